From an optimization exercise on the open Yosys and OpenROAD flow, aimed at a short achievable clock period and few clock cycles; shortcuts taken in it are not production practice.
At most, simulation tests tie the RTL to the original design; equivalence was not proved.
Runs are listed by start time; runs that overlapped did not see each other's results, and the first one shown may already differ from the original design.
The series may have gaps, and a smaller design here may also do less where the tests do not look.
Function not checked in runs 2 and 4: the RTL went through the layout flow alone.
Power is estimated from default activity; no workload was simulated.

==> design.v <==
`default_nettype none
package cpu_pkg;
    typedef logic [31:0] word_t;       
    typedef logic [4:0]  reg_addr_t;   
    typedef logic [5:0]  opcode_t;     
    localparam opcode_t OP_RTYPE = 6'b000_000;
    localparam opcode_t OP_J     = 6'b000_010;
    localparam opcode_t OP_BEQ   = 6'b000_100;
    localparam opcode_t OP_BNE   = 6'b000_101;
    localparam opcode_t OP_ADDIU = 6'b001_001;
    localparam opcode_t OP_LW    = 6'b100_011;
    localparam opcode_t OP_SW    = 6'b101_011;
    localparam logic [5:0] FUNCT_ADDU = 6'b100_001;
    localparam logic [5:0] FUNCT_OR   = 6'b100_101;
    localparam logic [5:0] FUNCT_SLT  = 6'b101_010;
    typedef struct packed {
        opcode_t   op;
        reg_addr_t rs;
        reg_addr_t rt;
        logic [15:0] imm16;   
    } instr_t;
    typedef enum logic [1:0] {alu_add, alu_sub, alu_or, alu_slt} alu_op_e;
    typedef enum logic {src_a_pc, src_a_reg} src_a_e;
    typedef enum logic [1:0] {
        src_b_reg, src_b_four, src_b_imm, src_b_imm_shift
    } src_b_e;
    typedef enum logic [1:0] {pc_src_alu, pc_src_alu_out, pc_src_jump} pc_src_e;
    typedef struct packed {
        logic    pc_write;       
        logic    pc_write_beq;   
        logic    pc_write_bne;   
        logic    mem_read;
        logic    mem_write;
        logic    reg_write;
        logic    mem_to_reg;     
        logic    reg_dst_rd;     
        pc_src_e pc_src;
        alu_op_e alu_op;
        src_a_e  src_a;
        src_b_e  src_b;
    } ctrl_t;
endpackage
`default_nettype wire
`default_nettype none
module mips_cpu
#(
    parameter cpu_pkg::word_t reset_pc = '0
)
(
    input  wire logic  clk,
    input  wire logic  rst,
    input  cpu_pkg::word_t      instruction,   
    input  cpu_pkg::word_t      read_data,     
    output cpu_pkg::word_t      pc,
    output cpu_pkg::word_t      address,
    output cpu_pkg::word_t      write_data,
    output logic       mem_read,
    output logic       mem_write
);
    logic        sel_r, sel_h, sel_p, sel_s;
    logic [31:0] redir_pc;
    logic [31:0] fpc;
    logic [31:0] seq_pc;
    logic        valid_d;
    logic        stall;        
    logic [31:0] ir_d;
    logic [31:0] pc_d;
    logic [31:0] pc4_d;
    logic [31:0] ptgt_d;       
    logic        valid_e;
    logic [4:0]  rd_e;
    logic        lw_e, sw_e, beq_e, bne_e, j_e, or_e, slt_e;
    logic        fa_e, fb_e, fc_e;
    logic [31:0] a_e, b_e, c_e;
    logic [31:0] tgt_e;
    logic [31:0] seq_e;
    logic [4:0]  rd_m;
    logic        lw_m;
    logic        sw_m;
    logic [31:0] res_m;
    logic [31:0] sd_m;
    logic [4:0]  rd_w;
    logic [31:0] val_w;
    logic [31:0] regs [32];
    logic [31:0] rvalid;
    logic        mispredict;
    assign pc = ({32{sel_r}} & redir_pc)
              | ({32{sel_h}} & fpc)
              | ({32{sel_p}} & ptgt_d)
              | ({32{sel_s}} & seq_pc);
    logic [5:0]  f_op;
    logic [4:0]  f_rs, f_rt;
    logic        f_j, f_beq, f_bne, f_pred;
    logic        f_use_rs, f_use_rt;
    logic [9:0]  f_boff;
    logic [31:0] f_tgt;
    logic [31:0] pc_plus4;
    logic        f_hazard;
    assign f_op  = instruction[31:26];
    assign f_rs  = instruction[25:21];
    assign f_rt  = instruction[20:16];
    assign f_j   = (f_op == cpu_pkg::OP_J);
    assign f_beq = (f_op == cpu_pkg::OP_BEQ);
    assign f_bne = (f_op == cpu_pkg::OP_BNE);
    assign f_pred = f_j | (f_beq & (f_rs == f_rt)) | (f_bne & (f_rs != f_rt));
    assign f_use_rs = (f_op == cpu_pkg::OP_RTYPE) | (f_op == cpu_pkg::OP_ADDIU)
                    | (f_op == cpu_pkg::OP_LW) | (f_op == cpu_pkg::OP_SW)
                    | f_beq | f_bne;
    assign f_use_rt = (f_op == cpu_pkg::OP_RTYPE) | (f_op == cpu_pkg::OP_SW)
                    | f_beq | f_bne;
    assign f_boff = pc[11:2] + instruction[9:0] + 10'd1;
    assign f_tgt  = f_j ? {pc[31:28], instruction[25:0], 2'b00}
                        : {pc[31:12], f_boff, 2'b00};
    assign pc_plus4 = pc + 32'd4;
    assign f_hazard = valid_d & (ir_d[31:26] == cpu_pkg::OP_LW) & (ir_d[20:16] != 5'd0)
                    & ((f_use_rs & (f_rs == ir_d[20:16])) | (f_use_rt & (f_rt == ir_d[20:16])));
    always_ff @(posedge clk)
    begin
        fpc <= pc;
        if (rst)
        begin
            sel_r  <= 1'b0;
            sel_h  <= 1'b0;
            sel_p  <= 1'b0;
            sel_s  <= 1'b1;
            seq_pc <= reset_pc;
            stall  <= 1'b0;
        end
        else
        begin
            seq_pc <= pc_plus4;
            sel_r  <= mispredict;
            sel_h  <= ~mispredict & stall;
            sel_p  <= ~mispredict & ~stall & f_pred;
            sel_s  <= ~mispredict & ~stall & ~f_pred;
            stall  <= ~mispredict & ~stall & f_hazard;
        end
    end
    always_ff @(posedge clk)
    begin
        if (rst | mispredict)
            valid_d <= 1'b0;
        else if (~stall)
            valid_d <= 1'b1;
        if (~stall)
        begin
            ir_d   <= instruction;
            pc_d   <= pc;
            pc4_d  <= pc_plus4;
            ptgt_d <= f_tgt;
        end
    end
    logic [5:0]  d_op;
    logic [4:0]  d_rs, d_rt, d_rd;
    logic [5:0]  d_funct;
    logic [31:0] d_imm;
    logic        d_rtype, d_addiu, d_lw, d_sw, d_beq, d_bne, d_j;
    logic [4:0]  d_dest;
    logic        d_use_imm;
    logic [31:0] d_tgt;
    logic [31:0] rs_val, rt_val;
    logic        d_go;
    assign d_op    = ir_d[31:26];
    assign d_rs    = ir_d[25:21];
    assign d_rt    = ir_d[20:16];
    assign d_rd    = ir_d[15:11];
    assign d_funct = ir_d[5:0];
    assign d_imm   = {{16{ir_d[15]}}, ir_d[15:0]};
    assign d_rtype = (d_op == cpu_pkg::OP_RTYPE);
    assign d_addiu = (d_op == cpu_pkg::OP_ADDIU);
    assign d_lw    = (d_op == cpu_pkg::OP_LW);
    assign d_sw    = (d_op == cpu_pkg::OP_SW);
    assign d_beq   = (d_op == cpu_pkg::OP_BEQ);
    assign d_bne   = (d_op == cpu_pkg::OP_BNE);
    assign d_j     = (d_op == cpu_pkg::OP_J);
    assign d_dest    = d_rtype ? d_rd : ((d_addiu | d_lw) ? d_rt : 5'd0);
    assign d_use_imm = d_addiu | d_lw | d_sw;
    assign d_tgt = d_j ? {pc4_d[31:28], ir_d[25:0], 2'b00}
                       : (pc4_d + {d_imm[29:0], 2'b00});
    logic [31:0] rf_rs, rf_rt;
    assign rf_rs = rvalid[d_rs] ? regs[d_rs] : 32'd0;
    assign rf_rt = rvalid[d_rt] ? regs[d_rt] : 32'd0;
    always_comb
    begin
        if ((rd_m != 5'd0) && (rd_m == d_rs))
            rs_val = lw_m ? read_data : res_m;
        else if ((rd_w != 5'd0) && (rd_w == d_rs))
            rs_val = val_w;
        else
            rs_val = rf_rs;
        if ((rd_m != 5'd0) && (rd_m == d_rt))
            rt_val = lw_m ? read_data : res_m;
        else if ((rd_w != 5'd0) && (rd_w == d_rt))
            rt_val = val_w;
        else
            rt_val = rf_rt;
    end
    assign d_go = valid_d & ~stall & ~mispredict;
    always_ff @(posedge clk)
    begin
        if (rst | ~d_go)
        begin
            valid_e <= 1'b0;
            rd_e    <= 5'd0;
            lw_e    <= 1'b0;
            sw_e    <= 1'b0;
            beq_e   <= 1'b0;
            bne_e   <= 1'b0;
            j_e     <= 1'b0;
        end
        else
        begin
            valid_e <= 1'b1;
            rd_e    <= d_dest;
            lw_e    <= d_lw;
            sw_e    <= d_sw;
            beq_e   <= d_beq;
            bne_e   <= d_bne;
            j_e     <= d_j;
        end
        or_e  <= d_rtype & (d_funct == cpu_pkg::FUNCT_OR);
        slt_e <= d_rtype & (d_funct == cpu_pkg::FUNCT_SLT);
        fa_e  <= (rd_e != 5'd0) & (rd_e == d_rs);
        fb_e  <= (rd_e != 5'd0) & (rd_e == d_rt) & ~d_use_imm;
        fc_e  <= (rd_e != 5'd0) & (rd_e == d_rt);
        a_e   <= rs_val;
        b_e   <= d_use_imm ? d_imm : rt_val;
        c_e   <= rt_val;
        tgt_e <= d_tgt;
        seq_e <= pc4_d;
    end
    logic [31:0] op_a, op_b, op_c;
    logic [31:0] alu;
    logic        eq, taken, hit_t, hit_s;
    assign op_a = fa_e ? res_m : a_e;
    assign op_b = fb_e ? res_m : b_e;
    assign op_c = fc_e ? res_m : c_e;
    always_comb
    begin
        if (or_e)
            alu = op_a | op_b;
        else if (slt_e)
            alu = ($signed(op_a) < $signed(op_b)) ? 32'd1 : 32'd0;
        else
            alu = op_a + op_b;
    end
    assign eq    = (op_a == op_c);
    assign taken = j_e | (beq_e & eq) | (bne_e & ~eq);
    assign hit_t = valid_d & (tgt_e == pc_d);
    assign hit_s = valid_d & (seq_e == pc_d);
    assign mispredict = valid_e & (taken ? ~hit_t : ~hit_s);
    always_ff @(posedge clk)
    begin
        redir_pc <= taken ? tgt_e : seq_e;
        if (rst)
        begin
            rd_m <= 5'd0;
            lw_m <= 1'b0;
            sw_m <= 1'b0;
        end
        else
        begin
            rd_m <= rd_e;
            lw_m <= lw_e;
            sw_m <= sw_e;
        end
        res_m <= alu;
        sd_m  <= op_c;
    end
    assign address    = res_m;
    assign write_data = sd_m;
    assign mem_read   = lw_m;
    assign mem_write  = sw_m;
    always_ff @(posedge clk)
    begin
        if (rst)
            rd_w <= 5'd0;
        else
            rd_w <= rd_m;
        val_w <= lw_m ? read_data : res_m;
    end
    always_ff @(posedge clk)
    begin
        if (rd_w != 5'd0)
            regs[rd_w] <= val_w;
    end
    always_ff @(posedge clk)
    begin
        if (rst)
            rvalid <= '0;
        else if (rd_w != 5'd0)
            rvalid[rd_w] <= 1'b1;
    end
endmodule
`default_nettype wire
==> run.sh <==
#!/bin/bash
# synth_recipe.tcl (not shown) runs the flow's synth.tcl, then flattens the netlist and writes it again
# the make line also repeats each setting of config.mk as NAME=value (left out here)
make -C /OpenROAD-flow-scripts/flow DESIGN_CONFIG=/design/flow/config.mk WORK_HOME=/design/flow/orfs CLKGATE_MAP_FILE= SYNTH_SCRIPT=/design/flow/synth_recipe.tcl finish
==> config.mk <==
export PLATFORM = sky130hd
export DESIGN_NAME = mips_cpu
export DESIGN_NICKNAME = mips_cpu
export VERILOG_FILES = /design/flow/design.v
export SDC_FILE = /design/flow/constraint.sdc
export NUM_CORES = 4
export LEC_CHECK = 0
export ABC_CLOCK_PERIOD_IN_PS = 2500
export CAP_MARGIN = 20
export CORE_MARGIN = 2
export CORE_UTILIZATION = 40
export SETUP_SLACK_MARGIN = 5
export SLEW_MARGIN = 20
==> constraint.sdc <==
create_clock -name core_clock -period 10.0 [get_ports {clk}]
set_input_delay 2.0000 -clock core_clock [delete_from_list [all_inputs] [get_ports {clk}]]
set_output_delay 2.0000 -clock core_clock [all_outputs]
set_load 0.01 [all_outputs]
==> key figures, run 1 <==
Place
  • Gpl congestion: roughly 0.87
  • Port Buffers: about 160
  • Placed Area: slightly below 0.08 sq mm
  • DP HPWL: roughly 130000 um

Timing
  • Total negative slack: 0 ns
  • RSZ-0062 raised after global routing: no
  • Setup clock skew after layout: 0.0352 ns
  • Worst slew margin: 0.215
  • Fmax: between 0.2 and 0.25 GHz
  • Fin crit period: between 4 and 5 ns
  • Least-Margin Pin Slew: approximately 1.2 ns
  • Fin. Hold Viols: 0
  • Tcrit/Tclk final: 0.481
  • Final setup viols: 0
  • Final Max Slew Viols: 0

Logic synthesis
  • Main synth FF type: edfxtp_1
  • Post-synthesis sequential area ratio: 0.585
  • Compound-Gate Fraction of Synth Area: 0.0628
  • Asr flop ratio synth: 0
  • Synth Warn #: 1
  • Unique cell type count in the Yosys netlist: between 70 and 80
  • Synthesized-area fraction occupied by adder cells: 0.0245
  • Multiplexer share of the synthesized area: 0.234
  • Syn_nets: about 4.8k
  • Netlist Area Pre-Place: 0.0733 sq mm
  • Combinational family with the most area after synthesis: multiplexers
  • Synth area leaders: edfxtp_1 47%, mux4_2 20%, dfxtp_1 12%
  • Post-synth top area cell: edfxtp_1
  • EDFF count, synth: ~1.1k
  • Average instance area after synthesis: 16.0 sq um
  • Cell count after synthesis: about 4.6k
  • FF+latch count, synth: 1572
  • Simple-gate share of the synthesized area: 0.0370
  • XOR/XNOR Fraction of Synth Area: 0.0275
  • Share of the synthesized area in the top cell type: 0.468

Floorplan
  • Overall die width: 432 um
  • Die height: approximately 430 um
  • IO Pins: about 160
  • Initial Util: 0.401
  • Row Count: ~160
  • Die area: ~0.19 sq mm
  • Core area: 0.183 sq mm

Cells and area
  • Ratio of cells with drive above 1 in the final layout: 0.249
  • Total Nets Final: 4921
  • Reg area: between 0.04 and 0.05 sq mm
  • Filler Cell Count: approximately 16k
  • Area occupied by multi-input gates: 0.0286 sq mm
  • Design Area, Final: between 0.08 and 0.09 sq mm
  • Area delta synth->final: 13.2%

Power and ir drop
  • Gate power share: 0.059
  • Internal power: approximately 11 mW
  • Clock power frac: 0.430
  • Sequential fraction of design power: 0.511
  • VDD IR-drop max: 175 uV
  • Leak Pwr: approximately 28 nW
  • Sw Share: 0.221
  • Pwr Total: about 14 mW
  • Pwr dens: 168 mW/mm^2
  • Switching power: ~3.1 mW

Clock network
  • Root buf cell: clkbuf_16
  • Clk buf depth: 3
  • TritonCTS buffer count: 162
  • # clock sinks: roughly 1.6k
  • Clock latency (worst-skew pair): between 0.8 and 0.9 ns
  • H-tree depth: 4
  • Hold buffer count at CTS: 0
  • CTS clk-pin slew, worst paths: around 0.06 ns
  • Clock tree from TritonCTS: built

Outcome
  • Status: no timing/DRC/antenna violations

Detailed routing
  • Drt first pass iters: 6
  • DRC viols: 0
  • Routed Antenna Nets: 0
  • Routed length per placed instance: 31.5 um
  • Final WL: approximately 230000 um
  • Vias: about 45k
  • DRT iter0 DRCs: ~5.7k
  • Via/cell ratio: around 6.2

Worst hold path
  • Hold Crit Class: flip-flop to flip-flop

GRT
  • Vias in the first global route: around 44k
  • Largest net degree at the start of global routing: between 100 and 150
  • First-pass GRT wire length: 324000 um
  • Total track usage: 0.242
  • Congestion Overflow GR: 0
  • Initial antenna violation count: 5

Setup path
  • CP endpoint kind: output pin
  • Critical path peak fanout: 32
  • Worst path max stage delay: a little under 0.7 ns
  • Crit path cell chain: a22oi_1 -> nand2_1 -> clkdlybuf4s50_1
  • Critical Path RT: 8.00 ns
  • WP data arrival: 2.81 ns
  • Setup Crit Path Kind: flip-flop to output pin
  • Critical path's slowest cell: dfxtp_4
  • CP Launch Type: flip-flop

Flow run
  • Max-cap violations: 0
[per-layer routing]
metal  wire length (um)  share of wire  GRT usage  vias to the layer above
met5                 13       0.000057          0                        -
met4               8900          0.039     0.0933                        2
met3              18800          0.082     0.0391                      373
met2             109000           0.48      0.388                     2149
met1              91800           0.40      0.331                    23500
li1                   -              -          -                    18500
[worst max-delay path: cells and delay by family (launching register included)]
| kind | cells | cell delay [ns] |
|---|---|---|
| AND/OR/NAND/NOR | 1 | 0.43 |
| buffers and inverters | 1 | 0.65 |
| flip-flops | 1 | 0.69 |
| AO/OA/AOI/OAI | 1 | 0.22 |
[layout make-up]
class | instances | share of cell area
flip-flops and latches | 1572 | 0.518
clock inverters | 63 | 0.00591
inverters | 225 | 0.0102
repair buffers | 253 | 0.0289
well taps | 2385 | 0.0359
diodes | 2 | 0.0000603
clock buffers | 234 | 0.0570
multi-input cells | 2499 | 0.344
[placed cells by master (no fill, tap or decap), drive strengths merged, types with 12 or more instances in the layout]
cell | netlist | layout
edfxtp | 1144 | 1144
mux4 | 660 | 660
dfxtp | 428 | 428
clkbuf | 175 | 234
inv | 225 | 227
a21oi | 204 | 204
nand2 | 173 | 173
clkdlybuf4s50 | 0 | 162
nor2 | 161 | 161
xnor2 | 160 | 160
mux2 | 141 | 141
ha | 139 | 139
a221oi | 114 | 114
o21ai | 98 | 98
buf | 125 | 91
a22oi | 79 | 79
xor2 | 70 | 70
mux2i | 68 | 68
nor2b | 47 | 47
clkinv | 0 | 47
o21a | 42 | 42
nand4 | 32 | 32
nand3 | 31 | 31
nor3 | 30 | 30
o21bai | 28 | 28
o22ai | 25 | 25
a31oi | 24 | 24
nor4 | 24 | 24
a21o | 20 | 20
nand2b | 15 | 15
and2 | 12 | 12
a221o | 12 | 12
[power by group through the flow]
stage	sequential (mW)	combinational (mW)	clock [mW]
after global routing	7.13	0.876	6.32
final	7.12	0.824	6.00
after detailed placement	7.26	0.824	0
after floorplan	7.18	0.617	0
after global placement	7.26	0.824	0
after CTS	7.12	0.827	6.08
[state kept, by name (all words and copies together) (netlist names), 27 cells and up, named ones only]
register  cells
a_e          32
b_e          32
c_e          32
fpc          32
ir_d         32
pc4_d        30
pc_d         31
ptgt_d       27
redir_pc     32
regs       1024
res_m        32
rvalid       32
sd_m         32
seq_e        32
seq_pc       32
tgt_e        32
val_w        32
[kinds of logic after synthesis]
kind of cell,Yosys count
flip-flops,1572
multiplexers,869
AO/OA/AOI/OAI,692
AND/OR/NAND/NOR,566
buffers and inverters,525
XOR/XNOR,230
adder cells (fa/ha/maj),142
[per-stage QoR]
stage / hold slack, ns / setup slack [ns] / std cells / utilization
2_1_floorplan: 0.355 / 5.97 / 4596 / -
3_3_place_gp: 0.370 / 5.17 / 6929 / 0.425
3_5_place_dp: 0.367 / 5.25 / 6931 / 0.425
4_1_cts: 0.378 / 5.17 / 7228 / 0.454
5_1_grt: 0.394 / 5.10 / 7232 / 0.454
6_report: 0.378 / 5.19 / 7233 / 0.454
[Yosys cell counts, types with 85 or more instances]
cell type / number
nand2_1: 173
a221oi_1: 114
ha_1: 139
o21ai_0: 85
mux4_2: 660
clkbuf_1: 175
mux2_2: 132
dfxtp_1: 428
nor2_1: 160
xnor2_1: 160
inv_1: 225
a21oi_1: 204
edfxtp_1: 1144
[final timing paths]
check,from,endpoint,slack (ns),cells after the start
worst max-delay path,sel_r$_SDFF_PP0_,pc[12],5.19,3
worst min-delay path,pc4_d[9]$_DFFE_PN_,seq_e[9]$_DFF_P_,0.38,0
worst max register to register,flip-flop,b_e[0]$_DFF_P_,5.47,8
worst min register to register,pc4_d[9]$_DFFE_PN_,seq_e[9]$_DFF_P_,0.38,0
[repair_timing]
| action | CTS | global route |
|---|---|---|
| resized for setup | 4 | 1 |
| setup endpoints to repair | 8 | 1 |
| setup buffers | 0 | 0 |
Testbench counts, summed over its fixed seeds: cycles 44,571.
==> inputs of run 2 (changes only) <==
--- a/design.v
+++ b/design.v
@@ -43,4 +43,44 @@
 `default_nettype wire
 `default_nettype none
+module ks_add
+#(
+    parameter int W = 32
+)
+(
+    input  wire logic [W-1:0] a,
+    input  wire logic [W-1:0] b,
+    input  wire logic         cin,
+    output logic      [W-1:0] s,
+    output logic              co
+);
+    localparam int LV = $clog2(W);
+    logic [W-1:0] p;
+    logic [W-1:0] gk [LV+1];   
+    logic [W-1:0] pk [LV+1];   
+    assign p      = a ^ b;
+    assign pk[0]  = p;
+    assign gk[0]  = (a & b) | {{(W-1){1'b0}}, p[0] & cin};
+    for (genvar l = 0; l < LV; l++)
+    begin : g_lv
+        localparam int D = 1 << l;
+        for (genvar i = 0; i < W; i++)
+        begin : g_bit
+            if (i >= D)
+            begin : g_op
+                assign gk[l+1][i] = gk[l][i] | (pk[l][i] & gk[l][i-D]);
+                assign pk[l+1][i] = pk[l][i] & pk[l][i-D];
+            end
+            else
+            begin : g_pass
+                assign gk[l+1][i] = gk[l][i];
+                assign pk[l+1][i] = pk[l][i];
+            end
+        end
+    end
+    assign s  = p ^ {gk[LV][W-2:0], cin};
+    assign co = gk[LV][W-1];
+endmodule
+`default_nettype wire
+`default_nettype none
 module mips_cpu
 #(
@@ -58,19 +98,19 @@
     output logic       mem_write
 );
-    logic        sel_r, sel_h, sel_p, sel_s;
-    logic [31:0] redir_pc;
-    logic [31:0] fpc;
-    logic [31:0] seq_pc;
+    logic [31:0] pc_q;           
+    logic        stall;          
     logic        valid_d;
-    logic        stall;        
     logic [31:0] ir_d;
-    logic [31:0] pc_d;
     logic [31:0] pc4_d;
-    logic [31:0] ptgt_d;       
+    logic        pred_d;         
+    logic        pok_d;          
     logic        valid_e;
-    logic [4:0]  rd_e;
+    logic [4:0]  rd_e;           
     logic        lw_e, sw_e, beq_e, bne_e, j_e, or_e, slt_e;
-    logic        fa_e, fb_e, fc_e;
-    logic [31:0] a_e, b_e, c_e;
+    logic        pred_e, pok_e;
+    logic        same_e;         
+    logic [31:0] a_e, b_e, c_e;  
+    logic        fa_e, fb_e, fc_e;   
+    logic        fl_e;           
     logic [31:0] tgt_e;
     logic [31:0] seq_e;
@@ -85,8 +125,6 @@
     logic [31:0] rvalid;
     logic        mispredict;
-    assign pc = ({32{sel_r}} & redir_pc)
-              | ({32{sel_h}} & fpc)
-              | ({32{sel_p}} & ptgt_d)
-              | ({32{sel_s}} & seq_pc);
+    logic [31:0] redir_pc;
+    assign pc = pc_q;
     logic [5:0]  f_op;
     logic [4:0]  f_rs, f_rt;
@@ -94,6 +132,9 @@
     logic        f_use_rs, f_use_rt;
     logic [9:0]  f_boff;
-    logic [31:0] f_tgt;
+    logic        f_co10;
+    logic [31:0] f_ptgt;
+    logic        f_pok;
     logic [31:0] pc_plus4;
+    logic        unused_co0;
     logic        f_hazard;
     assign f_op  = instruction[31:26];
@@ -107,32 +148,37 @@
                     | (f_op == cpu_pkg::OP_LW) | (f_op == cpu_pkg::OP_SW)
                     | f_beq | f_bne;
-    assign f_use_rt = (f_op == cpu_pkg::OP_RTYPE) | (f_op == cpu_pkg::OP_SW)
-                    | f_beq | f_bne;
-    assign f_boff = pc[11:2] + instruction[9:0] + 10'd1;
-    assign f_tgt  = f_j ? {pc[31:28], instruction[25:0], 2'b00}
-                        : {pc[31:12], f_boff, 2'b00};
-    assign pc_plus4 = pc + 32'd4;
+    assign f_use_rt = (f_op == cpu_pkg::OP_RTYPE) | f_beq | f_bne;
+    ks_add #(.W(30)) u_pc_inc (
+        .a (pc_q[31:2]), .b (30'd0), .cin (1'b1), .s (pc_plus4[31:2]), .co (unused_co0)
+    );
+    assign pc_plus4[1:0] = pc_q[1:0];
+    ks_add #(.W(10)) u_boff (
+        .a (pc_q[11:2]), .b (instruction[9:0]), .cin (1'b1), .s (f_boff), .co (f_co10)
+    );
+    assign f_ptgt = f_j ? {pc_q[31:28], instruction[25:0], 2'b00}
+                        : {pc_q[31:12], f_boff, 2'b00};
+    assign f_pok = f_j ? ~(&pc_q[27:2])
+                       : (((instruction[15:10] == 6'h00) & ~f_co10)
+                        | ((instruction[15:10] == 6'h3f) &  f_co10));
     assign f_hazard = valid_d & (ir_d[31:26] == cpu_pkg::OP_LW) & (ir_d[20:16] != 5'd0)
                     & ((f_use_rs & (f_rs == ir_d[20:16])) | (f_use_rt & (f_rt == ir_d[20:16])));
     always_ff @(posedge clk)
     begin
-        fpc <= pc;
         if (rst)
         begin
-            sel_r  <= 1'b0;
-            sel_h  <= 1'b0;
-            sel_p  <= 1'b0;
-            sel_s  <= 1'b1;
-            seq_pc <= reset_pc;
-            stall  <= 1'b0;
+            pc_q  <= reset_pc;
+            stall <= 1'b0;
         end
         else
         begin
-            seq_pc <= pc_plus4;
-            sel_r  <= mispredict;
-            sel_h  <= ~mispredict & stall;
-            sel_p  <= ~mispredict & ~stall & f_pred;
-            sel_s  <= ~mispredict & ~stall & ~f_pred;
-            stall  <= ~mispredict & ~stall & f_hazard;
+            if (mispredict)
+                pc_q <= redir_pc;
+            else if (stall)
+                pc_q <= pc_q;
+            else if (f_pred)
+                pc_q <= f_ptgt;
+            else
+                pc_q <= pc_plus4;
+            stall <= ~mispredict & ~stall & f_hazard;
         end
     end
@@ -146,7 +192,7 @@
         begin
             ir_d   <= instruction;
-            pc_d   <= pc;
             pc4_d  <= pc_plus4;
-            ptgt_d <= f_tgt;
+            pred_d <= f_pred;
+            pok_d  <= f_pok;
         end
     end
@@ -158,7 +204,10 @@
     logic [4:0]  d_dest;
     logic        d_use_imm;
-    logic [31:0] d_tgt;
+    logic [29:0] d_btgt;
+    logic        unused_co1;
+    logic [31:0] rf_a, rf_b;
     logic [31:0] rs_val, rt_val;
-    logic        d_go;
+    logic        e_live;
+    logic        d_fa, d_fb;
     assign d_op    = ir_d[31:26];
     assign d_rs    = ir_d[25:21];
@@ -176,9 +225,17 @@
     assign d_dest    = d_rtype ? d_rd : ((d_addiu | d_lw) ? d_rt : 5'd0);
     assign d_use_imm = d_addiu | d_lw | d_sw;
-    assign d_tgt = d_j ? {pc4_d[31:28], ir_d[25:0], 2'b00}
-                       : (pc4_d + {d_imm[29:0], 2'b00});
-    logic [31:0] rf_rs, rf_rt;
-    assign rf_rs = rvalid[d_rs] ? regs[d_rs] : 32'd0;
-    assign rf_rt = rvalid[d_rt] ? regs[d_rt] : 32'd0;
+    ks_add #(.W(30)) u_btgt (
+        .a (pc4_d[31:2]), .b (d_imm[29:0]), .cin (1'b0), .s (d_btgt), .co (unused_co1)
+    );
+    always_comb
+    begin
+        rf_a = '0;
+        rf_b = '0;
+        for (int i = 1; i < 32; i++)
+        begin
+            rf_a = rf_a | ({32{rvalid[i] & (d_rs == 5'(i))}} & regs[i]);
+            rf_b = rf_b | ({32{rvalid[i] & (d_rt == 5'(i))}} & regs[i]);
+        end
+    end
     always_comb
     begin
@@ -188,5 +245,5 @@
             rs_val = val_w;
         else
-            rs_val = rf_rs;
+            rs_val = rf_a;
         if ((rd_m != 5'd0) && (rd_m == d_rt))
             rt_val = lw_m ? read_data : res_m;
@@ -194,46 +251,53 @@
             rt_val = val_w;
         else
-            rt_val = rf_rt;
+            rt_val = rf_b;
     end
-    assign d_go = valid_d & ~stall & ~mispredict;
+    assign e_live = valid_e & (rd_e != 5'd0);
+    assign d_fa   = e_live & (rd_e == d_rs);
+    assign d_fb   = e_live & (rd_e == d_rt);
     always_ff @(posedge clk)
     begin
-        if (rst | ~d_go)
-        begin
+        if (rst | mispredict | stall | ~valid_d)
             valid_e <= 1'b0;
-            rd_e    <= 5'd0;
-            lw_e    <= 1'b0;
-            sw_e    <= 1'b0;
-            beq_e   <= 1'b0;
-            bne_e   <= 1'b0;
-            j_e     <= 1'b0;
-        end
         else
-        begin
             valid_e <= 1'b1;
-            rd_e    <= d_dest;
-            lw_e    <= d_lw;
-            sw_e    <= d_sw;
-            beq_e   <= d_beq;
-            bne_e   <= d_bne;
-            j_e     <= d_j;
-        end
-        or_e  <= d_rtype & (d_funct == cpu_pkg::FUNCT_OR);
-        slt_e <= d_rtype & (d_funct == cpu_pkg::FUNCT_SLT);
-        fa_e  <= (rd_e != 5'd0) & (rd_e == d_rs);
-        fb_e  <= (rd_e != 5'd0) & (rd_e == d_rt) & ~d_use_imm;
-        fc_e  <= (rd_e != 5'd0) & (rd_e == d_rt);
-        a_e   <= rs_val;
-        b_e   <= d_use_imm ? d_imm : rt_val;
-        c_e   <= rt_val;
-        tgt_e <= d_tgt;
+        rd_e   <= d_dest;
+        lw_e   <= d_lw;
+        sw_e   <= d_sw;
+        beq_e  <= d_beq;
+        bne_e  <= d_bne;
+        j_e    <= d_j;
+        or_e   <= d_rtype & (d_funct == cpu_pkg::FUNCT_OR);
+        slt_e  <= d_rtype & (d_funct == cpu_pkg::FUNCT_SLT);
+        pred_e <= pred_d;
+        pok_e  <= pok_d;
+        same_e <= (ir_d[15:0] == 16'd0);
+        a_e <= rs_val;
+        b_e <= d_use_imm ? d_imm : rt_val;
+        c_e <= rt_val;
+        fa_e <= d_fa & ~lw_e;
+        fb_e <= d_fb & ~lw_e & ~d_use_imm;
+        fc_e <= d_fb & ~lw_e;
+        fl_e <= d_fb & lw_e;
+        tgt_e <= d_j ? {pc4_d[31:28], ir_d[25:0], 2'b00} : {d_btgt, 2'b00};
         seq_e <= pc4_d;
     end
-    logic [31:0] op_a, op_b, op_c;
+    logic [31:0] op_a, op_b, op_c, sd;
     logic [31:0] alu;
-    logic        eq, taken, hit_t, hit_s;
+    logic        eq, taken;
     assign op_a = fa_e ? res_m : a_e;
     assign op_b = fb_e ? res_m : b_e;
     assign op_c = fc_e ? res_m : c_e;
+    assign sd   = fl_e ? read_data : op_c;   
+    logic [31:0] sum, diff;
+    logic        unused_co3, unused_co4;
+    logic        lt;
+    ks_add #(.W(32)) u_add (
+        .a (op_a), .b (op_b), .cin (1'b0), .s (sum), .co (unused_co3)
+    );
+    ks_add #(.W(32)) u_sub (
+        .a (op_a), .b (~op_b), .cin (1'b1), .s (diff), .co (unused_co4)
+    );
+    assign lt = (op_a[31] ^ op_b[31]) ? op_a[31] : diff[31];
     always_comb
     begin
@@ -241,16 +305,14 @@
             alu = op_a | op_b;
         else if (slt_e)
-            alu = ($signed(op_a) < $signed(op_b)) ? 32'd1 : 32'd0;
+            alu = {31'd0, lt};
         else
-            alu = op_a + op_b;
+            alu = sum;
     end
     assign eq    = (op_a == op_c);
     assign taken = j_e | (beq_e & eq) | (bne_e & ~eq);
-    assign hit_t = valid_d & (tgt_e == pc_d);
-    assign hit_s = valid_d & (seq_e == pc_d);
-    assign mispredict = valid_e & (taken ? ~hit_t : ~hit_s);
+    assign mispredict = valid_e & ~(same_e & ~j_e) & (taken ? ~(pred_e & pok_e) : pred_e);
+    assign redir_pc   = taken ? tgt_e : seq_e;
     always_ff @(posedge clk)
     begin
-        redir_pc <= taken ? tgt_e : seq_e;
         if (rst)
         begin
@@ -261,10 +323,10 @@
         else
         begin
-            rd_m <= rd_e;
-            lw_m <= lw_e;
-            sw_m <= sw_e;
+            rd_m <= valid_e ? rd_e : 5'd0;
+            lw_m <= valid_e & lw_e;
+            sw_m <= valid_e & sw_e;
         end
         res_m <= alu;
-        sd_m  <= op_c;
+        sd_m  <= sd;
     end
     assign address    = res_m;
@@ -280,8 +342,11 @@
         val_w <= lw_m ? read_data : res_m;
     end
-    always_ff @(posedge clk)
-    begin
-        if (rd_w != 5'd0)
-            regs[rd_w] <= val_w;
+    for (genvar i = 1; i < 32; i++)
+    begin : g_reg
+        always_ff @(posedge clk)
+        begin
+            if (rd_w == 5'(i))
+                regs[i] <= val_w;
+        end
     end
     always_ff @(posedge clk)
==> flow/run.sh (new file) <==
#!/bin/bash
set -o pipefail
MARGIN=${MARGIN:-7}
bash standard.sh SETUP_SLACK_MARGIN=$MARGIN finish > flow_standard.log 2>&1
==> standard.sh (new file) <==
#!/bin/bash
# synth_recipe.tcl (not shown) runs the flow's synth.tcl, then flattens the netlist and writes it again
# the make line also repeats each setting of config.mk as NAME=value (left out here)
make -C /OpenROAD-flow-scripts/flow DESIGN_CONFIG=/design/flow/config.mk WORK_HOME=/design/flow/orfs CLKGATE_MAP_FILE= SYNTH_SCRIPT=/design/flow/synth_recipe.tcl "${@:-finish}"
--- a/config.mk
+++ b/config.mk
@@ -6,8 +6,6 @@
 export NUM_CORES = 4
 export LEC_CHECK = 0
-export ABC_CLOCK_PERIOD_IN_PS = 2500
 export CAP_MARGIN = 20
 export CORE_MARGIN = 2
-export CORE_UTILIZATION = 40
-export SETUP_SLACK_MARGIN = 5
+export CORE_UTILIZATION = 80
 export SLEW_MARGIN = 20
removed: run.sh
==> run 2 against run 1 <==
  * The run now fails in 4_1_cts
  * Synthesized cell count grew 11%
  * Synthesized area is 14% lower
==> key figures, run 2 <==
Outcome
  • Status: did not finish
  • Fail Step: 4_1_cts
  • Log Error: [ERROR DPL-0033] detailed placement checks failed during check placement.

Logic synthesis
  • Average instance area after synthesis: 12.4 sq um (-23%)
  • Synthesized-area fraction occupied by adder cells: 0.0289 (+0.00440)
  • EDFF count, synth: 1058 (-7.5%)
  • Compound-Gate Fraction of Synth Area: 0.182 (+0.119)
  • Combinational family with the most area after synthesis: compound AO/OA/AOI/OAI gates
  • Netlist Area Pre-Place: 0.0633 sq mm (-14%)
  • Multiplexer share of the synthesized area: 0.0278 (-0.206)
  • Top-count cell post-synth: edfxtp_1
  • Simple-gate share of the synthesized area: 0.0868 (+0.0498)
  • XOR/XNOR Fraction of Synth Area: 0.0275 (+0.0000634)
  • Top cells by count, synth: 1058 x edfxtp_1, 577 x a22oi_1, 351 x dfxtp_1
  • Post-synthesis sequential area ratio: 0.613 (+0.0276)
  • Synth Warn #: 11 (+10)
  • Syn_nets: 5333 (+11%)
  • FF+latch count, synth: 1409 (-10%)
  • Post-synth top area cell: edfxtp_1
  • Unique cell type count in the Yosys netlist: 78 (+6.8%)
  • Asr flop ratio synth: 0 (unchanged)
  • Cell count after synthesis: 5123 (+11%)
  • Share of the synthesized area in the top cell type: 0.502 (+0.0334)
  • Main synth FF type: edfxtp_1
  • Synth area leaders: edfxtp_1 50%, dfxtp_1 11%, a22oi_1 6.8%

Clock network
  • # clock sinks: 1409 (-10%)
  • Post-CTS Setup Inserts: 234 (+234)
  • Root buf cell: clkbuf_16
  • TritonCTS buffer count: 137 (-15%)
  • Clk buf depth: 3 (unchanged)
  • H-tree depth: 4 (unchanged)
  • Post_cts resized: 1385 (+1381)
  • Hold buffer count at CTS: 0 (unchanged)

Place
  • Placed Cells: 6058 (-13%)
  • Port Buffers: 163 (unchanged)
  • Pre-CTS setup slack: 4.51 ns (-0.739 ns)
  • Gpl congestion: 1.00 (+16%)
  • DP HPWL: 140000 um (+4.5%)

Floorplan
  • IO Pins: 164 (unchanged)
  • Row Count: 103 (-34%)
  • Initial Util: 0.805 (+0.404)
  • Overall die width: 285 um (-34%)
  • Die height: 285 um (-34%)
-- run 2: cell count changes after synthesis, moves of 71 or more --
| cell | delta |
|---|---|
| a22o_1 | +174 |
| a22oi_1 | +498 |
| clkbuf_1 | +154 |
| dfxtp_1 | -77 |
| edfxtp_1 | -86 |
| inv_1 | -71 |
| mux2_2 | -89 |
| mux4_2 | -660 |
| nand3_1 | +141 |
| nand4_1 | +94 |
| nor2_1 | +143 |
-- run 2: power by group through the flow --
stage,logic (mW),clock network (mW),registers (mW)
detailed placement,0.280,0,6.49
global placement,0.272,0,6.48
floorplan,0.177,0,6.45
-- run 2: metrics by stage --
stage / util / cell area (sq um)
floorplan: - / 63700
global placement: 0.842 / 66200
detailed placement: 0.842 / 66200
-- run 2: kinds of logic after synthesis --
family / Yosys count
xor gates and xnor gates: 199
AOI/OAI and AO/OA: 1556
buffers and inverters: 554
muxes: 167
and+or+nand+nor: 1094
DFF: 1409
adders and majority gates: 144
-- run 2: how the worst max path moves through the flow --
| stage | start | end | slack, ns | depth (start not counted) |
|---|---|---|---|---|
| 2_1_floorplan | instruction[0] | pc_q[8]$_SDFFE_PP0P_ | 6.01 | 14 |
| 3_5_place_dp | instruction[19] | pc_q[14]$_SDFFE_PP0P_ | 4.51 | 11 |
| 3_3_place_gp | instruction[18] | pc_q[14]$_SDFFE_PP0P_ | 4.59 | 11 |
==> inputs of run 3 (changes only) <==
==> design.v (replaced) <==
`default_nettype none
package cpu_pkg;
    typedef logic [31:0] word_t;       
    typedef logic [4:0]  reg_addr_t;   
    typedef logic [5:0]  opcode_t;     
    localparam opcode_t OP_RTYPE = 6'b000_000;
    localparam opcode_t OP_J     = 6'b000_010;
    localparam opcode_t OP_BEQ   = 6'b000_100;
    localparam opcode_t OP_BNE   = 6'b000_101;
    localparam opcode_t OP_ADDIU = 6'b001_001;
    localparam opcode_t OP_LW    = 6'b100_011;
    localparam opcode_t OP_SW    = 6'b101_011;
    localparam logic [5:0] FUNCT_ADDU = 6'b100_001;
    localparam logic [5:0] FUNCT_OR   = 6'b100_101;
    localparam logic [5:0] FUNCT_SLT  = 6'b101_010;
    typedef struct packed {
        opcode_t   op;
        reg_addr_t rs;
        reg_addr_t rt;
        logic [15:0] imm16;   
    } instr_t;
    typedef enum logic [1:0] {alu_add, alu_sub, alu_or, alu_slt} alu_op_e;
    typedef enum logic {src_a_pc, src_a_reg} src_a_e;
    typedef enum logic [1:0] {
        src_b_reg, src_b_four, src_b_imm, src_b_imm_shift
    } src_b_e;
    typedef enum logic [1:0] {pc_src_alu, pc_src_alu_out, pc_src_jump} pc_src_e;
    typedef struct packed {
        logic    pc_write;       
        logic    pc_write_beq;   
        logic    pc_write_bne;   
        logic    mem_read;
        logic    mem_write;
        logic    reg_write;
        logic    mem_to_reg;     
        logic    reg_dst_rd;     
        pc_src_e pc_src;
        alu_op_e alu_op;
        src_a_e  src_a;
        src_b_e  src_b;
    } ctrl_t;
endpackage
`default_nettype wire
`default_nettype none
module mips_cpu
#(
    parameter cpu_pkg::word_t reset_pc = '0
)
(
    input  wire logic  clk,
    input  wire logic  rst,
    input  cpu_pkg::word_t      instruction,   
    input  cpu_pkg::word_t      read_data,     
    output cpu_pkg::word_t      pc,
    output cpu_pkg::word_t      address,
    output cpu_pkg::word_t      write_data,
    output logic       mem_read,
    output logic       mem_write
);
    logic [31:0] pc_q;         
    logic        valid_d;
    logic        stall;        
    logic [31:0] ir_d;
    logic [31:0] pc_d;
    logic [31:0] pc4_d;
    logic        valid_e;
    logic [4:0]  rd_e;
    logic        lw_e, sw_e, beq_e, bne_e, j_e, or_e, slt_e;
    logic        fa_e, fb_e, fc_e;
    logic [31:0] a_e, b_e, c_e;
    logic [31:0] tgt_e;
    logic [31:0] seq_e;
    logic [4:0]  rd_m;
    logic        lw_m;
    logic        sw_m;
    logic [31:0] res_m;
    logic [31:0] sd_m;
    logic [4:0]  rd_w;
    logic [31:0] val_w;
    logic [31:0] regs [32];
    logic [31:0] rvalid;
    logic        mispredict;
    assign pc = pc_q;
    logic [5:0]  f_op;
    logic [4:0]  f_rs, f_rt;
    logic        f_j, f_beq, f_bne, f_pred;
    logic        f_use_rs, f_use_rt;
    logic [9:0]  f_boff;
    logic [31:0] f_tgt;
    logic [31:0] pc_plus4;
    logic        f_hazard;
    logic [31:0] redir_pc;
    assign f_op  = instruction[31:26];
    assign f_rs  = instruction[25:21];
    assign f_rt  = instruction[20:16];
    assign f_j   = (f_op == cpu_pkg::OP_J);
    assign f_beq = (f_op == cpu_pkg::OP_BEQ);
    assign f_bne = (f_op == cpu_pkg::OP_BNE);
    assign f_pred = f_j | (f_beq & (f_rs == f_rt)) | (f_bne & (f_rs != f_rt));
    assign f_use_rs = (f_op == cpu_pkg::OP_RTYPE) | (f_op == cpu_pkg::OP_ADDIU)
                    | (f_op == cpu_pkg::OP_LW) | (f_op == cpu_pkg::OP_SW)
                    | f_beq | f_bne;
    assign f_use_rt = (f_op == cpu_pkg::OP_RTYPE) | (f_op == cpu_pkg::OP_SW)
                    | f_beq | f_bne;
    assign f_boff = pc[11:2] + instruction[9:0] + 10'd1;
    assign f_tgt  = f_j ? {pc[31:28], instruction[25:0], 2'b00}
                        : {pc[31:12], f_boff, 2'b00};
    assign pc_plus4 = pc + 32'd4;
    assign f_hazard = valid_d & (ir_d[31:26] == cpu_pkg::OP_LW) & (ir_d[20:16] != 5'd0)
                    & ((f_use_rs & (f_rs == ir_d[20:16])) | (f_use_rt & (f_rt == ir_d[20:16])));
    always_ff @(posedge clk)
    begin
        if (rst)
        begin
            pc_q  <= reset_pc;
            stall <= 1'b0;
        end
        else
        begin
            if (mispredict)
                pc_q <= redir_pc;
            else if (stall)
                pc_q <= pc_q;
            else if (f_pred)
                pc_q <= f_tgt;
            else
                pc_q <= pc_plus4;
            stall <= ~mispredict & ~stall & f_hazard;
        end
    end
    always_ff @(posedge clk)
    begin
        if (rst | mispredict)
            valid_d <= 1'b0;
        else if (~stall)
            valid_d <= 1'b1;
        if (~stall)
        begin
            ir_d   <= instruction;
            pc_d   <= pc;
            pc4_d  <= pc_plus4;
        end
    end
    logic [5:0]  d_op;
    logic [4:0]  d_rs, d_rt, d_rd;
    logic [5:0]  d_funct;
    logic [31:0] d_imm;
    logic        d_rtype, d_addiu, d_lw, d_sw, d_beq, d_bne, d_j;
    logic [4:0]  d_dest;
    logic        d_use_imm;
    logic [31:0] d_tgt;
    logic [31:0] rs_val, rt_val;
    logic        d_go;
    assign d_op    = ir_d[31:26];
    assign d_rs    = ir_d[25:21];
    assign d_rt    = ir_d[20:16];
    assign d_rd    = ir_d[15:11];
    assign d_funct = ir_d[5:0];
    assign d_imm   = {{16{ir_d[15]}}, ir_d[15:0]};
    assign d_rtype = (d_op == cpu_pkg::OP_RTYPE);
    assign d_addiu = (d_op == cpu_pkg::OP_ADDIU);
    assign d_lw    = (d_op == cpu_pkg::OP_LW);
    assign d_sw    = (d_op == cpu_pkg::OP_SW);
    assign d_beq   = (d_op == cpu_pkg::OP_BEQ);
    assign d_bne   = (d_op == cpu_pkg::OP_BNE);
    assign d_j     = (d_op == cpu_pkg::OP_J);
    assign d_dest    = d_rtype ? d_rd : ((d_addiu | d_lw) ? d_rt : 5'd0);
    assign d_use_imm = d_addiu | d_lw | d_sw;
    assign d_tgt = d_j ? {pc4_d[31:28], ir_d[25:0], 2'b00}
                       : (pc4_d + {d_imm[29:0], 2'b00});
    logic [31:0] rf_rs, rf_rt;
    assign rf_rs = rvalid[d_rs] ? regs[d_rs] : 32'd0;
    assign rf_rt = rvalid[d_rt] ? regs[d_rt] : 32'd0;
    always_comb
    begin
        if ((rd_m != 5'd0) && (rd_m == d_rs))
            rs_val = lw_m ? read_data : res_m;
        else if ((rd_w != 5'd0) && (rd_w == d_rs))
            rs_val = val_w;
        else
            rs_val = rf_rs;
        if ((rd_m != 5'd0) && (rd_m == d_rt))
            rt_val = lw_m ? read_data : res_m;
        else if ((rd_w != 5'd0) && (rd_w == d_rt))
            rt_val = val_w;
        else
            rt_val = rf_rt;
    end
    assign d_go = valid_d & ~stall & ~mispredict;
    always_ff @(posedge clk)
    begin
        if (rst | ~d_go)
        begin
            valid_e <= 1'b0;
            rd_e    <= 5'd0;
            lw_e    <= 1'b0;
            sw_e    <= 1'b0;
            beq_e   <= 1'b0;
            bne_e   <= 1'b0;
            j_e     <= 1'b0;
        end
        else
        begin
            valid_e <= 1'b1;
            rd_e    <= d_dest;
            lw_e    <= d_lw;
            sw_e    <= d_sw;
            beq_e   <= d_beq;
            bne_e   <= d_bne;
            j_e     <= d_j;
        end
        or_e  <= d_rtype & (d_funct == cpu_pkg::FUNCT_OR);
        slt_e <= d_rtype & (d_funct == cpu_pkg::FUNCT_SLT);
        fa_e  <= (rd_e != 5'd0) & (rd_e == d_rs);
        fb_e  <= (rd_e != 5'd0) & (rd_e == d_rt) & ~d_use_imm;
        fc_e  <= (rd_e != 5'd0) & (rd_e == d_rt);
        a_e   <= rs_val;
        b_e   <= d_use_imm ? d_imm : rt_val;
        c_e   <= rt_val;
        tgt_e <= d_tgt;
        seq_e <= pc4_d;
    end
    logic [31:0] op_a, op_b, op_c;
    logic [31:0] alu;
    logic        eq, taken, hit_t, hit_s;
    assign op_a = fa_e ? res_m : a_e;
    assign op_b = fb_e ? res_m : b_e;
    assign op_c = fc_e ? res_m : c_e;
    always_comb
    begin
        if (or_e)
            alu = op_a | op_b;
        else if (slt_e)
            alu = ($signed(op_a) < $signed(op_b)) ? 32'd1 : 32'd0;
        else
            alu = op_a + op_b;
    end
    assign eq    = (op_a == op_c);
    assign taken = j_e | (beq_e & eq) | (bne_e & ~eq);
    assign hit_t = valid_d & (tgt_e == pc_d);
    assign hit_s = valid_d & (seq_e == pc_d);
    assign mispredict = valid_e & (taken ? ~hit_t : ~hit_s);
    assign redir_pc   = taken ? tgt_e : seq_e;
    always_ff @(posedge clk)
    begin
        if (rst)
        begin
            rd_m <= 5'd0;
            lw_m <= 1'b0;
            sw_m <= 1'b0;
        end
        else
        begin
            rd_m <= rd_e;
            lw_m <= lw_e;
            sw_m <= sw_e;
        end
        res_m <= alu;
        sd_m  <= op_c;
    end
    assign address    = res_m;
    assign write_data = sd_m;
    assign mem_read   = lw_m;
    assign mem_write  = sw_m;
    always_ff @(posedge clk)
    begin
        if (rst)
            rd_w <= 5'd0;
        else
            rd_w <= rd_m;
        val_w <= lw_m ? read_data : res_m;
    end
    always_ff @(posedge clk)
    begin
        if (rd_w != 5'd0)
            regs[rd_w] <= val_w;
    end
    always_ff @(posedge clk)
    begin
        if (rst)
            rvalid <= '0;
        else if (rd_w != 5'd0)
            rvalid[rd_w] <= 1'b1;
    end
endmodule
`default_nettype wire
--- a/config.mk
+++ b/config.mk
@@ -6,6 +6,8 @@
 export NUM_CORES = 4
 export LEC_CHECK = 0
+export ABC_CLOCK_PERIOD_IN_PS = 2500
 export CAP_MARGIN = 20
 export CORE_MARGIN = 2
-export CORE_UTILIZATION = 80
+export CORE_UTILIZATION = 40
+export SETUP_SLACK_MARGIN = 5
 export SLEW_MARGIN = 20
==> run 3 against run 2 <==
  * The run now finishes clean
  * Synthesized area rose by 11%
  * Synthesized cell count is 16% lower
==> key figures, run 3 <==
Outcome
  • Status: no timing/DRC/antenna violations

Timing
  • Tcrit/Tclk final: 0.358
  • Setup clock skew after layout: ~0.029 ns
  • Final setup margin: between 6 and 7 ns
  • Fin. Hold Viols: 0
  • Fin crit period: ~3.6 ns
  • Total negative slack: 0 ns
  • RSZ-0062 raised after global routing: yes
  • Fmax: about 0.28 GHz
  • Final setup viols: 0
  • Worst slew margin: 0.164
  • Least-Margin Pin Slew: roughly 1.3 ns
  • Final Max Slew Viols: 0

Worst hold path
  • Hold path start: pc4_d[23]$_DFFE_PN_
  • Hold Path Sink: seq_e[23]$_DFF_P_
  • Hold Crit Class: flip-flop to flip-flop
  • Hold Path Cell Cnt: 0

Setup path
  • Buffers & Inverters on Critical Path: 3
  • CP top delay family: compound AO/OA/AOI/OAI gates
  • WP data arrival: 4.29 ns
  • RR Endpoint: pc_q[5]$_SDFFE_PP0P_
  • CP Launch Type: primary input
  • Critical path's slowest cell: fa_2
  • R2R depth: 15
  • Crit Reg-Reg Startpoint: fa_e$_DFF_P_
  • Setup Crit Path Kind: primary input to flip-flop
  • CP endpoint kind: flip-flop
  • Worst path max stage delay: between 0.3 and 0.4 ns
  • Critical Path RT: 10.71 ns
  • Flop2flop setup slack: 6.45 ns
  • Critical path peak fanout: 3
  • Crit path cell chain: buf_12 -> inv_12 -> ha_4 -> inv_2 -> fa_2 -> a21o_1 -> a21oi_2 -> nor2b_2 -> o311a_1 -> o21a_1 -> nor2_1 -> xor2_1 -> a211oi_2 -> a211o_1 -> and3_1

Logic synthesis
  • Cell count after synthesis: 4294 (-16%)
  • Post-synthesis sequential area ratio: 0.580 (-0.0329)
  • Synth area leaders: edfxtp_1 48%, mux4_2 21%, dfxtp_1 10%
  • Post-synth top area cell: edfxtp_1
  • Netlist Area Pre-Place: 0.0703 sq mm (+11%)
  • Top cells by count, synth: 1118 x edfxtp_1, 660 x mux4_2, 360 x dfxtp_1
  • Syn_nets: 4502 (-16%)
  • Share of the synthesized area in the top cell type: 0.478 (-0.0244)
  • Unique cell type count in the Yosys netlist: 69 (-12%)
  • Synth Warn #: 1 (-10)
  • EDFF count, synth: 1118 (+5.7%)
  • Asr flop ratio synth: 0 (unchanged)
  • Average instance area after synthesis: 16.4 sq um (+33%)
  • Top-count cell post-synth: edfxtp_1
  • FF+latch count, synth: 1478 (+4.9%)
  • Main synth FF type: edfxtp_1

Place
  • DP HPWL: 130000 um (-6.6%)
  • Port Buffers: 163 (unchanged)
  • Gpl congestion: 0.894 (-11%)
  • Pre-CTS setup slack: 5.07 ns (+0.563 ns)
  • Placed Cells: 6591 (+8.8%)

Clock network
  • # clock sinks: 1478 (+4.9%)
  • H-tree depth: 4 (unchanged)
  • Clock tree from TritonCTS: built
  • Clk buf depth: 3 (unchanged)
  • TritonCTS buffer count: 155 (+13%)
  • Clock latency (worst-skew pair): between 0.8 and 0.9 ns
  • Root buf cell: clkbuf_16
  • CTS clk-pin slew, worst paths: about 0.06 ns

Detailed routing
  • Vias: between 40k and 50k
  • Final WL: approximately 240000 um
  • Routed Antenna Nets: 0
  • Routed length per placed instance: 33.7 um
  • Drt first pass iters: 5
  • DRT iter0 DRCs: roughly 5.8k
  • Via/cell ratio: roughly 6.2
  • DRC viols: 0

Power and ir drop
  • Leak Pwr: slightly above 30 nW
  • Pwr Total: ~14 mW
  • VDD IR-drop max: roughly 120 uV
  • Pwr dens: around 160 mW/mm^2

Floorplan
  • Initial Util: 0.404 (-0.402)
  • Core area: approximately 0.17 sq mm
  • IO Pins: 164 (unchanged)
  • Die area: approximately 0.18 sq mm
  • Overall die width: 423 um (+48%)
  • Row Count: 153 (+49%)
  • Die height: 423 um (+48%)

Cells and area
  • Core Util, Final: 0.508
  • Fin cells: between 7k and 8k
  • Ratio of cells with drive above 1 in the final layout: 0.423
  • Max FFs per register: between 1k and 1.5k
  • Total Nets Final: around 5.0k
  • Reg with most FFs: regs
  • Filler Cell Count: ~14k
  • Commonest non-fill, non-tap cell in the layout: edfxtp_1
  • Ant. Diodes: 0
  • Most frequent cells in the layout: 1118 x edfxtp_1, 660 x mux4_2, 235 x dfxtp_1
  • Area delta synth->final: 25.9%

Flow run
  • Max-cap violations: 0

GRT
  • Largest net degree at the start of global routing: 73
  • First-pass GRT wire length: ~340000 um
  • Initial antenna violation count: 2
  • Vias in the first global route: between 40k and 50k
  • Congestion Overflow GR: 0
  • Total track usage: 0.265
-- run 3: changes by cell type after synthesis, sizes merged, moves of 64 or more --
cell,before,now
mux4,0,660
nor2,305,191
nand4,126,22
a22oi,577,7
a22o,175,0
a221oi,171,67
clkbuf,329,192
nand3,172,54
mux2,44,142
a222oi,64,0
-- run 3: cell type report --
type / instances / area [sq um] / area share
timing repair buffer: 611 / 7660 / 0.0865
inverter: 141 / 544 / 0.00615
clock buffer: 209 / 4310 / 0.0487
sequential: 1478 / 41100 / 0.465
clock inverter: 78 / 826 / 0.00933
multi-input combinational: 2398 / 31100 / 0.352
tap: 2325 / 2910 / 0.0329
-- run 3: cell families (layout without fill, tap and decap cells) --
family	Yosys count	in the layout	share of synthesized area
compound gates	502	502	0.0468
fa+ha+maj	142	142	0.0256
xor+xnor	275	275	0.0343
mux	935	935	0.253
simple gates	542	544	0.0371
buf+inv	420	1039	0.0230
flops	1478	1478	0.580
-- run 3: timing repair --
action	CTS	global route
setup buffers	205	91
hold buffers	0	0
gates resized for setup	1100	313
gates cloned	49	17
endpoints found under the setup margin	1303	327
pin swaps	69	110
-- run 3: metal layers --
| metal | share of wire | routed length (um) | GRT usage | vias to the layer above |
|---|---|---|---|---|
| met5 | 0.00051 | 124 | 0.00511 | - |
| met4 | 0.057 | 14000 | 0.124 | 2 |
| met3 | 0.088 | 21600 | 0.0435 | 571 |
| met2 | 0.47 | 115000 | 0.422 | 2509 |
| met1 | 0.38 | 93500 | 0.355 | 23800 |
| li1 | - | - | - | 18300 |
-- run 3: power breakdown --
part           total [mW]  internal, mW  switching (mW)
Sequential           6.74          6.62           0.123
Clock                5.90          3.38            2.52
Combinational        1.32         0.688           0.636
-- run 3: how the worst max path moves through the flow --
stage	start	endpoint	slack (ns)	cells past startpoint
after global routing	fa_e$_DFF_P_	pc_q[5]$_SDFFE_PP0P_	6.36	15
after CTS	a_e[6]$_DFF_P_	pc_q[14]$_SDFFE_PP0P_	6.45	11
after floorplan	instruction[0]	pc_q[10]$_SDFFE_PP0P_	5.90	14
final	instruction[0]	pc_q[10]$_SDFFE_PP0P_	6.42	15
after detailed placement	instruction[25]	pc_q[12]$_SDFFE_PP0P_	5.07	10
after global placement	instruction[0]	pc_q[10]$_SDFFE_PP0P_	5.09	15
-- run 3: worst register-to-register path: cells and delay by family (launching register included) --
| kind | cells | cell delay [ns] |
|---|---|---|
| xor+xnor | 1 | 0.11 |
| flops | 1 | 0.42 |
| mux | 1 | 0.28 |
| buf+inv | 5 | 0.80 |
| compound gates | 5 | 1.24 |
| simple gates | 3 | 0.62 |
-- run 3: stage by stage --
stage | hold WS [ns] | instance area (sq um)
after floorplan | 0.355 | 70900
after global placement | 0.361 | 75000
after detailed placement | 0.364 | 75000
after CTS | 0.377 | 85900
after global routing | 0.388 | 88500
final | 0.381 | 88500
Testbench counts for the RTL of run 3, summed over its fixed seeds: cycles 44,571.
==> inputs of run 4 (changes only) <==
--- a/design.v
+++ b/design.v
@@ -68,4 +68,5 @@
     logic        lw_e, sw_e, beq_e, bne_e, j_e, or_e, slt_e;
     logic        fa_e, fb_e, fc_e;
+    logic        fl_e;           
     logic [31:0] a_e, b_e, c_e;
     logic [31:0] tgt_e;
@@ -86,5 +87,5 @@
     logic        f_j, f_beq, f_bne, f_pred;
     logic        f_use_rs, f_use_rt;
-    logic [9:0]  f_boff;
+    logic [7:0]  f_boff;
     logic [31:0] f_tgt;
     logic [31:0] pc_plus4;
@@ -101,9 +102,8 @@
                     | (f_op == cpu_pkg::OP_LW) | (f_op == cpu_pkg::OP_SW)
                     | f_beq | f_bne;
-    assign f_use_rt = (f_op == cpu_pkg::OP_RTYPE) | (f_op == cpu_pkg::OP_SW)
-                    | f_beq | f_bne;
-    assign f_boff = pc[11:2] + instruction[9:0] + 10'd1;
+    assign f_use_rt = (f_op == cpu_pkg::OP_RTYPE) | f_beq | f_bne;
+    assign f_boff = pc[9:2] + instruction[7:0] + 8'd1;
     assign f_tgt  = f_j ? {pc[31:28], instruction[25:0], 2'b00}
-                        : {pc[31:12], f_boff, 2'b00};
+                        : {pc[31:10], f_boff, 2'b00};
     assign pc_plus4 = pc + 32'd4;
     assign f_hazard = valid_d & (ir_d[31:26] == cpu_pkg::OP_LW) & (ir_d[20:16] != 5'd0)
@@ -214,5 +214,6 @@
         fa_e  <= (rd_e != 5'd0) & (rd_e == d_rs);
         fb_e  <= (rd_e != 5'd0) & (rd_e == d_rt) & ~d_use_imm;
-        fc_e  <= (rd_e != 5'd0) & (rd_e == d_rt);
+        fc_e  <= (rd_e != 5'd0) & (rd_e == d_rt) & ~lw_e;
+        fl_e  <= (rd_e != 5'd0) & (rd_e == d_rt) & lw_e;
         a_e   <= rs_val;
         b_e   <= d_use_imm ? d_imm : rt_val;
@@ -227,4 +228,15 @@
     assign op_b = fb_e ? res_m : b_e;
     assign op_c = fc_e ? res_m : c_e;
+    logic [31:0] sum00, sum10, sum01, sum11, sum;
+    logic        lt00, lt10, lt01, lt;
+    assign sum00 = a_e + b_e;
+    assign sum10 = res_m + b_e;
+    assign sum01 = a_e + res_m;
+    assign sum11 = {res_m[30:0], 1'b0};
+    assign lt00  = $signed(a_e) < $signed(b_e);
+    assign lt10  = $signed(res_m) < $signed(b_e);
+    assign lt01  = $signed(a_e) < $signed(res_m);
+    assign sum = fa_e ? (fb_e ? sum11 : sum10) : (fb_e ? sum01 : sum00);
+    assign lt  = fa_e ? (~fb_e & lt10) : (fb_e ? lt01 : lt00);
     always_comb
     begin
@@ -232,13 +244,22 @@
             alu = op_a | op_b;
         else if (slt_e)
-            alu = ($signed(op_a) < $signed(op_b)) ? 32'd1 : 32'd0;
-        else
-            alu = op_a + op_b;
-    end
-    assign eq    = (op_a == op_c);
-    assign taken = j_e | (beq_e & eq) | (bne_e & ~eq);
+            alu = {31'd0, lt};
+        else
+            alu = sum;
+    end
+    logic        q00, q10, q01;
+    logic        t_eq, t_ne, mis_eq, mis_ne;
+    assign q00 = (a_e == c_e);
+    assign q10 = (res_m == c_e);
+    assign q01 = (a_e == res_m);
+    assign eq  = fa_e ? (fc_e | q10) : (fc_e ? q01 : q00);
     assign hit_t = valid_d & (tgt_e == pc_d);
     assign hit_s = valid_d & (seq_e == pc_d);
-    assign mispredict = valid_e & (taken ? ~hit_t : ~hit_s);
+    assign t_eq   = j_e | beq_e;
+    assign t_ne   = j_e | bne_e;
+    assign mis_eq = valid_e & (t_eq ? ~hit_t : ~hit_s);
+    assign mis_ne = valid_e & (t_ne ? ~hit_t : ~hit_s);
+    assign taken      = eq ? t_eq : t_ne;
+    assign mispredict = eq ? mis_eq : mis_ne;
     assign redir_pc   = taken ? tgt_e : seq_e;
     always_ff @(posedge clk)
@@ -257,5 +278,5 @@
         end
         res_m <= alu;
-        sd_m  <= op_c;
+        sd_m  <= fl_e ? read_data : op_c;
     end
     assign address    = res_m;
==> run 4 against run 3 <==
  * Largest power group unchanged
  * Highest routed layer is now met4
  * Still clean
  * Via count rose by 10%
  * Largest cell class unchanged
  * Core utilization shrank 0.54 points
  * Clock power hardly changed
  * Worst hold slack gained 0.0051 ns
==> key figures, run 4 <==
Place
  • DP HPWL: 143000 um (+9.5%)
  • Placed Cells: 7298 (+11%)
  • Gpl congestion: 0.912 (+2.0%)
  • Port Buffers: 163 (unchanged)
  • Placed Area: 0.0785 sq mm (+4.6%)

Logic synthesis
  • Combinational family with the most area after synthesis: multiplexers
  • Top-count cell post-synth: edfxtp_1
  • Share of the synthesized area in the top cell type: 0.455 (-0.0225)
  • XOR/XNOR Fraction of Synth Area: 0.0350 (+0.000758)
  • FF+latch count, synth: 1479 (+0.068%)
  • Synthesized-area fraction occupied by adder cells: 0.0348 (+0.00924)
  • EDFF count, synth: 1118 (unchanged)
  • Average instance area after synthesis: 15.1 sq um (-7.7%)
  • Compound-Gate Fraction of Synth Area: 0.0742 (+0.0274)
  • Syn_nets: 5154 (+14%)
  • Main synth FF type: edfxtp_1
  • Netlist Area Pre-Place: 0.0738 sq mm (+5.0%)
  • Top cells by count, synth: 1118 x edfxtp_1, 660 x mux4_2, 361 x dfxtp_1
  • Unique cell type count in the Yosys netlist: 85 (+23%)
  • Multiplexer share of the synthesized area: 0.228 (-0.0253)
  • Synth Warn #: 1 (unchanged)
  • Post-synthesis sequential area ratio: 0.553 (-0.0271)
  • Cell count after synthesis: 4885 (+14%)
  • Post-synth top area cell: edfxtp_1
  • Synth area leaders: edfxtp_1 46%, mux4_2 20%, dfxtp_1 9.8%
  • Simple-gate share of the synthesized area: 0.0484 (+0.0113)
  • Asr flop ratio synth: 0 (unchanged)

GRT
  • First-pass GRT wire length: 359000 um (+6.7%)
  • Vias in the first global route: 48.8k (+10%)
  • Total track usage: 0.269 (+0.00371)
  • Initial antenna violation count: 11 (+9)
  • Congestion Overflow GR: 0 (unchanged)
  • Largest net degree at the start of global routing: 72 (-1.4%)

Setup path
  • CP Launch Type: primary input
  • CP endpoint kind: flip-flop
  • WP data arrival: 4.14 ns (-0.15 ns)
  • Buffers & Inverters on Critical Path: 5 (+2)
  • Critical path's slowest cell: a2111oi_0
  • Crit path cell chain: buf_8 -> inv_8 -> ha_4 -> inv_2 -> fa_2 -> a21o_1 -> a21oi_2 -> buf_4 -> buf_6 -> xnor2_2 -> o211ai_1 -> o21ai_1 -> nor2_1 -> a211oi_1 -> a2111oi_0
  • Critical Path RT: 10.66 ns (-0.05 ns)
  • Critical path peak fanout: 2 (-1)
  • Setup Crit Path Kind: primary input to flip-flop
  • Worst path max stage delay: 0.37 ns (+0.03 ns)
  • CP top delay family: compound AO/OA/AOI/OAI gates

Outcome
  • Status: no timing/DRC/antenna violations

Clock network
  • H-tree depth: 4 (unchanged)
  • Hold buffer count at CTS: 0 (unchanged)
  • Clock latency (worst-skew pair): 0.81 ns (-0.02 ns)
  • CTS clk-pin slew, worst paths: 0.06 ns (about the same)
  • Root buf cell: clkbuf_16
  • # clock sinks: 1479 (+0.068%)
  • Clk buf depth: 3 (unchanged)
  • Clock tree from TritonCTS: built
  • TritonCTS buffer count: 158 (+1.9%)

Power and ir drop
  • VDD IR-drop max: 167 uV (+39%)
  • Pwr dens: 153 mW/mm^2 (-2.8%)
  • Leak Pwr: 31.7 nW (+2.3%)

Cells and area
  • Core Util, Final: 0.503 (-0.00538)
  • Most frequent cells in the layout: 1118 x edfxtp_1, 660 x mux4_2, 273 x buf_4
  • Max FFs per register: 1024 (unchanged)
  • Fin cells: 7975 (+10%)
  • Total Nets Final: 5644 (+13%)
  • Design Area, Final: 0.0921 sq mm (+4.1%)
  • Reg with most FFs: regs
  • Commonest non-fill, non-tap cell in the layout: edfxtp_1
  • Ratio of cells with drive above 1 in the final layout: 0.392 (-0.0308)
  • Filler Cell Count: 15.0k (+6.4%)
  • Area delta synth->final: 24.9%

Detailed routing
  • Via/cell ratio: 6.24 (about the same)
  • Routed length per placed instance: 32.4 um (-4.0%)
  • Final WL: 258000 um (+5.7%)
  • DRC viols: 0 (unchanged)
  • Routed Antenna Nets: 0 (unchanged)
  • Drt first pass iters: 8 (+3)
  • Vias: 49.8k (+10%)
  • DRT iter0 DRCs: 6389 (+10%)

Floorplan
  • Overall die width: 433 um (+2.4%)
  • Die height: 433 um (+2.4%)
  • Die area: 0.188 sq mm (+4.9%)
  • Initial Util: 0.403 (-0.000985)
  • Row Count: 157 (+2.6%)
  • Core area: 0.183 sq mm (+5.2%)
  • IO Pins: 164 (unchanged)

Timing
  • Fin crit period: 3.49 ns (-0.0980 ns)
  • Fin. Hold Viols: 0 (unchanged)
  • Final setup viols: 0 (unchanged)
  • Fmax: 0.287 GHz (+2.8%)
  • RSZ-0062 raised after global routing: yes
  • Total negative slack: 0 ns (unchanged)
  • Least-Margin Pin Slew: 1.30 ns (+0.0436 ns)
  • Tcrit/Tclk final: 0.349 (-0.00980)
  • Final Max Slew Viols: 0 (unchanged)
  • Setup clock skew after layout: 0.0329 ns (+0.00362 ns)
  • Worst slew margin: 0.135 (-0.0291)

Flow run
  • Max-cap violations: 0 (unchanged)

Worst hold path
  • Hold Crit Class: flip-flop to flip-flop
==> run 4: changes by cell type in the layout (fill, tap and decap cells not counted), moves of 49 or more <==
cell     change
o21ai_0     +87
a21oi_1     +73
nor2_1      +73
ha_1        +60
nand2_1     +60
o21ai_1     +49
==> run 4: worst paths after layout <==
kind | from | to | slack, ns | depth (start not counted)
max | instruction[0] | pc_q[6]$_SDFFE_PP0P_ | 6.51 | 15
min reg2reg | pc4_d[27]$_DFFE_PN_ | seq_e[27]$_DFF_P_ | 0.39 | 0
max reg2reg | res_m[31]$_DFF_P_ | pc_q[8]$_SDFFE_PP0P_ | 6.60 | 15
min | pc4_d[27]$_DFFE_PN_ | seq_e[27]$_DFF_P_ | 0.39 | 0
==> run 4: final cells by class <==
type	count	area, sq um	share of cell area
Antenna cell	8	20.0	0.000217
Timing Repair Buffer	636	7720	0.0838
Clock inverter	67	662	0.00718
Tap cell	2464	3080	0.0335
Sequential cell	1479	41200	0.447
Inverter	175	676	0.00733
Multi-Input combinational cell	2925	34300	0.373
Clock buffer	221	4480	0.0487
==> run 4: stage by stage <==
stage               setup WS (ns)  power (mW)  hold WS, ns
global placement             4.44        8.02        0.369
floorplan                    6.16        7.62        0.355
detailed placement           4.33        8.02        0.370
CTS                          6.53        14.1        0.387
finish                       6.51        14.1        0.386
global route                 6.43        14.5        0.394
==> run 4: timing repair <==
| item | 4_1_cts | 5_1_grt |
|---|---|---|
| setup endpoints to repair | 1304 | 1003 |
| pin swaps | 199 | 138 |
| gates resized for setup | 1329 | 238 |
| gates cloned | 53 | 11 |
| setup buffers | 246 | 71 |
==> run 4: logic make-up after synthesis <==
| group | count (synthesis) |
|---|---|
| muxes | 841 |
| AOI/OAI and AO/OA | 830 |
| DFF | 1479 |
| buffers and inverters | 486 |
| and+or+nand+nor | 751 |
| xor gates and xnor gates | 295 |
| adders and majority gates | 203 |
==> run 4: metal layers <==
layer  up-vias  wire, um  GRT usage
met3       584     22600     0.0451
li1      20600         -          -
met5         -         0          0
met4         0     13300      0.126
met2      2852    124000      0.431
met1     25700     98700      0.356
==> run 4: where the power goes <==
group	leakage [nW]	internal [mW]	total, mW	switching (mW)
logic	15.6	0.720	1.45	0.730
clock network	2.52	3.42	5.92	2.50
registers	13.5	6.63	6.77	0.132
==> inputs of run 5 (changes only) <==
--- a/design.v
+++ b/design.v
@@ -228,15 +228,4 @@
     assign op_b = fb_e ? res_m : b_e;
     assign op_c = fc_e ? res_m : c_e;
-    logic [31:0] sum00, sum10, sum01, sum11, sum;
-    logic        lt00, lt10, lt01, lt;
-    assign sum00 = a_e + b_e;
-    assign sum10 = res_m + b_e;
-    assign sum01 = a_e + res_m;
-    assign sum11 = {res_m[30:0], 1'b0};
-    assign lt00  = $signed(a_e) < $signed(b_e);
-    assign lt10  = $signed(res_m) < $signed(b_e);
-    assign lt01  = $signed(a_e) < $signed(res_m);
-    assign sum = fa_e ? (fb_e ? sum11 : sum10) : (fb_e ? sum01 : sum00);
-    assign lt  = fa_e ? (~fb_e & lt10) : (fb_e ? lt01 : lt00);
     always_comb
     begin
@@ -244,7 +233,7 @@
             alu = op_a | op_b;
         else if (slt_e)
-            alu = {31'd0, lt};
+            alu = ($signed(op_a) < $signed(op_b)) ? 32'd1 : 32'd0;
         else
-            alu = sum;
+            alu = op_a + op_b;
     end
     logic        q00, q10, q01;
==> run 5 against run 4 <==
  * Clock power about the same
  * Core utilization decreased by 0.16 points
  * Power decreased by 1.4%
  * Synthesized cell count decreased by 10%
  * First-iteration DRC count decreased by 4.4%
  * Via count decreased by 8.6%
  * Still clean
  * Worst hold slack got worse by 0.0073 ns
  * Largest power group unchanged
  * Cell area decreased by 4.3%
  * Final cell count decreased by 8.2%
==> key figures, run 5 <==
Outcome
  • Status: no timing/DRC/antenna violations

Clock network
  • CTS clk-pin slew, worst paths: 0.06 ns (about the same)
  • # clock sinks: 1479 (unchanged)
  • Clock tree from TritonCTS: built
  • Hold buffer count at CTS: 0 (unchanged)
  • TritonCTS buffer count: 153 (-3.2%)
  • Clk buf depth: 3 (unchanged)
  • Clock latency (worst-skew pair): 0.83 ns (+0.02 ns)
  • H-tree depth: 4 (unchanged)
  • Root buf cell: clkbuf_16

Timing
  • Worst slew margin: 0.224 (+0.0883)
  • Fin crit period: 3.55 ns (+0.0620 ns)
  • Fin. Hold Viols: 0 (unchanged)
  • Setup clock skew after layout: 0.0262 ns (-0.00667 ns)
  • Final Max Slew Viols: 0 (unchanged)
  • Fmax: 0.282 GHz (-1.7%)
  • Tcrit/Tclk final: 0.355 (+0.00620)
  • RSZ-0062 raised after global routing: yes
  • Total negative slack: 0 ns (unchanged)
  • Least-Margin Pin Slew: 1.13 ns (-0.165 ns)
  • Final setup margin: 6.45 ns (-0.0620 ns)
  • Final setup viols: 0 (unchanged)

Logic synthesis
  • Synth Warn #: 1 (unchanged)
  • Share of the synthesized area in the top cell type: 0.475 (+0.0196)
  • Synth area leaders: edfxtp_1 47%, mux4_2 21%, dfxtp_1 10%
  • Top cells by count, synth: 1118 x edfxtp_1, 660 x mux4_2, 361 x dfxtp_1
  • EDFF count, synth: 1118 (unchanged)
  • Post-synthesis sequential area ratio: 0.577 (+0.0239)
  • Asr flop ratio synth: 0 (unchanged)
  • Cell count after synthesis: 4390 (-10%)
  • Main synth FF type: edfxtp_1
  • Top-count cell post-synth: edfxtp_1
  • Post-synth top area cell: edfxtp_1
  • Average instance area after synthesis: 16.1 sq um (+6.7%)
  • FF+latch count, synth: 1479 (unchanged)
  • Unique cell type count in the Yosys netlist: 76 (-11%)
  • Netlist Area Pre-Place: 0.0707 sq mm (-4.1%)
  • Syn_nets: 4596 (-11%)

GRT
  • Grt met1 use: 0.345 (-0.0113)
  • Busiest layer in global routing: met2
  • Congestion Overflow GR: 0 (unchanged)
  • M3 GR Usage: 0.0469 (+0.00187)
  • Vias in the first global route: 45.0k (-7.8%)
  • M2 GR Usage: 0.428 (-0.00334)
  • Total track usage: 0.262 (-0.00647)
  • Initial antenna violation count: 3 (-8)
  • Largest net degree at the start of global routing: 78 (+8.3%)
  • First-pass GRT wire length: 336000 um (-6.4%)

Power and ir drop
  • VDD IR-drop max: 114 uV (-32%)
  • Pwr Total: 13.9 mW (-1.4%)
  • Pwr dens: 158 mW/mm^2 (+3.0%)
  • Leak Pwr: 30.9 nW (-2.4%)

Floorplan
  • Row Count: 154 (-1.9%)
  • Core area: 0.176 sq mm (-4.0%)
  • Initial Util: 0.402 (-0.000528)
  • Overall die width: 425 um (-2.1%)
  • Die height: 425 um (-2.1%)
  • IO Pins: 164 (unchanged)
  • Die area: 0.180 sq mm (-4.1%)

Detailed routing
  • Vias: 45.5k (-8.6%)
  • Final WL: 242000 um (-6.2%)
  • Routed Antenna Nets: 0 (unchanged)
  • Drt first pass iters: 6 (-2)
  • DRT iter0 DRCs: 6108 (-4.4%)
  • DRC viols: 0 (unchanged)
  • Via/cell ratio: 6.21 (-0.45%)
  • Routed length per placed instance: 33.1 um (+2.2%)

Cells and area
  • Area delta synth->final: 24.6%
  • Filler Cell Count: 14.4k (-3.7%)
  • Max FFs per register: 1024 (unchanged)
  • Design Area, Final: 0.0882 sq mm (-4.3%)
  • Total Nets Final: 5059 (-10%)
  • Ratio of cells with drive above 1 in the final layout: 0.415 (+0.0234)
  • Reg with most FFs: regs
  • Commonest non-fill, non-tap cell in the layout: edfxtp_1
  • Most frequent cells in the layout: 1118 x edfxtp_1, 660 x mux4_2, 235 x dfxtp_1

Setup path
  • CP endpoint kind: flip-flop
  • CP Launch Type: primary input
  • Critical Path RT: 10.70 ns (+0.04 ns)
  • Critical path peak fanout: 2 (unchanged)
  • WP data arrival: 4.25 ns (+0.11 ns)
  • Setup Crit Path Kind: primary input to flip-flop

Flow run
  • Max-cap violations: 0 (unchanged)

Worst hold path
  • Hold Crit Class: flip-flop to flip-flop

Place
  • DP HPWL: 131000 um (-8.1%)
  • Pre-CTS setup slack: 4.29 ns (-0.0377 ns)
  • Port Buffers: 163 (unchanged)
  • Gpl congestion: 0.905 (-0.78%)
  • Placed Area: 0.0754 sq mm (-4.0%)
-- run 5: path summary, 6_finish.rpt --
kind / endpoint / slack [ns] / depth (start not counted) / from
setup reg to reg: pc_q[13]$_SDFFE_PP0P_ / 6.46 / 11 / fc_e$_DFF_P_
hold reg to reg: seq_e[25]$_DFF_P_ / 0.38 / 0 / pc4_d[25]$_DFFE_PN_
setup / recovery: pc_q[6]$_SDFFE_PP0P_ / 6.45 / 15 / instruction[0]
hold / removal: seq_e[25]$_DFF_P_ / 0.38 / 0 / pc4_d[25]$_DFFE_PN_
-- run 5: final cells by class --
cell class	count	area, sq um	area share
clock inverter	68	781	0.00886
antenna	2	5.00	0.0000568
multi-input combinational	2477	31300	0.355
tap	2340	2930	0.0332
inverter	157	604	0.00685
clock buffer	215	4340	0.0492
timing repair buffer	585	7050	0.0800
sequential	1479	41200	0.467
-- run 5: routing by layer --
metal	share of wire	vias to the layer above
li1	-	18600
met1	0.38	24000
met2	0.48	2431
met3	0.087	467
met4	0.048	0
met5	0	-
-- run 5: cell families after synthesis --
kind of cell | Yosys count | synth area share
flops | 1479 | 0.577
buf+inv | 442 | 0.0249
simple gates | 624 | 0.0431
xor+xnor | 264 | 0.0327
mux | 924 | 0.250
fa+ha+maj | 140 | 0.0251
compound gates | 517 | 0.0473
-- run 5: critical path: stages --
cell and delay, ns:
buf_12 0.11, inv_12 0.04, ha_4 0.13, inv_2 0.04
fa_2 0.35, a21o_1 0.18, a21oi_2 0.18, buf_4 0.14
buf_6 0.08, buf_6 0.09, xnor2_2 0.10, mux2i_1 0.12
a211oi_2 0.28, a21oi_2 0.05, a2111oi_2 0.36
-- run 5: per-stage QoR --
stage | utilization | std cells | hold slack (ns)
2_1_floorplan | - | 4390 | 0.355
3_3_place_gp | 0.428 | 6695 | 0.359
3_5_place_dp | 0.428 | 6696 | 0.367
4_1_cts | 0.489 | 7251 | 0.383
5_1_grt | 0.501 | 7322 | 0.382
6_report | 0.501 | 7323 | 0.378
-- run 5: repair_timing --
action	CTS	global route
setup endpoints to repair	1306	677
pin swaps	101	109
resized for setup	1092	335
cloned	47	11
setup buffers	225	56
-- run 5: where the power goes --
group	internal [mW]	switching [mW]	total, mW
logic	0.646	0.640	1.29
clock network	3.37	2.53	5.89
registers	6.63	0.126	6.75
total	10.6	3.29	13.9
Testbench counts for the RTL of run 5, summed over its fixed seeds: cycles 44,478.
==> inputs of run 6 (changes only) <==
--- a/design.v
+++ b/design.v
@@ -109,4 +109,8 @@
     assign f_hazard = valid_d & (ir_d[31:26] == cpu_pkg::OP_LW) & (ir_d[20:16] != 5'd0)
                     & ((f_use_rs & (f_rs == ir_d[20:16])) | (f_use_rt & (f_rt == ir_d[20:16])));
+    logic [31:0] pc_alt;         
+    logic        f_take;
+    assign pc_alt = mispredict ? redir_pc : (stall ? pc_q : pc_plus4);
+    assign f_take = f_pred & ~mispredict & ~stall;
     always_ff @(posedge clk)
     begin
@@ -118,12 +122,5 @@
         else
         begin
-            if (mispredict)
-                pc_q <= redir_pc;
-            else if (stall)
-                pc_q <= pc_q;
-            else if (f_pred)
-                pc_q <= f_tgt;
-            else
-                pc_q <= pc_plus4;
+            pc_q <= f_take ? f_tgt : pc_alt;
             stall <= ~mispredict & ~stall & f_hazard;
         end
==> run 6 against run 5 <==
  * Still clean on timing, DRC and antenna
  * Synthesized cell count decreased by 0.30%
  * Critical path depth decreased by 1
  * Flip-flop and latch count unchanged
  * Cell area grew 1.2%
  * Sequential power is essentially flat
  * Clock skew grew 0.014 ns
  * Sequential share of layout area fell by 0.55 points
  * Maximum frequency rose by 2.9%
  * Critical path type is now flip-flop to flip-flop
  * Largest cell class unchanged
  * Largest power group unchanged
==> key figures, run 6 <==
Floorplan
  • Die area: 0.180 sq mm (-0.14%)
  • Die height: 424 um (about the same)
  • IO Pins: 164 (unchanged)
  • Initial Util: 0.402 (about the same)
  • Core area: 0.176 sq mm (-0.11%)
  • Row Count: 154 (unchanged)
  • Overall die width: 424 um (about the same)

Logic synthesis
  • Asr flop ratio synth: 0 (unchanged)
  • FF+latch count, synth: 1479 (unchanged)
  • Share of the synthesized area in the top cell type: 0.475 (+0.000690)
  • Synth Warn #: 1 (unchanged)
  • Post-synth top area cell: edfxtp_1
  • Syn_nets: 4584 (-0.26%)
  • EDFF count, synth: 1118 (unchanged)
  • Top-count cell post-synth: edfxtp_1
  • Average instance area after synthesis: 16.1 sq um (+0.15%)
  • Top cells by count, synth: 1118 x edfxtp_1, 660 x mux4_2, 361 x dfxtp_1
  • Netlist Area Pre-Place: 0.0706 sq mm (-0.15%)
  • Synth area leaders: edfxtp_1 48%, mux4_2 21%, dfxtp_1 10%
  • Main synth FF type: edfxtp_1
  • Unique cell type count in the Yosys netlist: 76 (unchanged)
  • Cell count after synthesis: 4377 (-0.30%)
  • Post-synthesis sequential area ratio: 0.578 (+0.000838)

Clock network
  • # clock sinks: 1479 (unchanged)
  • CTS clk-pin slew, worst paths: 0.06 ns (about the same)
  • Clk buf depth: 3 (unchanged)
  • Clock latency (worst-skew pair): 0.82 ns (about the same)
  • Root buf cell: clkbuf_16
  • Clock tree from TritonCTS: built
  • H-tree depth: 4 (unchanged)
  • TritonCTS buffer count: 155 (+1.3%)

GRT
  • First-pass GRT wire length: 334000 um (-0.73%)
  • Initial antenna violation count: 10 (+7)
  • Congestion Overflow GR: 0 (unchanged)
  • Total track usage: 0.258 (-0.00405)
  • Vias in the first global route: 45.0k (+0.038%)
  • Largest net degree at the start of global routing: 65 (-17%)

Setup path
  • Critical path peak fanout: 11 (+9)
  • CP Launch Type: flip-flop
  • R2R depth: 14 (+3)
  • Setup Crit Path Kind: flip-flop to flip-flop
  • Flop2flop setup slack: 6.55 ns (+0.09 ns)
  • WP data arrival: 4.14 ns (-0.11 ns)
  • Crit Reg-Reg Startpoint: fc_e$_DFF_P_
  • RR Endpoint: rd_e[1]$_SDFF_PN0_
  • Critical Path RT: 10.69 ns (about the same)
  • CP endpoint kind: flip-flop

Flow run
  • Max-cap violations: 0 (unchanged)

Timing
  • Final setup viols: 0 (unchanged)
  • Total negative slack: 0 ns (unchanged)
  • Setup clock skew after layout: 0.0397 ns (+0.0135 ns)
  • Fmax: 0.290 GHz (+2.9%)
  • Least-Margin Pin Slew: 1.18 ns (+0.0496 ns)
  • Final Max Slew Viols: 0 (unchanged)
  • Tcrit/Tclk final: 0.345 (-0.00988)
  • Fin crit period: 3.45 ns (-0.0988 ns)
  • Worst slew margin: 0.211 (-0.0126)
  • RSZ-0062 raised after global routing: yes
  • Fin. Hold Viols: 0 (unchanged)

Power and ir drop
  • Clock power frac: 0.415 (-0.008)
  • Pwr dens: 155 mW/mm^2 (-2.1%)
  • Gate power share: 0.096 (+0.004)
  • Internal power: 10.5 mW (-0.89%)
  • VDD IR-drop max: 114 uV (-0.21%)
  • Switching power: 3.26 mW (-1.2%)
  • Sequential fraction of design power: 0.489 (+0.004)
  • Leak Pwr: 31.2 nW (+0.90%)
  • Sw Share: 0.236 (-0.000478)

Detailed routing
  • Routed length per placed instance: 32.4 um (-2.0%)
  • Drt first pass iters: 6 (unchanged)
  • Vias: 45.6k (+0.18%)
  • Via/cell ratio: 6.20 (-0.17%)
  • Routed Antenna Nets: 0 (unchanged)
  • DRC viols: 0 (unchanged)
  • Final WL: 238000 um (-1.7%)
  • DRT iter0 DRCs: 5870 (-3.9%)

Cells and area
  • Area delta synth->final: 26.3%
  • Max FFs per register: 1024 (unchanged)
  • Design Area, Final: 0.0892 sq mm (+1.2%)
  • Most frequent cells in the layout: 1118 x edfxtp_1, 660 x mux4_2, 228 x buf_4
  • Commonest non-fill, non-tap cell in the layout: edfxtp_1
  • Total Nets Final: 5083 (+0.47%)
  • Reg with most FFs: regs
  • Ratio of cells with drive above 1 in the final layout: 0.437 (+0.0214)
  • Core Util, Final: 0.508 (+0.00658)

Worst hold path
  • Hold path start: pc4_d[22]$_DFFE_PN_
  • Hold Crit Class: flip-flop to flip-flop
  • Hold Path Cell Cnt: 0 (unchanged)
  • Hold Path Sink: seq_e[22]$_DFF_P_

Place
  • Gpl congestion: 0.909 (+0.50%)
  • Port Buffers: 163 (unchanged)
  • Placed Area: 0.0754 sq mm (about the same)
  • DP HPWL: 129000 um (-1.9%)

Outcome
  • Status: no timing/DRC/antenna violations
run 6: changes by cell type after synthesis, moves of 8 or more:
cell and delta:
xor2_1 +22, o21a_1 -8, nand2_1 +16, a211oi_1 -8
mux2_2 +8, nor2_1 -31, mux2i_1 -8, o21ai_0 -14
nand4_1 -10, buf_1 +11, a21oi_1 +10, xnor2_1 -29
a22oi_1 +12
run 6: final cells by class:
type                    instances  area [sq um]
diodes                          6          15.0
clock buffers                 212          4350
clock inverters                72           594
fillers                     14200         86500
inverters                     163           614
multi-input cells            2458         31900
flip-flops and latches       1479         41200
well taps                    2340          2930
repair buffers                619          7690
run 6: per-stage QoR:
step	hold WS [ns]	worst slack (ns)	instances	power, mW
3_5_place_dp	0.363	4.51	6684	7.89
2_1_floorplan	0.355	6.07	4377	7.52
3_3_place_gp	0.359	4.53	6684	7.89
6_report	0.377	6.55	7349	13.8
4_1_cts	0.375	6.54	7231	13.7
5_1_grt	0.391	6.51	7349	14.2
run 6: repair_timing:
action / CTS / global route
hold buffers: 0 / 0
pin swaps: 118 / 150
cloned: 46 / 15
setup buffers: 217 / 97
setup endpoints to repair: 1301 / 642
gates resized for setup: 1313 / 335
run 6: worst max-delay path by stage:
stage / start / endpoint / slack (ns)
global route: fc_e$_DFF_P_ / rd_e[1]$_SDFF_PN0_ / 6.51
CTS: lw_m$_SDFF_PP0_ / mem_read / 6.54
finish: fc_e$_DFF_P_ / rd_e[1]$_SDFF_PN0_ / 6.55
floorplan: instruction[23] / pc_q[2]$_SDFFE_PP0P_ / 6.07
detailed placement: instruction[23] / pc_q[31]$_SDFFE_PP0P_ / 4.51
global placement: instruction[23] / pc_q[29]$_SDFFE_PP0P_ / 4.53
run 6: kinds of logic (layout without fill, tap and decap cells):
group	count (synthesis)	after routing	share of synthesized area
XOR/XNOR	257	257	0.0319
flip-flops	1479	1479	0.578
buffers and inverters	448	1066	0.0248
multiplexers	915	920	0.249
AO/OA/AOI/OAI	535	535	0.0502
AND/OR/NAND/NOR	602	605	0.0413
adder cells (fa/ha/maj)	141	141	0.0253
other	0	6	0
run 6: metal layers:
layer,global-route usage,share of wire
met5,0,0
met3,0.0420,0.089
met2,0.412,0.47
met4,0.108,0.047
met1,0.352,0.39
run 6: power by group through the flow:
stage	clock network, mW	logic [mW]	registers, mW
4_1_cts	5.78	1.21	6.75
5_1_grt	6.01	1.38	6.75
6_report	5.72	1.32	6.75
3_5_place_dp	0	0.964	6.92
3_3_place_gp	0	0.962	6.92
2_1_floorplan	0	0.688	6.84
run 6: worst max-delay path, stage by stage (launching register included):
cell     delay, ns
dfxtp_4       0.37
buf_12        0.14
buf_12        0.14
mux2_4        0.35
xnor2_4       0.21
nand4_1       0.13
nor4_2        0.35
a32oi_2       0.26
mux2i_4       0.28
buf_12        0.18
mux2_8        0.42
nand4_1       0.12
buf_6         0.17
buf_4         0.12
nor2_1        0.04
Testbench counts for the RTL of run 6, summed over its fixed seeds: cycles 44,478.
==> inputs of run 7 (changes only) <==
--- a/design.v
+++ b/design.v
@@ -185,32 +185,24 @@
     end
     assign d_go = valid_d & ~stall & ~mispredict;
+    logic        e_live;         
+    assign e_live = valid_e & (rd_e != 5'd0);
     always_ff @(posedge clk)
     begin
         if (rst | ~d_go)
-        begin
             valid_e <= 1'b0;
-            rd_e    <= 5'd0;
-            lw_e    <= 1'b0;
-            sw_e    <= 1'b0;
-            beq_e   <= 1'b0;
-            bne_e   <= 1'b0;
-            j_e     <= 1'b0;
-        end
-        else
-        begin
+        else
             valid_e <= 1'b1;
-            rd_e    <= d_dest;
-            lw_e    <= d_lw;
-            sw_e    <= d_sw;
-            beq_e   <= d_beq;
-            bne_e   <= d_bne;
-            j_e     <= d_j;
-        end
+        rd_e  <= d_dest;
+        lw_e  <= d_lw;
+        sw_e  <= d_sw;
+        beq_e <= d_beq;
+        bne_e <= d_bne;
+        j_e   <= d_j;
         or_e  <= d_rtype & (d_funct == cpu_pkg::FUNCT_OR);
         slt_e <= d_rtype & (d_funct == cpu_pkg::FUNCT_SLT);
-        fa_e  <= (rd_e != 5'd0) & (rd_e == d_rs);
-        fb_e  <= (rd_e != 5'd0) & (rd_e == d_rt) & ~d_use_imm;
-        fc_e  <= (rd_e != 5'd0) & (rd_e == d_rt) & ~lw_e;
-        fl_e  <= (rd_e != 5'd0) & (rd_e == d_rt) & lw_e;
+        fa_e  <= e_live & (rd_e == d_rs);
+        fb_e  <= e_live & (rd_e == d_rt) & ~d_use_imm;
+        fc_e  <= e_live & (rd_e == d_rt) & ~lw_e;
+        fl_e  <= e_live & (rd_e == d_rt) & lw_e;
         a_e   <= rs_val;
         b_e   <= d_use_imm ? d_imm : rt_val;
@@ -259,7 +251,7 @@
         else
         begin
-            rd_m <= rd_e;
-            lw_m <= lw_e;
-            sw_m <= sw_e;
+            rd_m <= valid_e ? rd_e : 5'd0;
+            lw_m <= valid_e & lw_e;
+            sw_m <= valid_e & sw_e;
         end
         res_m <= alu;
==> run 7 against run 6 <==
  * Worst hold slack better by 0.00052 ns
  * Critical endpoint is now pc_q[31]$_SDFFE_PP0P_
  * Clock-buffer cell count is 4 higher
  * Critical path depth is 4 lower
  * Clock skew is 0.012 ns higher
  * Largest cell class unchanged
==> key figures, run 7 <==
Setup path
  • Critical path peak fanout: 8 (-3)
  • Setup Crit Path Kind: primary input to flip-flop
  • RR Endpoint: pc_q[5]$_SDFFE_PP0P_
  • CP Launch Type: primary input
  • Flop2flop setup slack: 6.50 ns (-0.05 ns)
  • Critical Path Start: instruction[27]
  • Critical Path RT: 10.69 ns (about the same)
  • CP endpoint: pc_q[31]$_SDFFE_PP0P_
  • CP endpoint kind: flip-flop
  • Crit Reg-Reg Startpoint: fc_e$_DFF_P_
  • R2R depth: 13 (-1)
  • WP data arrival: 4.19 ns (+0.05 ns)

GRT
  • Initial antenna violation count: 5 (-5)
  • First-pass GRT wire length: 335000 um (+0.34%)
  • Total track usage: 0.260 (+0.00241)
  • Congestion Overflow GR: 0 (unchanged)
  • Vias in the first global route: 44.7k (-0.73%)
  • Largest net degree at the start of global routing: 73 (+12%)

Timing
  • Fmax: 0.285 GHz (-1.6%)
  • Final setup viols: 0 (unchanged)
  • Tcrit/Tclk final: 0.351 (+0.00570)
  • Total negative slack: 0 ns (unchanged)
  • Worst slew margin: 0.235 (+0.0245)
  • Setup clock skew after layout: 0.0513 ns (+0.0116 ns)
  • RSZ-0062 raised after global routing: yes
  • Least-Margin Pin Slew: 1.15 ns (-0.0366 ns)
  • Fin. Hold Viols: 0 (unchanged)
  • Final Max Slew Viols: 0 (unchanged)
  • Fin crit period: 3.51 ns (+0.0570 ns)

Clock network
  • H-tree depth: 4 (unchanged)
  • # clock sinks: 1479 (unchanged)
  • Clk buf depth: 3 (unchanged)
  • TritonCTS buffer count: 157 (+1.3%)
  • CTS clk-pin slew, worst paths: 0.06 ns (about the same)
  • Clock latency (worst-skew pair): 0.81 ns (about the same)
  • Clock tree from TritonCTS: built
  • Root buf cell: clkbuf_16

Detailed routing
  • DRC viols: 0 (unchanged)
  • Drt first pass iters: 5 (-1)
  • Via/cell ratio: 6.24 (+0.63%)
  • DRT iter0 DRCs: 6032 (+2.8%)
  • Vias: 45.6k (+0.094%)
  • Final WL: 242000 um (+1.5%)
  • Routed Antenna Nets: 0 (unchanged)
  • Routed length per placed instance: 33.1 um (+2.1%)

Logic synthesis
  • Post-synth top area cell: edfxtp_1
  • Netlist Area Pre-Place: 0.0707 sq mm (about the same)
  • Asr flop ratio synth: 0 (unchanged)
  • EDFF count, synth: 1118 (unchanged)
  • XOR/XNOR Fraction of Synth Area: 0.0323 (+0.000474)
  • Share of the synthesized area in the top cell type: 0.475 (about the same)
  • FF+latch count, synth: 1479 (unchanged)
  • Synth Warn #: 1 (unchanged)
  • Average instance area after synthesis: 16.1 sq um (about the same)
  • Cell count after synthesis: 4377 (unchanged)
  • Simple-gate share of the synthesized area: 0.0410 (-0.000276)
  • Unique cell type count in the Yosys netlist: 77 (+1.3%)
  • Syn_nets: 4584 (unchanged)
  • Multiplexer share of the synthesized area: 0.249 (about the same)
  • Top cells by count, synth: 1118 x edfxtp_1, 660 x mux4_2, 361 x dfxtp_1
  • Post-synthesis sequential area ratio: 0.577 (about the same)
  • Top-count cell post-synth: edfxtp_1
  • Combinational family with the most area after synthesis: multiplexers
  • Synthesized-area fraction occupied by adder cells: 0.0253 (about the same)
  • Synth area leaders: edfxtp_1 48%, mux4_2 21%, dfxtp_1 10%
  • Main synth FF type: edfxtp_1
  • Compound-Gate Fraction of Synth Area: 0.0501 (about the same)

Floorplan
  • IO Pins: 164 (unchanged)
  • Initial Util: 0.402 (about the same)
  • Row Count: 154 (unchanged)
  • Core area: 0.176 sq mm (+0.11%)
  • Die area: 0.180 sq mm (about the same)
  • Die height: 424 um (about the same)
  • Overall die width: 424 um (about the same)

Cells and area
  • Ratio of cells with drive above 1 in the final layout: 0.425 (-0.0117)
  • Reg area: 0.0412 sq mm (about the same)
  • Most frequent cells in the layout: 1118 x edfxtp_1, 660 x mux4_2, 235 x dfxtp_1
  • Area occupied by multi-input gates: 0.0318 sq mm (about the same)
  • Area delta synth->final: 25.4%
  • Fin cells: 7310 (-0.53%)
  • Commonest non-fill, non-tap cell in the layout: edfxtp_1
  • Filler Cell Count: 14.3k (+0.86%)
  • Reg with most FFs: regs
  • Core Util, Final: 0.504 (-0.00391)
  • Total Nets Final: 5042 (-0.81%)
  • Max FFs per register: 1024 (unchanged)

Power and ir drop
  • Gate power share: 0.097 (about the same)
  • Clock power frac: 0.418 (+0.003)
  • Internal power: 10.6 mW (+0.70%)
  • Sequential fraction of design power: 0.485 (-0.004)
  • VDD IR-drop max: 153 uV (+34%)
  • Pwr dens: 158 mW/mm^2 (+2.1%)
  • Sw Share: 0.241 (+0.00522)
  • Switching power: 3.37 mW (+3.6%)
  • Pwr Total: 14.0 mW (+1.4%)
  • Leak Pwr: 30.7 nW (-1.4%)

Worst hold path
  • Hold Crit Class: flip-flop to flip-flop

Place
  • Placed Cells: 6693 (+0.13%)
  • DP HPWL: 132000 um (+2.8%)
  • Gpl congestion: 0.907 (-0.29%)
  • Port Buffers: 163 (unchanged)

Outcome
  • Status: no timing/DRC/antenna violations

Flow run
  • Max-cap violations: 0 (unchanged)
## run 7: cell types whose count changed after synthesis, moves of 8 or more
cell and delta:
a22oi_1 -11, nor2_1 +12, o21bai_1 -8, a211oi_1 +11, nand2b_1 -10, xnor2_1 +31, o22ai_1 +11, a21oi_1 -14
xor2_1 -27
## run 7: through the flow
| step | hold slack [ns] | cell area, sq um | worst slack [ns] |
|---|---|---|---|
| final | 0.378 | 88600 | 6.49 |
| after global routing | 0.395 | 88600 | 6.44 |
| after CTS | 0.378 | 86200 | 6.57 |
| after detailed placement | 0.368 | 75400 | 4.68 |
| after global placement | 0.356 | 75400 | 4.75 |
| after floorplan | 0.355 | 71200 | 6.11 |
## run 7: final cells by class
cell class	count	area share
sequential	1479	0.464
tap	2340	0.0330
clock buffer	216	0.0490
multi-input combinational	2458	0.359
inverter	162	0.00703
clock inverter	75	0.00901
antenna	3	0.0000847
timing repair buffer	577	0.0782
## run 7: worst min path at each step
| stage | depth (start not counted) | slack (ns) | to | startpoint |
|---|---|---|---|---|
| after floorplan | 0 | 0.35 | seq_e[10]$_DFF_P_ | pc4_d[10]$_DFFE_PN_ |
| after global placement | 0 | 0.36 | seq_e[27]$_DFF_P_ | pc4_d[27]$_DFFE_PN_ |
| after detailed placement | 0 | 0.37 | seq_e[24]$_DFF_P_ | pc4_d[24]$_DFFE_PN_ |
| after CTS | 0 | 0.38 | seq_e[11]$_DFF_P_ | pc4_d[11]$_DFFE_PN_ |
| after global routing | 0 | 0.39 | seq_e[24]$_DFF_P_ | pc4_d[24]$_DFFE_PN_ |
| final | 0 | 0.38 | seq_e[11]$_DFF_P_ | pc4_d[11]$_DFFE_PN_ |
## run 7: worst max-delay path, cell delays in order
cell and delay [ns]:
dlygate4sd2_1 0.47, nand2b_1 0.22, a21oi_4 0.05, buf_12 0.13
o21ai_4 0.33, buf_12 0.21, nand2_8 0.09, nor2_2 0.18
xnor2_1 0.14, a2111oi_4 0.35
## run 7: cells by family after synthesis
logic type | Yosys count
AND/OR/NAND/NOR | 598
adder cells (fa/ha/maj) | 141
buffers and inverters | 447
AO/OA/AOI/OAI | 534
XOR/XNOR | 261
multiplexers | 917
flip-flops | 1479
## run 7: per-layer routing
layer	global-route usage	vias up	wire length [um]
met1	0.353	24000	95100
met4	0.0968	2	10100
met2	0.414	2534	114000
li1	-	18600	-
met5	0	-	7
met3	0.0546	492	22400
## run 7: power by group through the flow
stage,Sequential (mW),Clock [mW],Combinational (mW)
2_1_floorplan,6.86,0,0.722
3_3_place_gp,6.95,0,1.02
3_5_place_dp,6.95,0,1.02
4_1_cts,6.78,5.91,1.27
5_1_grt,6.78,6.15,1.43
6_report,6.78,5.85,1.36
## run 7: repair_timing
action                     in CTS  in global routing
resized for setup            1238                299
setup endpoints to repair    1260                602
hold buffers                    0                  0
pin swaps                      91                123
cloned                         39                 15
setup buffers                 183                 86
Testbench counts for the RTL of run 7, summed over its fixed seeds: cycles 44,478.
==> inputs of run 8 (changes only) <==
--- a/design.v
+++ b/design.v
@@ -185,24 +185,32 @@
     end
     assign d_go = valid_d & ~stall & ~mispredict;
-    logic        e_live;         
-    assign e_live = valid_e & (rd_e != 5'd0);
     always_ff @(posedge clk)
     begin
         if (rst | ~d_go)
+        begin
             valid_e <= 1'b0;
-        else
+            rd_e    <= 5'd0;
+            lw_e    <= 1'b0;
+            sw_e    <= 1'b0;
+            beq_e   <= 1'b0;
+            bne_e   <= 1'b0;
+            j_e     <= 1'b0;
+        end
+        else
+        begin
             valid_e <= 1'b1;
-        rd_e  <= d_dest;
-        lw_e  <= d_lw;
-        sw_e  <= d_sw;
-        beq_e <= d_beq;
-        bne_e <= d_bne;
-        j_e   <= d_j;
+            rd_e    <= d_dest;
+            lw_e    <= d_lw;
+            sw_e    <= d_sw;
+            beq_e   <= d_beq;
+            bne_e   <= d_bne;
+            j_e     <= d_j;
+        end
         or_e  <= d_rtype & (d_funct == cpu_pkg::FUNCT_OR);
         slt_e <= d_rtype & (d_funct == cpu_pkg::FUNCT_SLT);
-        fa_e  <= e_live & (rd_e == d_rs);
-        fb_e  <= e_live & (rd_e == d_rt) & ~d_use_imm;
-        fc_e  <= e_live & (rd_e == d_rt) & ~lw_e;
-        fl_e  <= e_live & (rd_e == d_rt) & lw_e;
+        fa_e  <= (rd_e != 5'd0) & (rd_e == d_rs);
+        fb_e  <= (rd_e != 5'd0) & (rd_e == d_rt) & ~d_use_imm;
+        fc_e  <= (rd_e != 5'd0) & (rd_e == d_rt) & ~lw_e;
+        fl_e  <= (rd_e != 5'd0) & (rd_e == d_rt) & lw_e;
         a_e   <= rs_val;
         b_e   <= d_use_imm ? d_imm : rt_val;
@@ -251,7 +259,7 @@
         else
         begin
-            rd_m <= valid_e ? rd_e : 5'd0;
-            lw_m <= valid_e & lw_e;
-            sw_m <= valid_e & sw_e;
+            rd_m <= rd_e;
+            lw_m <= lw_e;
+            sw_m <= sw_e;
         end
         res_m <= alu;
--- a/config.mk
+++ b/config.mk
@@ -10,4 +10,6 @@
 export CORE_MARGIN = 2
 export CORE_UTILIZATION = 40
+export CTS_CLUSTER_DIAMETER = 100
+export CTS_CLUSTER_SIZE = 30
 export SETUP_SLACK_MARGIN = 5
 export SLEW_MARGIN = 20
==> run 8 against run 7 <==
  * Wire length down 3.3%
  * Global-route usage shrank 0.75 points
  * Critical path depth is 4 higher
  * Via count shrank 1.8%
  * Largest cell class unchanged
  * Clock-buffer cell count shrank 134
  * Still clean
  * Critical path type is now flip-flop to flip-flop
  * Clock power down 47%
  * Combinational power decreased by 5%
  * Register-to-register slack barely moved
  * Synthesized area about the same
==> key figures, run 8 <==
Power and ir drop
  • VDD IR-drop max: 154 uV (+0.65%)
  • Pwr Total: 11.2 mW (-20%)
  • Pwr dens: 131 mW/mm^2 (-17%)
  • Leak Pwr: 29.4 nW (-4.3%)

Cells and area
  • Ratio of cells with drive above 1 in the final layout: 0.412 (-0.0126)
  • Reg with most FFs: regs
  • Commonest non-fill, non-tap cell in the layout: edfxtp_1
  • Area delta synth->final: 20.9%
  • Max FFs per register: 1024 (unchanged)
  • Most frequent cells in the layout: 1118 x edfxtp_1, 660 x mux4_2, 240 x buf_4
  • Filler Cell Count: 14.6k (+1.7%)
  • Total Nets Final: 4974 (-1.3%)

Logic synthesis
  • Synth Warn #: 1 (unchanged)
  • EDFF count, synth: 1118 (unchanged)
  • Unique cell type count in the Yosys netlist: 76 (-1.3%)
  • Post-synthesis sequential area ratio: 0.578 (about the same)
  • Top cells by count, synth: 1118 x edfxtp_1, 660 x mux4_2, 361 x dfxtp_1
  • Top-count cell post-synth: edfxtp_1
  • Average instance area after synthesis: 16.1 sq um (about the same)
  • Synthesized-area fraction occupied by adder cells: 0.0253 (about the same)
  • Share of the synthesized area in the top cell type: 0.475 (about the same)
  • Combinational family with the most area after synthesis: multiplexers
  • Asr flop ratio synth: 0 (unchanged)
  • Cell count after synthesis: 4377 (unchanged)
  • Netlist Area Pre-Place: 0.0706 sq mm (about the same)
  • Synth area leaders: edfxtp_1 48%, mux4_2 21%, dfxtp_1 10%
  • Compound-Gate Fraction of Synth Area: 0.0502 (about the same)
  • Simple-gate share of the synthesized area: 0.0413 (+0.000276)
  • Post-synth top area cell: edfxtp_1
  • Syn_nets: 4584 (unchanged)
  • FF+latch count, synth: 1479 (unchanged)
  • Multiplexer share of the synthesized area: 0.249 (about the same)
  • Main synth FF type: edfxtp_1
  • XOR/XNOR Fraction of Synth Area: 0.0319 (-0.000474)

Setup path
  • WP data arrival: 4.15 ns (-0.04 ns)
  • Crit Reg-Reg Startpoint: fc_e$_DFF_P_
  • Flop2flop setup slack: 6.51 ns (about the same)
  • RR Endpoint: stall$_SDFF_PP0_
  • Critical Path RT: 10.67 ns (-0.02 ns)
  • R2R depth: 14 (+1)
  • CP top delay family: multiplexers
  • Worst path max stage delay: 0.41 ns (-0.06 ns)
  • Crit path cell chain: buf_12 -> buf_16 -> mux2_2 -> xnor2_2 -> nand4_1 -> nor4_2 -> a32oi_2 -> mux2i_4 -> buf_12 -> mux2_8 -> nand4_1 -> buf_6 -> buf_12 -> nor4_2
  • Critical path's slowest cell: dfxtp_4
  • Buffers & Inverters on Critical Path: 5 (+2)
  • CP endpoint kind: flip-flop
  • Critical path peak fanout: 8 (unchanged)
  • CP most frequent cell: buf_12
  • Setup Crit Path Kind: flip-flop to flip-flop
  • CP Launch Type: flip-flop

Place
  • Gpl congestion: 0.909 (+0.29%)
  • DP HPWL: 129000 um (-2.7%)
  • Port Buffers: 163 (unchanged)

Clock network
  • # clock sinks: 1479 (unchanged)
  • Clock tree from TritonCTS: built
  • Root buf cell: clkbuf_16
  • Clock latency (worst-skew pair): 0.75 ns (-0.06 ns)
  • TritonCTS buffer count: 57 (-64%)
  • H-tree depth: 2 (-2)
  • CTS clk-pin slew, worst paths: 0.12 ns (+0.06 ns)
  • Clk buf depth: 3 (unchanged)

Timing
  • Least-Margin Pin Slew: 1.14 ns (-0.00949 ns)
  • Fmax: 0.287 GHz (+0.50%)
  • Worst hold slack: 0.390 ns (+0.0122 ns)
  • Final Max Slew Viols: 0 (unchanged)
  • Fin. Hold Viols: 0 (unchanged)
  • Setup clock skew after layout: 0.0257 ns (-0.0255 ns)
  • Fin crit period: 3.49 ns (-0.0175 ns)
  • Total negative slack: 0 ns (unchanged)
  • Tcrit/Tclk final: 0.349 (-0.00174)
  • RSZ-0062 raised after global routing: yes
  • Worst slew margin: 0.242 (+0.00634)
  • Final setup viols: 0 (unchanged)

Detailed routing
  • Vias: 44.8k (-1.8%)
  • DRT iter0 DRCs: 6119 (+1.4%)
  • Final WL: 234000 um (-3.3%)
  • Via/cell ratio: 6.27 (+0.44%)
  • Drt first pass iters: 9 (+4)
  • Routed length per placed instance: 32.7 um (-1.1%)
  • DRC viols: 0 (unchanged)
  • Routed Antenna Nets: 0 (unchanged)

Floorplan
  • Core area: 0.176 sq mm (-0.11%)
  • Die area: 0.180 sq mm (about the same)
  • IO Pins: 164 (unchanged)
  • Row Count: 154 (unchanged)
  • Die height: 424 um (about the same)
  • Overall die width: 424 um (about the same)
  • Initial Util: 0.402 (about the same)

GRT
  • Initial antenna violation count: 12 (+7)
  • Total track usage: 0.253 (-0.00752)
  • First-pass GRT wire length: 328000 um (-1.9%)
  • Congestion Overflow GR: 0 (unchanged)
  • Largest net degree at the start of global routing: 65 (-11%)
  • Vias in the first global route: 44.1k (-1.5%)

Flow run
  • Max-cap violations: 0 (unchanged)

Worst hold path
  • Hold Crit Class: flip-flop to flip-flop
  • Hold Path Sink: seq_e[22]$_DFF_P_
  • Hold path start: pc4_d[22]$_DFFE_PN_
  • Hold Path Cell Cnt: 0 (unchanged)

Outcome
  • Status: no timing/DRC/antenna violations
run 8: cell count changes in the layout (fill, tap and decap cells not counted), moves of 13 or more:
cell,change
clkbuf_16,-108
xnor2_1,-29
xor2_1,+23
clkinv_1,-22
clkbuf_1,-21
clkinv_2,-20
buf_6,+18
nor3b_1,+17
a2111oi_2,+16
nor3b_2,-16
ha_1,+14
a2111oi_4,-13
nor2_1,-13
o21ai_0,-13
run 8: logic make-up after synthesis:
logic type	after synthesis
AOI/OAI and AO/OA	535
adders and majority gates	141
DFF	1479
xor gates and xnor gates	257
buffers and inverters	448
and+or+nand+nor	602
muxes	915
run 8: final cells by class:
class / count / area, sq um / share of cell area
timing repair buffer: 607 / 7330 / 0.0858
tap: 2340 / 2930 / 0.0343
multi-input combinational: 2459 / 31600 / 0.370
clock buffer: 82 / 1540 / 0.0180
sequential: 1479 / 41200 / 0.482
inverter: 163 / 614 / 0.00719
antenna: 7 / 17.5 / 0.000205
clock inverter: 13 / 194 / 0.00227
run 8: how the worst max path moves through the flow:
stage,slack (ns),end,cells after the start,start
floorplan,6.07,pc_q[2]$_SDFFE_PP0P_,11,instruction[23]
global placement,4.53,pc_q[29]$_SDFFE_PP0P_,10,instruction[23]
detailed placement,4.51,pc_q[31]$_SDFFE_PP0P_,10,instruction[23]
CTS,6.61,mem_read,2,lw_m$_SDFF_PP0_
global route,6.48,stall$_SDFF_PP0_,14,fc_e$_DFF_P_
finish,6.51,stall$_SDFF_PP0_,14,fc_e$_DFF_P_
run 8: timing repair:
item                                    4_1_cts  5_1_grt
setup buffers                               231       76
hold buffers                                  0        0
endpoints found under the setup margin     1301      442
pin swaps                                   110      124
gates resized for setup                    1299      267
cloned                                       45       11
run 8: metrics by stage:
stage | setup WS (ns) | cells | utilization | cell area [sq um]
after floorplan | 6.07 | 4377 | - | 71300
after global placement | 4.53 | 6684 | 0.429 | 75400
after global routing | 6.48 | 7150 | 0.486 | 85400
after CTS | 6.61 | 7055 | 0.474 | 83200
after detailed placement | 4.51 | 6684 | 0.429 | 75400
final | 6.51 | 7150 | 0.486 | 85400
run 8: power by group:
part / leakage, nW / total, mW / switching (mW) / internal (mW)
logic: 15.0 / 1.29 / 0.642 / 0.647
registers: 13.6 / 6.74 / 0.126 / 6.61
clock network: 0.832 / 3.12 / 1.96 / 1.16
total: 29.4 / 11.2 / 2.73 / 8.42
run 8: layer usage:
metal  track usage  vias to the layer above  part of all wire
met2         0.412                     2347              0.48
met4        0.0904                        2             0.043
met5             0                        -          0.000056
met3        0.0367                      427             0.086
met1         0.347                    23800              0.39
li1              -                    18300                 -
Testbench counts for the RTL of run 8, summed over its fixed seeds: cycles 44,478.
==> inputs of run 9 (changes only) <==
--- a/config.mk
+++ b/config.mk
@@ -9,7 +9,5 @@
 export CAP_MARGIN = 20
 export CORE_MARGIN = 2
-export CORE_UTILIZATION = 40
-export CTS_CLUSTER_DIAMETER = 100
-export CTS_CLUSTER_SIZE = 30
+export CORE_UTILIZATION = 50
 export SETUP_SLACK_MARGIN = 5
 export SLEW_MARGIN = 20
==> run 9 against run 8 <==
  * Flip-flop and latch count unchanged
  * Register-to-register slack improved by 0.05 ns
  * Sequential power about the same
  * Power increased by 27%
  * Clock-buffer cell count increased by 130
  * Cell area increased by 3.5%
  * Still clean
  * Highest routed layer unchanged
  * Clock skew increased by 0.011 ns
  * Setup slack improved by 0.030 ns
  * Wire length increased by 1.5%
  * Core utilization increased by 15 points
  * Critical endpoint is now pc_q[13]$_SDFFE_PP0P_
==> key figures, run 9 <==
Detailed routing
  • Drt first pass iters: 5 (-4)
  • DRT iter0 DRCs: 5822 (-4.9%)
  • Routed Antenna Nets: 0 (unchanged)
  • Routed length per placed instance: 34.4 um (+5.3%)
  • DRC viols: 0 (unchanged)
  • Final WL: 237000 um (+1.5%)
  • Uppermost layer routed: met5
  • Met3 wire len: 23500 um (+17%)
  • Via/cell ratio: 6.65 (+6.1%)
  • Vias: 45.9k (+2.3%)
  • Wl on met1: 92100 um (-0.13%)
  • DR WL met2: 112000 um (+0.68%)

Setup path
  • CP Launch Type: primary input
  • WP data arrival: 4.09 ns (-0.06 ns)
  • Setup Crit Path Kind: primary input to flip-flop
  • Critical path peak fanout: 5 (-3)
  • Critical Path RT: 10.64 ns (-0.03 ns)
  • CP endpoint kind: flip-flop

GRT
  • Initial antenna violation count: 6 (-6)
  • Largest net degree at the start of global routing: 65 (unchanged)
  • Vias in the first global route: 45.1k (+2.3%)
  • Total track usage: 0.324 (+0.0706)
  • Congestion Overflow GR: 0 (unchanged)
  • First-pass GRT wire length: 333000 um (+1.5%)

Logic synthesis
  • Top cells by count, synth: 1118 x edfxtp_1, 660 x mux4_2, 361 x dfxtp_1
  • Post-synth top area cell: edfxtp_1
  • Average instance area after synthesis: 16.1 sq um (unchanged)
  • Synth Warn #: 1 (unchanged)
  • Post-synthesis sequential area ratio: 0.578 (unchanged)
  • Main synth FF type: edfxtp_1
  • Asr flop ratio synth: 0 (unchanged)
  • Syn_nets: 4584 (unchanged)
  • Netlist Area Pre-Place: 0.0706 sq mm (unchanged)
  • Cell count after synthesis: 4377 (unchanged)
  • FF+latch count, synth: 1479 (unchanged)
  • Share of the synthesized area in the top cell type: 0.475 (unchanged)
  • Top-count cell post-synth: edfxtp_1
  • Synth area leaders: edfxtp_1 48%, mux4_2 21%, dfxtp_1 10%
  • EDFF count, synth: 1118 (unchanged)
  • Unique cell type count in the Yosys netlist: 76 (unchanged)

Worst hold path
  • Hold Crit Class: flip-flop to flip-flop

Floorplan
  • Die area: 0.144 sq mm (-20%)
  • Row Count: 137 (-11%)
  • Overall die width: 380 um (-10%)
  • Initial Util: 0.505 (+0.103)
  • Die height: 380 um (-10%)
  • IO Pins: 164 (unchanged)
  • Core area: 0.140 sq mm (-20%)

Clock network
  • Clock latency (worst-skew pair): 0.81 ns (+0.06 ns)
  • CTS clk-pin slew, worst paths: 0.06 ns (-0.06 ns)
  • TritonCTS buffer count: 159 (+180%)
  • Root buf cell: clkbuf_16
  • Clk buf depth: 3 (unchanged)
  • # clock sinks: 1479 (unchanged)
  • Hold buffer count at CTS: 0 (unchanged)
  • Clock tree from TritonCTS: built
  • H-tree depth: 4 (+2)

Place
  • DP HPWL: 130000 um (+0.81%)
  • Gpl congestion: 0.909 (about the same)
  • Port Buffers: 163 (unchanged)
  • Pre-CTS setup slack: 4.93 ns (+0.415 ns)
  • Placed Cells: 6229 (-6.8%)

Timing
  • Final Max Slew Viols: 0 (unchanged)
  • RSZ-0062 raised after global routing: yes
  • Fmax: 0.289 GHz (+0.87%)
  • Tcrit/Tclk final: 0.346 (-0.00301)
  • Worst slew margin: 0.266 (+0.0238)
  • Setup clock skew after layout: 0.0364 ns (+0.0107 ns)
  • Final setup margin: 6.54 ns (+0.0301 ns)
  • Final setup viols: 0 (unchanged)
  • Least-Margin Pin Slew: 1.10 ns (-0.0356 ns)
  • Total negative slack: 0 ns (unchanged)
  • Fin crit period: 3.46 ns (-0.0301 ns)
  • Fin. Hold Viols: 0 (unchanged)

Cells and area
  • Commonest non-fill, non-tap cell in the layout: edfxtp_1
  • Area delta synth->final: 25.2%
  • Ratio of cells with drive above 1 in the final layout: 0.424 (+0.0114)
  • Most frequent cells in the layout: 1118 x edfxtp_1, 660 x mux4_2, 260 x buf_4
  • Fin cells: 6893 (-3.6%)
  • Reg with most FFs: regs
  • Total Nets Final: 5091 (+2.4%)
  • Max FFs per register: 1024 (unchanged)

Outcome
  • Status: no timing/DRC/antenna violations

Power and ir drop
  • Pwr dens: 160 mW/mm^2 (+23%)
  • Leak Pwr: 31.2 nW (+6.2%)
  • VDD IR-drop max: 160 uV (+4.4%)

Flow run
  • Max-cap violations: 0 (unchanged)
## run 9: cell counts after synthesis
Identical to the previous run, type by type.
## run 9: repair_timing
action                                  4_1_cts  5_1_grt
setup buffers                               257       55
endpoints found under the setup margin     1267      620
gates resized for setup                    1232      221
gates cloned                                 46       12
pin swaps                                   135       82
## run 9: stage by stage
| stage | util | instance area, sq um | power, mW | hold WS (ns) |
|---|---|---|---|---|
| after floorplan | - | 71300 | 7.52 | 0.355 |
| after global placement | 0.535 | 74800 | 7.91 | 0.366 |
| after detailed placement | 0.535 | 74900 | 7.91 | 0.364 |
| after CTS | 0.618 | 86500 | 14.1 | 0.379 |
| after global routing | 0.632 | 88400 | 14.5 | 0.391 |
| final | 0.632 | 88400 | 14.1 | 0.388 |
## run 9: final timing paths
check / from / endpoint / slack (ns) / depth (start not counted)
max: instruction[16] / pc_q[13]$_SDFFE_PP0P_ / 6.54 / 13
min: pc4_d[11]$_DFFE_PN_ / seq_e[11]$_DFF_P_ / 0.39 / 0
max reg2reg: fc_e$_DFF_P_ / rd_e[3]$_SDFF_PN0_ / 6.56 / 15
min reg2reg: pc4_d[11]$_DFFE_PN_ / seq_e[11]$_DFF_P_ / 0.39 / 0
## run 9: report_power, final
part	switching [mW]	total (mW)	internal, mW
combinational	0.686	1.35	0.664
sequential	0.115	6.74	6.62
clock	2.47	6.06	3.59
total	3.27	14.1	10.9
## run 9: metal layers
layer | GRT usage | vias up
met5 | 0 | -
met1 | 0.453 | 24100
li1 | - | 18700
met4 | 0.118 | 2
met2 | 0.509 | 2641
met3 | 0.0615 | 504
## run 9: cell type report
class	instances	area [sq um]
Fill cell	9976	51500
Sequential cell	1479	41100
Multi-Input combinational cell	2460	31400
Timing Repair Buffer	621	7560
Clock buffer	212	4380
Tap cell	1876	2350
Clock inverter	79	923
Inverter	163	614
Antenna cell	3	7.51
## run 9: critical path: stages
cell and delay (ns):
buf_12 0.11, xor2_4 0.18, or4_4 0.56, a21oi_4 0.18, o21a_4 0.18, buf_12 0.12, buf_16 0.12, buf_8 0.13
buf_4 0.12, nor2_1 0.03, o21ai_1 0.14, o211a_1 0.17, a2111oi_2 0.04
## run 9: cell families (layout without fill, tap and decap cells)
kind of cell / count (synthesis) / in the layout / share of synthesized area
mux: 915 / 920 / 0.249
fa+ha+maj: 141 / 141 / 0.0253
other cells: 0 / 3 / 0
simple gates: 602 / 607 / 0.0413
buf+inv: 448 / 1075 / 0.0248
flops: 1479 / 1479 / 0.578
compound gates: 535 / 535 / 0.0502
xor+xnor: 257 / 257 / 0.0319

==> afterwards: timing with drivers on the ports <==
How much do the figures lean on ideal ports? The routed layouts below were timed once more, with nothing changed but the port constraints. Step 1: set_driving_cell puts a clkbuf_16 on clk and a buf_2 on each other input, an assumption about the parent block. Step 2 moves the port delays by t, midway between the first and last clock arrival at a register: inputs arrive t later, outputs are due t later. That takes back most of the time a late clock gives input paths. a / b / c = ideal / step 1 / step 2; a / b = the first two.
run	t, ns	slack for setup (ns)	worst setup path after step 2	clock arrival spread, ns
run 1	0.883	5.191 / 5.108 / 5.271	input to register	0.036 / 0.036
run 3	0.905	6.417 / 6.454 / 5.553	input to register	0.033 / 0.034
run 4	0.889	6.515 / 6.483 / 5.671	input to register	0.038 / 0.039
run 5	0.899	6.453 / 6.463 / 5.590	input to register	0.032 / 0.031
run 6	0.891	6.551 / 6.488 / 5.782	input to register	0.041 / 0.041
run 7	0.867	6.494 / 6.497 / 5.686	input to register	0.053 / 0.054
run 8	0.829	6.512 / 6.512 / 5.735	input to register	0.027 / 0.027
run 9	0.878	6.542 / 6.541 / 5.687	input to register	0.038 / 0.038
After both steps setup and hold are still met in every run listed. For run 3, which loses most, drivers alone change the setup slack by +0.037 ns; drivers and shift together by -0.864 ns.
